Source: an optimization exercise on an open RTL-to-GDS flow (aim: small area, a short achievable clock period and few clock cycles per item). Production flows keep margins and buffers that such runs may drop.
Where RTL was checked, it was by simulation tests only, not by an equivalence proof against the original.
The runs stand in the order in which they began. Some may have run side by side, so a run need not build on the results above it, and the first need not be the original design.
Some runs may be left out. An edit can pass the tests and still lose a function that they never use.
The RTL of runs 3 and 4 was laid out without a check of its function.

**flow/config.mk**
```make
export PLATFORM = sky130hd
export DESIGN_NAME = priority_ready_queue_dispatcher
export DESIGN_NICKNAME = priority_ready_queue_dispatcher
export VERILOG_FILES = /design/flow/design.v
export SDC_FILE = /design/flow/constraint.sdc
export NUM_CORES = 4
export LEC_CHECK = 0
export CAP_MARGIN = 20
export CORE_MARGIN = 2
export CORE_UTILIZATION = 40
export SLEW_MARGIN = 20
```
**flow/constraint.sdc**
```tcl
create_clock -name core_clock -period 5.0 [get_ports {i_clk}]
set_input_delay 1.0000 -clock core_clock [delete_from_list [all_inputs] [get_ports {i_clk}]]
set_output_delay 1.0000 -clock core_clock [all_outputs]
set_load 0.01 [all_outputs]
```
**flow/design.v**
```verilog
`timescale 1ns / 1ps
`default_nettype none
package prq_pkg;
    localparam int DEFAULT_QUEUE_DEPTH = 32;
    localparam int JOB_ID_W   = 16;
    localparam int PRIO_W     = 8;
    localparam int BURST_W    = 16;
    localparam int LEFT_W     = BURST_W + 1;
    localparam int COUNT_W    = 6;
    localparam int S_TDATA_W  = 40;
    localparam int M_TDATA_W  = 24;
    localparam logic REQ_ARRIVE = 1'b0;
    localparam logic REQ_TICK   = 1'b1;
    typedef enum logic [1:0] {
        EV_NONE   = 2'd0,
        EV_DISP   = 2'd1,
        EV_TERM   = 2'd2,
        EV_REJECT = 2'd3
    } t_event;
    typedef enum logic [2:0] {
        ST_IDLE,
        ST_ARR,
        ST_SCAN,
        ST_INS,
        ST_DISP,
        ST_REPLY
    } t_state;
    typedef struct packed {
        logic [BURST_W-1:0]  burst;
        logic [PRIO_W-1:0]   prio;
        logic [JOB_ID_W-1:0] id;
    } t_entry;
    typedef struct packed {
        t_event              code;
        logic [JOB_ID_W-1:0] job;
        logic [COUNT_W-1:0]  count;
        logic                busy;
    } t_result;
endpackage
`default_nettype wire
`timescale 1ns / 1ps
`default_nettype none
module prq_ram
#(
    parameter int QUEUE_DEPTH = prq_pkg::DEFAULT_QUEUE_DEPTH,
    localparam int ADDR_W = $clog2(QUEUE_DEPTH)
) (
    input  wire logic              i_clk,
    input  wire logic              i_we,
    input  wire logic [ADDR_W-1:0] i_waddr,
    input  wire prq_pkg::t_entry            i_wdata,
    input  wire logic [ADDR_W-1:0] i_raddr,
    output prq_pkg::t_entry                 o_rdata
);
    logic [prq_pkg::BURST_W+prq_pkg::PRIO_W+prq_pkg::JOB_ID_W-1:0] r_mem [0:QUEUE_DEPTH-1];
    always_ff @(posedge i_clk) begin
        if (i_we) begin
            r_mem[i_waddr] <= i_wdata;
        end
    end
    always_ff @(posedge i_clk) begin
        o_rdata <= r_mem[i_raddr];
    end
endmodule
`default_nettype wire
`timescale 1ns / 1ps
`default_nettype none
module prq_ctrl
#(
    parameter int QUEUE_DEPTH = prq_pkg::DEFAULT_QUEUE_DEPTH,
    localparam int ADDR_W = $clog2(QUEUE_DEPTH),
    localparam int FILL_W = $clog2(QUEUE_DEPTH + 1)
) (
    input  wire logic              i_clk,
    input  wire logic              i_rst_n,
    input  wire logic              i_req_valid,
    output logic                   o_req_ready,
    input  wire logic              i_req_type,
    input  wire prq_pkg::t_entry            i_job,
    output logic                   o_res_valid,
    input  wire logic              i_res_ready,
    output prq_pkg::t_result                o_res,
    output logic                   o_mem_we,
    output logic [ADDR_W-1:0]      o_mem_waddr,
    output prq_pkg::t_entry                 o_mem_wdata,
    output logic [ADDR_W-1:0]      o_mem_raddr,
    input  wire prq_pkg::t_entry            i_mem_rdata
);
    localparam logic [ADDR_W:0]   DEPTH_SUM = (ADDR_W + 1)'(QUEUE_DEPTH);
    localparam logic [FILL_W-1:0] FULL      = FILL_W'(QUEUE_DEPTH);
    localparam logic [ADDR_W-1:0] LAST_ADDR = ADDR_W'(QUEUE_DEPTH - 1);
    function automatic logic [ADDR_W-1:0] f_dec(input logic [ADDR_W-1:0] a);
        f_dec = (a == '0) ? LAST_ADDR : a - 1'b1;
    endfunction
    function automatic logic [ADDR_W-1:0] f_inc(input logic [ADDR_W-1:0] a);
        f_inc = (a == LAST_ADDR) ? '0 : a + 1'b1;
    endfunction
    prq_pkg::t_state              r_state, n_state;
    logic [ADDR_W-1:0]   r_head, n_head;
    logic [FILL_W-1:0]   r_fill, n_fill;
    logic                r_busy, n_busy;
    logic [prq_pkg::JOB_ID_W-1:0] r_run_job, n_run_job;
    logic [prq_pkg::LEFT_W-1:0]   r_run_left, n_run_left;
    prq_pkg::t_event              r_code, n_code;
    logic [prq_pkg::JOB_ID_W-1:0] r_ev_job, n_ev_job;
    prq_pkg::t_entry              r_item, n_item;
    logic [ADDR_W-1:0]   r_wptr, n_wptr;
    logic [ADDR_W-1:0]   r_rptr, n_rptr;
    logic [FILL_W-1:0]   r_cnt, n_cnt;
    logic [ADDR_W:0]     tail_sum;
    logic [ADDR_W-1:0]   tail;
    always_comb begin
        tail_sum = {1'b0, r_head} + (ADDR_W + 1)'(r_fill);
        if (tail_sum >= DEPTH_SUM) begin
            tail = ADDR_W'(tail_sum - DEPTH_SUM);
        end else begin
            tail = ADDR_W'(tail_sum);
        end
    end
    always_ff @(posedge i_clk) begin
        if (!i_rst_n) begin
            r_state    <= prq_pkg::ST_IDLE;
            r_head     <= '0;
            r_fill     <= '0;
            r_busy     <= 1'b0;
            r_run_job  <= '0;
            r_run_left <= '0;
            r_code     <= prq_pkg::EV_NONE;
        end else begin
            r_state    <= n_state;
            r_head     <= n_head;
            r_fill     <= n_fill;
            r_busy     <= n_busy;
            r_run_job  <= n_run_job;
            r_run_left <= n_run_left;
            r_code     <= n_code;
        end
    end
    always_ff @(posedge i_clk) begin
        r_ev_job <= n_ev_job;
        r_item   <= n_item;
        r_wptr   <= n_wptr;
        r_rptr   <= n_rptr;
        r_cnt    <= n_cnt;
    end
    always_comb begin
        n_state     = r_state;
        n_head      = r_head;
        n_fill      = r_fill;
        n_busy      = r_busy;
        n_run_job   = r_run_job;
        n_run_left  = r_run_left;
        n_code      = r_code;
        n_ev_job    = r_ev_job;
        n_item      = r_item;
        n_wptr      = r_wptr;
        n_rptr      = r_rptr;
        n_cnt       = r_cnt;
        o_req_ready = 1'b0;
        o_res_valid = 1'b0;
        o_mem_we    = 1'b0;
        o_mem_waddr = r_wptr;
        o_mem_wdata = r_item;
        o_mem_raddr = r_rptr;
        case (r_state)
            prq_pkg::ST_IDLE: begin
                o_req_ready = 1'b1;
                if (i_req_valid) begin
                    if (i_req_type == prq_pkg::REQ_ARRIVE) begin
                        n_ev_job = i_job.id;
                        if (r_fill == FULL) begin
                            n_code  = prq_pkg::EV_REJECT;
                            n_state = prq_pkg::ST_REPLY;
                        end else begin
                            n_code  = prq_pkg::EV_NONE;
                            n_item  = i_job;
                            n_wptr  = tail;
                            n_rptr  = f_dec(tail);
                            n_cnt   = r_fill;
                            n_state = prq_pkg::ST_ARR;
                        end
                    end else if (r_busy) begin
                        n_ev_job = r_run_job;
                        if (r_run_left <= prq_pkg::LEFT_W'(1)) begin
                            n_run_left = '0;
                            n_busy     = 1'b0;
                            n_code     = prq_pkg::EV_TERM;
                        end else begin
                            n_run_left = r_run_left - 1'b1;
                            n_code     = prq_pkg::EV_NONE;
                        end
                        n_state = prq_pkg::ST_REPLY;
                    end else if (r_fill == '0) begin
                        n_ev_job = '0;
                        n_code   = prq_pkg::EV_NONE;
                        n_state  = prq_pkg::ST_REPLY;
                    end else begin
                        o_mem_raddr = r_head;
                        n_state     = prq_pkg::ST_DISP;
                    end
                end
            end
            prq_pkg::ST_ARR: begin
                if (r_cnt == '0) begin
                    n_state = prq_pkg::ST_INS;
                end else begin
                    n_rptr  = f_dec(r_rptr);
                    n_cnt   = r_cnt - 1'b1;
                    n_state = prq_pkg::ST_SCAN;
                end
            end
            prq_pkg::ST_SCAN: begin
                o_mem_we = 1'b1;
                if (i_mem_rdata.prio < r_item.prio) begin
                    o_mem_wdata = i_mem_rdata;
                    n_wptr      = f_dec(r_wptr);
                    if (r_cnt == '0) begin
                        n_state = prq_pkg::ST_INS;
                    end else begin
                        n_rptr = f_dec(r_rptr);
                        n_cnt  = r_cnt - 1'b1;
                    end
                end else begin
                    n_fill  = r_fill + 1'b1;
                    n_state = prq_pkg::ST_REPLY;
                end
            end
            prq_pkg::ST_INS: begin
                o_mem_we = 1'b1;
                n_fill   = r_fill + 1'b1;
                n_state  = prq_pkg::ST_REPLY;
            end
            prq_pkg::ST_DISP: begin
                n_run_job  = i_mem_rdata.id;
                n_run_left = {1'b0, i_mem_rdata.burst};
                n_busy     = 1'b1;
                n_head     = f_inc(r_head);
                n_fill     = r_fill - 1'b1;
                n_code     = prq_pkg::EV_DISP;
                n_ev_job   = i_mem_rdata.id;
                n_state    = prq_pkg::ST_REPLY;
            end
            prq_pkg::ST_REPLY: begin
                o_res_valid = 1'b1;
                if (i_res_ready) begin
                    n_state = prq_pkg::ST_IDLE;
                end
            end
            default: begin
                n_state = prq_pkg::ST_IDLE;
            end
        endcase
    end
    always_comb begin
        o_res.code  = r_code;
        o_res.job   = r_ev_job;
        o_res.count = prq_pkg::COUNT_W'(r_fill);
        o_res.busy  = r_busy;
    end
endmodule
`default_nettype wire
`timescale 1ns / 1ps
`default_nettype none
module priority_ready_queue_dispatcher
#(
    parameter int QUEUE_DEPTH = prq_pkg::DEFAULT_QUEUE_DEPTH
) (
    input  wire logic                 i_clk,
    input  wire logic                 i_rst_n,
    input  wire logic                 s_axis_tvalid,
    output logic                      s_axis_tready,
    input  wire logic [prq_pkg::S_TDATA_W-1:0] s_axis_tdata,
    input  wire logic                 s_axis_tuser,
    output logic                      m_axis_tvalid,
    input  wire logic                 m_axis_tready,
    output logic [prq_pkg::M_TDATA_W-1:0]      m_axis_tdata,
    output logic [1:0]                m_axis_tuser
);
    localparam int ADDR_W = $clog2(QUEUE_DEPTH);
    prq_pkg::t_entry            in_job;
    logic              res_valid;
    logic              res_ready;
    prq_pkg::t_result           res;
    logic              mem_we;
    logic [ADDR_W-1:0] mem_waddr;
    prq_pkg::t_entry            mem_wdata;
    logic [ADDR_W-1:0] mem_raddr;
    prq_pkg::t_entry            mem_rdata;
    logic              r_out_valid;
    prq_pkg::t_result           r_out;
    always_comb begin
        in_job.id    = s_axis_tdata[15:0];
        in_job.prio  = s_axis_tdata[23:16];
        in_job.burst = s_axis_tdata[39:24];
    end
    prq_ctrl #(
        .QUEUE_DEPTH(QUEUE_DEPTH)
    ) u_ctrl (
        .i_clk       (i_clk),
        .i_rst_n     (i_rst_n),
        .i_req_valid (s_axis_tvalid),
        .o_req_ready (s_axis_tready),
        .i_req_type  (s_axis_tuser),
        .i_job       (in_job),
        .o_res_valid (res_valid),
        .i_res_ready (res_ready),
        .o_res       (res),
        .o_mem_we    (mem_we),
        .o_mem_waddr (mem_waddr),
        .o_mem_wdata (mem_wdata),
        .o_mem_raddr (mem_raddr),
        .i_mem_rdata (mem_rdata)
    );
    prq_ram #(
        .QUEUE_DEPTH(QUEUE_DEPTH)
    ) u_ram (
        .i_clk   (i_clk),
        .i_we    (mem_we),
        .i_waddr (mem_waddr),
        .i_wdata (mem_wdata),
        .i_raddr (mem_raddr),
        .o_rdata (mem_rdata)
    );
    assign res_ready = !r_out_valid || m_axis_tready;
    always_ff @(posedge i_clk) begin
        if (!i_rst_n) begin
            r_out_valid <= 1'b0;
        end else if (res_valid && res_ready) begin
            r_out_valid <= 1'b1;
        end else if (m_axis_tready) begin
            r_out_valid <= 1'b0;
        end
    end
    always_ff @(posedge i_clk) begin
        if (res_valid && res_ready) begin
            r_out <= res;
        end
    end
    assign m_axis_tvalid = r_out_valid;
    assign m_axis_tuser  = r_out.code;
    assign m_axis_tdata  = {1'b0, r_out.busy, r_out.count, r_out.job};
endmodule
`default_nettype wire
```
**flow/run.sh**
```bash
#!/bin/bash
# synth_recipe.tcl (not shown) runs the flow's synth.tcl, then flattens the netlist and writes it again
# the make line also repeats each setting of config.mk as NAME=value (left out here)
make -C /OpenROAD-flow-scripts/flow DESIGN_CONFIG=/design/flow/config.mk WORK_HOME=/design/flow/orfs CLKGATE_MAP_FILE= SYNTH_SCRIPT=/design/flow/synth_recipe.tcl finish
```
==> flow_metrics.env, run 1 <==
export IMPL_cts_inserted_buffers=145
export IMPL_rrSetupSlack_ns=1.10
export IMPL_layout_nets=4249
export IMPL_wl_mm=166
export IMPL_cts_resized=0
export IMPL_dp_slack_ns=0.779
export IMPL_dp_cells=5919
export IMPL_ant_nets=0
export IMPL_end_kind="flip-flop"
export IMPL_drt_iter0_markers=4337
export IMPL_slowest_stage="dfxtp_1"
export IMPL_grt_pass1_vias=33379
export IMPL_crit_start="u_ctrl.r_state[2]"
export IMPL_postCtsSetupBuffers=0
export IMPL_postSynthAreaPerCell_sq_um=14.0
export IMPL_die_w_um=383
export IMPL_max_freq_mhz=256
export IMPL_drt_vias_per_instance=5.79
export IMPL_grt_max_degree=102
export IMPL_hold_path_end="r_out[22]"
export IMPL_slew_headroom_pct=24.5
export IMPL_start_util_pct=40.4
export IMPL_dr_pass1_iters=5
export IMPL_synth_seq_cells=1468
export IMPL_reg2reg_from="u_ctrl.r_state[2]"
export IMPL_cts_sinks=1468
export IMPL_worst_slack_ns=1.10
export IMPL_clkLatencyLatePin_ns=0.79
export IMPL_synth_nets=4164
export IMPL_final_setup_tns_ns=0
export IMPL_max_cap_viol_count=0
export IMPL_maxSlewViolCount=0
export IMPL_worst_pin_slew_ns=1.13
export IMPL_min_from="u_ctrl.r_ev_job[15]"
export IMPL_antenna_found_initial=4
export IMPL_io_pins=73
export IMPL_cp_data_arrival_time_ns=4.33
export IMPL_mostFrequentLayoutCells="1377 x edfxtp_1, 1033 x nand2_1, 337 x nand3_1, 182 x a31oi_1, 164 x mux2i_1"
export IMPL_dp_hpwl_mm=83.9
export IMPL_rows=138
export IMPL_hp_class="reg2reg"
export IMPL_core_area_sq_um=142000
export IMPL_yosysSeqAreaShare_pct=75.3
export IMPL_synth_edf_count=1377
export IMPL_reg2reg_to="u_ram.r_mem[7][1]"
export IMPL_synthDominantCellAreaShare_pct=72.1
export IMPL_syn_area_sq_um=57400
export IMPL_cts_tree="built"
export IMPL_grt_pass1_wl_mm=236
export IMPL_wire_per_inst_um=26.8
export IMPL_layout_cells_non_filler=6188
export IMPL_finClkSkew_ns=0.0347
export IMPL_crit_path_start_kind="flip-flop"
export IMPL_criticalPathCategory="reg2reg"
export IMPL_synth_top_flop_cell="edfxtp_1"
export IMPL_clkSlewWorstSetupHoldPaths_ns=0.06
export IMPL_finalCriticalPeriod_ns=3.90
export IMPL_port_buffers=71
export IMPL_place_gp_congestion=0.823
export IMPL_grt_setup_unrepaired="no"
export IMPL_cts_hold_buf=0
export IMPL_syn_inst=4091
export IMPL_r2r_cells=6
export IMPL_whs_ns=0.418
export IMPL_hold_viol=0
export IMPL_grt_overflow=0
export IMPL_layout_commonest_cell="edfxtp_1"
export IMPL_post_route_period_util_pct=78.1
export IMPL_dieArea_sq_um=146000
export IMPL_vias=35834
export IMPL_synthArstFlopShare_pct=0
export IMPL_slowest_delay_ns=0.75
export IMPL_yosys_warnings=3
export IMPL_htreeDepth=4
export IMPL_drc=0
export IMPL_drive_gt1_share_pct=9.87
export IMPL_synth_area_leaders="edfxtp_1 72%, nand2_1 6.8%, dfxtp_1 3.2%"
export IMPL_die_h_um=383
export IMPL_critPathMaxFanout=32
export IMPL_cts_root_buf="clkbuf_16"
export IMPL_grt_usage_pct=22.1
export IMPL_whs_path_depth=0
export IMPL_synth_top_area_cell="edfxtp_1"
export IMPL_status="finished clean"
export IMPL_clk_path_buf_depth=3
export IMPL_worstPathCellList="nor2b_1 > nand2_1 > o21ai_0 > a31oi_4 > buf_4 > mux2_2"
export IMPL_synthToLayoutAreaGrowth_pct=14.6
export IMPL_post_synth_num_cell_types=61
export IMPL_critPathRequiredTime_ns=5.43
export IMPL_setup_violations_final=0
-- stage by stage --
stage                     instance area (sq um)  util (%)
final                                     65700      46.3
after global routing                      65700      46.3
after CTS                                 65700      46.3
after detailed placement                  61100      43.1
after global placement                    61100      43.1
after floorplan                           57400         -
-- state kept, by name, indices dropped and copies added (netlist names) --
| signal | cells |
|---|---|
| u_ctrl.r_run_job | 16 |
| u_ctrl.r_busy | 1 |
| u_ctrl.r_ev_job | 16 |
| u_ram.r_mem | 1280 |
| u_ctrl.r_wptr | 5 |
| u_ctrl.r_rptr | 5 |
| u_ctrl.r_head | 5 |
| u_ram.o_rdata | 40 |
| u_ctrl.r_code | 2 |
| r_out_valid | 1 |
| u_ctrl.r_item | 40 |
| u_ctrl.r_state | 3 |
| u_ctrl.r_run_left | 17 |
| u_ctrl.r_fill | 6 |
| r_out | 25 |
| u_ctrl.r_cnt | 6 |
-- layout make-up --
type	instances	area, sq um
diodes	1	2.50
clock buffers	210	4050
clock inverters	58	548
fillers	12363	76200
inverters	33	124
multi-input cells	2337	13300
flip-flops and latches	1468	43200
well taps	1890	2360
repair buffers	191	2180
-- synthesized netlist by cell type, types with 3 or more instances --
library cell,instances
o21ai_0,51
nor2_1,75
nor4_1,45
inv_1,32
a21o_1,7
buf_6,6
a21oi_1,57
nand3b_1,6
nor2b_1,20
buf_1,9
o21a_1,5
buf_4,13
a221oi_1,7
or4_1,3
nand2b_1,9
ha_1,26
buf_2,86
mux2_2,41
or2_2,3
edfxtp_1,1377
and3_1,4
xnor2_1,11
a32oi_1,161
mux2i_1,166
nor3b_1,3
or3_1,6
dfxtp_1,91
xor2_1,8
a22oi_1,10
nand2_1,1035
clkbuf_1,139
nor3_1,18
o22ai_1,4
nand3_1,337
a31oi_1,187
-- worst max path at each step --
stage,slack [ns],endpoint
floorplan,1.21,u_ctrl.r_cnt[0]
global placement,0.84,u_ram.o_rdata[39]
detailed placement,0.78,u_ram.o_rdata[7]
CTS,1.15,u_ram.r_mem[7][1]
global route,1.02,u_ram.r_mem[7][1]
finish,1.10,u_ram.r_mem[7][1]
-- worst max-delay path, delay by kind of cell (launching register included) --
family | cells | cell delay, ns
muxes | 1 | 0.65
and+or+nand+nor | 2 | 0.50
AOI/OAI and AO/OA | 2 | 0.85
DFF | 1 | 0.75
buffers and inverters | 1 | 0.73
-- cell families (layout without fill, tap and decap cells) --
logic type | Yosys count | count (layout) | synth area share [%]
other cells | 1 | 2 | 0.00654
flops | 1468 | 1468 | 75.3
mux | 207 | 207 | 3.70
fa+ha+maj | 28 | 28 | 0.637
xor+xnor | 19 | 19 | 0.290
simple gates | 1574 | 1574 | 11.6
buf+inv | 286 | 492 | 2.22
compound gates | 508 | 508 | 6.22
-- routing by layer --
metal  vias up  wire (um)  track usage, %
met3       277      15500            4.68
met1     18280      69300            31.1
met4         0       5150            7.47
met2      1716      75700            34.2
li1      15561          -               -
met5         -          0               0
Testbench counts, summed over its fixed seeds: cycles 89,081, items 20,000.
Power of run 1 is not shown: the default activity estimate is doubtful for this run.
==> run 2, diff against run 1 <==
==> flow/design.v (replaced) <==
`timescale 1ns / 1ps
`default_nettype none
package prq_pkg;
    localparam int DEFAULT_QUEUE_DEPTH = 32;
    localparam int JOB_ID_W   = 16;
    localparam int PRIO_W     = 8;
    localparam int BURST_W    = 16;
    localparam int LEFT_W     = BURST_W + 1;
    localparam int COUNT_W    = 6;
    localparam int S_TDATA_W  = 40;
    localparam int M_TDATA_W  = 24;
    localparam logic REQ_ARRIVE = 1'b0;
    localparam logic REQ_TICK   = 1'b1;
    typedef enum logic [1:0] {
        EV_NONE   = 2'd0,
        EV_DISP   = 2'd1,
        EV_TERM   = 2'd2,
        EV_REJECT = 2'd3
    } t_event;
    typedef enum logic [2:0] {
        ST_IDLE,
        ST_ARR,
        ST_SCAN,
        ST_INS,
        ST_DISP,
        ST_REPLY
    } t_state;
    typedef struct packed {
        logic [BURST_W-1:0]  burst;
        logic [PRIO_W-1:0]   prio;
        logic [JOB_ID_W-1:0] id;
    } t_entry;
    typedef struct packed {
        t_event              code;
        logic [JOB_ID_W-1:0] job;
        logic [COUNT_W-1:0]  count;
        logic                busy;
    } t_result;
endpackage
`default_nettype wire
`timescale 1ns / 1ps
`default_nettype none
module priority_ready_queue_dispatcher
#(
    parameter int QUEUE_DEPTH = prq_pkg::DEFAULT_QUEUE_DEPTH
) (
    input  wire logic                 i_clk,
    input  wire logic                 i_rst_n,
    input  wire logic                 s_axis_tvalid,
    output logic                      s_axis_tready,
    input  wire logic [prq_pkg::S_TDATA_W-1:0] s_axis_tdata,
    input  wire logic                 s_axis_tuser,
    output logic                      m_axis_tvalid,
    input  wire logic                 m_axis_tready,
    output logic [prq_pkg::M_TDATA_W-1:0]      m_axis_tdata,
    output logic [1:0]                m_axis_tuser
);
    localparam int D = QUEUE_DEPTH;
    localparam int RES_W = 2 + 1 + prq_pkg::COUNT_W + prq_pkg::JOB_ID_W;
    logic        r_tready;
    logic        r_in_v;
    logic        r_in_tick;
    logic [15:0] r_in_id;
    logic [7:0]  r_in_pri;
    logic [15:0] r_in_bst;
    logic [D-1:0] q_v;
    logic [7:0]   q_pri [D];
    logic [15:0]  q_id  [D];
    logic [15:0]  q_bst [D];
    logic [5:0]   r_cnt;
    logic        r_busy;
    logic [15:0] r_job;
    logic [15:0] r_left;
    logic             r_v0, r_v1;
    logic [RES_W-1:0] r_f0, r_f1;
    logic             proc, pop_out;
    logic             do_ins, do_pop, full;
    logic [D-1:0]     cmp;
    logic [1:0]       res_code;
    logic [15:0]      res_job;
    logic             n_busy;
    logic [15:0]      n_job, n_left;
    logic [5:0]       n_cnt;
    assign pop_out = r_v0 && m_axis_tready;
    assign proc    = r_in_v && !r_v1;
    assign full    = q_v[D-1];
    assign do_ins  = proc && !r_in_tick && !full;
    assign do_pop  = proc && r_in_tick && !r_busy && q_v[0];
    always_comb begin
        for (int i = 0; i < D; i++) begin
            cmp[i] = q_v[i] && (q_pri[i] >= r_in_pri);
        end
    end
    always_comb begin
        n_busy   = r_busy;
        n_job    = r_job;
        n_left   = r_left;
        n_cnt    = r_cnt;
        res_code = 2'd0;
        res_job  = 16'd0;
        if (!r_in_tick) begin
            res_job = r_in_id;
            if (full) begin
                res_code = 2'd3;
            end else begin
                n_cnt = r_cnt + 6'd1;
            end
        end else if (r_busy) begin
            res_job = r_job;
            if (r_left <= 16'd1) begin
                n_busy   = 1'b0;
                res_code = 2'd2;
            end else begin
                n_left = r_left - 16'd1;
            end
        end else if (q_v[0]) begin
            n_busy   = 1'b1;
            n_job    = q_id[0];
            n_left   = q_bst[0];
            n_cnt    = r_cnt - 6'd1;
            res_code = 2'd1;
            res_job  = q_id[0];
        end
    end
    always_ff @(posedge i_clk) begin
        if (!i_rst_n) begin
            q_v <= '0;
        end else if (do_ins) begin
            q_v <= {q_v[D-2:0], 1'b1};
        end else if (do_pop) begin
            q_v <= {1'b0, q_v[D-1:1]};
        end
    end
    always_ff @(posedge i_clk) begin
        for (int i = 0; i < D; i++) begin
            if (do_ins && !cmp[i]) begin
                if (i == 0 || cmp[i-1]) begin
                    q_pri[i] <= r_in_pri;
                    q_id[i]  <= r_in_id;
                    q_bst[i] <= r_in_bst;
                end else begin
                    q_pri[i] <= q_pri[i-1];
                    q_id[i]  <= q_id[i-1];
                    q_bst[i] <= q_bst[i-1];
                end
            end else if (do_pop && i < D - 1) begin
                q_pri[i] <= q_pri[i+1];
                q_id[i]  <= q_id[i+1];
                q_bst[i] <= q_bst[i+1];
            end
        end
    end
    always_ff @(posedge i_clk) begin
        if (!i_rst_n) begin
            r_cnt  <= '0;
            r_busy <= 1'b0;
        end else if (proc) begin
            r_cnt  <= n_cnt;
            r_busy <= n_busy;
        end
    end
    always_ff @(posedge i_clk) begin
        if (proc) begin
            r_job  <= n_job;
            r_left <= n_left;
        end
    end
    logic s_fire, n_in_v, n_v0, n_v1;
    assign s_fire = s_axis_tvalid && r_tready;
    assign n_in_v = s_fire || (r_in_v && !proc);
    always_comb begin
        n_v0 = r_v0;
        n_v1 = r_v1;
        if (pop_out) begin
            n_v0 = r_v1;
            n_v1 = 1'b0;
        end
        if (proc) begin
            if (n_v0) n_v1 = 1'b1;
            else      n_v0 = 1'b1;
        end
    end
    always_ff @(posedge i_clk) begin
        if (!i_rst_n) begin
            r_tready <= 1'b1;
            r_in_v   <= 1'b0;
            r_v0     <= 1'b0;
            r_v1     <= 1'b0;
        end else begin
            r_tready <= !(n_in_v && n_v0 && n_v1);
            r_in_v   <= n_in_v;
            r_v0     <= n_v0;
            r_v1     <= n_v1;
        end
    end
    always_ff @(posedge i_clk) begin
        if (r_tready) begin
            r_in_tick <= s_axis_tuser;
            r_in_id   <= s_axis_tdata[15:0];
            r_in_pri  <= s_axis_tdata[23:16];
            r_in_bst  <= s_axis_tdata[39:24];
        end
    end
    logic [RES_W-1:0] res;
    assign res = {res_code, n_busy, n_cnt, res_job};
    always_ff @(posedge i_clk) begin
        if (!r_v0 || pop_out) begin
            r_f0 <= r_v1 ? r_f1 : res;
        end
        if (proc && r_v0 && !pop_out) begin
            r_f1 <= res;
        end
    end
    assign s_axis_tready = r_tready;
    assign m_axis_tvalid = r_v0;
    assign m_axis_tuser  = r_f0[RES_W-1 -: 2];
    assign m_axis_tdata  = {1'b0, r_f0[RES_W-3:0]};
endmodule
`default_nettype wire
==> run 2 against run 1 <==
Still clean on timing, DRC and antenna. Cell area up 33%. Global-route usage increased by 0.47 points. Non-clock buffer count is 88 higher. Critical path depth rose by 5. Maximum frequency decreased by 0.55%. Register-to-register slack worse by 0.02 ns. Utilization shrank 2.1 points. Synthesized area rose by 38%. Via count increased by 58%. Clock skew shrank 0.0075 ns. Setup slack worse by 0.022 ns. Count of clock-buffer cells in the layout down 6.
==> flow_metrics.env, run 2 <==
export IMPL_status="finished clean"
export IMPL_place_area_sq_um=82200
export IMPL_synthToLayoutAreaGrowth_pct=10.1
export IMPL_drc=0
export IMPL_clk_path_buf_depth=3
export IMPL_reg_top3="q_bst (512), q_id (512), q_pri (256)"
export IMPL_wire_per_inst_um=25.2
export IMPL_maxSlewViolCount=0
export IMPL_layout_commonest_cell="a21oi_1"
export IMPL_postSynthAreaPerCell_sq_um=11.5
export IMPL_dp_slack_ns=1.15
export IMPL_layout_nets=6887
export IMPL_hold_path_end="r_tready"
export IMPL_syn_inst=6886
export IMPL_reg2reg_from="r_in_pri[5]"
export IMPL_min_from="r_v0"
export IMPL_dp_hpwl_mm=161
export IMPL_grt_setup_unrepaired="no"
export IMPL_final_setup_tns_ns=0
export IMPL_hp_class="reg2reg"
export IMPL_drt_iter0_markers=5407
export IMPL_ant_nets=0
export IMPL_synth_most_common_cell="a21oi_1"
export IMPL_post_synth_num_cell_types=53
export IMPL_drt_vias_per_instance=6.05
export IMPL_grt_usage_pct=22.6
export IMPL_synthArstFlopShare_pct=0
export IMPL_reg2reg_to="q_bst[7][12]"
export IMPL_postCtsSetupBuffers=0
export IMPL_grt_max_degree=181
export IMPL_synth_nets=7183
export IMPL_synth_top_flop_cell="edfxtp_1"
export IMPL_mostFrequentLayoutCells="2391 x a21oi_1, 1403 x edfxtp_1, 1162 x mux2i_1, 252 x ha_1, 173 x buf_4"
export IMPL_syn_area_sq_um=79300
export IMPL_n_fill_cell=18285
export IMPL_dr_pass1_iters=6
export IMPL_cts_inserted_buffers=156
export IMPL_clkLatencyLatePin_ns=0.81
export IMPL_wl_mm=236
export IMPL_top_usage_layer="met2"
export IMPL_die_w_um=449
export IMPL_synth_edf_count=1403
export IMPL_end_kind="flip-flop"
export IMPL_core_area_sq_um=197000
export IMPL_rrSetupSlack_ns=1.07
export IMPL_antenna_found_initial=2
export IMPL_synth_seq_cells=1446
export IMPL_critPathRequiredTime_ns=5.53
export IMPL_crit_path_start_kind="flip-flop"
export IMPL_stdcell_area_sq_um=87300
export IMPL_dieArea_sq_um=202000
export IMPL_cts_hold_buf=0
export IMPL_setup_violations_final=0
export IMPL_grt_pass1_wl_mm=357
export IMPL_io_pins=73
export IMPL_synthTopCellsByCount="2391 x a21oi_1, 1403 x edfxtp_1, 1162 x mux2i_1"
export IMPL_grt_pass1_vias=56324
export IMPL_cts_resized=0
export IMPL_start_util_pct=40.2
export IMPL_max_cap_viol_count=0
export IMPL_critPathMaxFanout=42
export IMPL_r2r_cells=11
export IMPL_worst_pin_slew_ns=1.23
export IMPL_htreeDepth=4
export IMPL_cts_tree="built"
export IMPL_rows=163
export IMPL_met2_usage_pct=37.1
export IMPL_synth_top_area_cell="edfxtp_1"
export IMPL_place_gp_congestion=0.901
export IMPL_cts_root_buf="clkbuf_16"
export IMPL_criticalPathCategory="reg2reg"
export IMPL_hold_viol=0
export IMPL_met3_usage_pct=3.71
export IMPL_post_route_period_util_pct=78.5
export IMPL_port_buffers=71
export IMPL_grt_overflow=0
export IMPL_clkSlewWorstSetupHoldPaths_ns=0.06
export IMPL_yosysSeqAreaShare_pct=54.2
export IMPL_whs_ns=0.474
export IMPL_die_h_um=449
export IMPL_slew_headroom_pct=17.9
export IMPL_yosys_warnings=5
export IMPL_cp_data_arrival_time_ns=4.45
export IMPL_drive_gt1_share_pct=9.73
export IMPL_vias=56587
export IMPL_max_freq_mhz=255
export IMPL_cts_sinks=1446
export IMPL_num_antenna_cells=0
export IMPL_synthDominantCellAreaShare_pct=53.2
export IMPL_gr_usage_met1_pct=30.1
export IMPL_whs_path_depth=1
export IMPL_finalCriticalPeriod_ns=3.93
export IMPL_synth_area_leaders="edfxtp_1 53%, a21oi_1 15%, mux2i_1 15%"
export IMPL_worst_slack_ns=1.07
export IMPL_finClkSkew_ns=0.0273
[run 2: cell types whose count changed in the layout (fill, tap and decap cells not counted), sizes merged, moves of 48 or more]
cell and change:
buf +89, mux2i +996, a31oi -187, dfxtp -48
mux2 +145, nand3 -275, a32oi -161, o21ai +48
a21oi +2334, ha +226, nand2 -962, inv +48
[run 2: routing by layer]
metal / part of all wire (%) / wire length (um)
met1: 42 / 99900
met2: 48 / 112000
met3: 6.4 / 15100
met4: 3.8 / 8950
met5: 0 / 0
[run 2: per-stage QoR]
step                utilization [%]  std cells
global route                   44.3       9359
global placement               41.7       9069
CTS                            44.2       9356
detailed placement             41.7       9069
floorplan                         -       6886
finish                         44.3       9359
[run 2: cell families after synthesis]
| logic type | after synthesis | share of synthesized area, % |
|---|---|---|
| AO/OA/AOI/OAI | 2643 | 17.4 |
| flip-flops | 1446 | 54.2 |
| multiplexers | 1348 | 17.3 |
| buffers and inverters | 811 | 4.56 |
| AND/OR/NAND/NOR | 363 | 2.29 |
| adder cells (fa/ha/maj) | 253 | 3.99 |
| XOR/XNOR | 21 | 0.232 |
| other | 1 | 0.00473 |
[run 2: worst max path at each step]
stage	start	to	slack (ns)	depth (start not counted)
finish	r_in_pri[5]	q_bst[7][12]	1.07	11
CTS	r_in_pri[5]	q_bst[7][12]	1.14	11
floorplan	r_in_pri[7]	q_bst[0][0]	0.30	9
detailed placement	r_in_pri[5]	q_bst[7][12]	1.15	11
global placement	r_in_pri[5]	q_bst[0][6]	1.27	11
global route	r_in_pri[5]	q_bst[7][12]	0.96	11
[run 2: worst max-delay path: stages (launching register included)]
cell and delay, ns:
edfxtp_1 0.36, buf_4 0.18, inv_2 0.48, buf_4 0.31, ha_1 0.27, a41oi_1 0.19, o21ai_0 0.15, a22oi_2 0.18
buf_4 0.48, buf_4 0.57, mux2i_1 0.32, a21oi_1 0.11
[run 2: final cells by class]
type	instances	area, sq um	area share (%)
Tap cell	2640	3300	3.78
Timing Repair Buffer	279	2710	3.11
Inverter	78	300	0.344
Clock inverter	83	825	0.945
Clock buffer	204	4180	4.79
Multi-Input combinational cell	4629	33000	37.8
Sequential cell	1446	43000	49.3
Testbench counts for the RTL of run 2, summed over its fixed seeds: cycles 20,016, items 20,000.
Power of run 2 is not shown: the default activity estimate is doubtful for this run.
==> run 3, diff against run 2 <==
--- a/flow/design.v
+++ b/flow/design.v
@@ -73,4 +73,5 @@
     logic [15:0] r_left;
     logic             r_v0, r_v1;
+    logic             r_nv0;      
     logic [RES_W-1:0] r_f0, r_f1;
     logic             proc, pop_out;
@@ -82,13 +83,28 @@
     logic [15:0]      n_job, n_left;
     logic [5:0]       n_cnt;
-    assign pop_out = r_v0 && m_axis_tready;
+    assign pop_out = !r_nv0 && m_axis_tready;
     assign proc    = r_in_v && !r_v1;
     assign full    = q_v[D-1];
     assign do_ins  = proc && !r_in_tick && !full;
     assign do_pop  = proc && r_in_tick && !r_busy && q_v[0];
-    always_comb begin
-        for (int i = 0; i < D; i++) begin
-            cmp[i] = q_v[i] && (q_pri[i] >= r_in_pri);
-        end
+    function automatic logic f_ge(input logic [7:0] a, input logic [7:0] b);
+        logic g;
+        g = 1'b1;
+        for (int k = 0; k < 8; k++) begin
+            g = (a[k] & ~b[k]) | (a[k] & g) | (~b[k] & g);
+        end
+        f_ge = g;
+    endfunction
+    logic [D-1:0] r_cmp;
+    logic [D:0]   c_port;
+    logic         c_in;
+    logic [D-1:0] n_cmp;
+    assign cmp = r_cmp;
+    always_comb begin
+        for (int i = 0; i < D; i++) begin
+            c_port[i] = q_v[i] && f_ge(q_pri[i], s_axis_tdata[23:16]);
+        end
+        c_port[D] = 1'b0;
+        c_in = f_ge(r_in_pri, s_axis_tdata[23:16]);
     end
     always_comb begin
@@ -132,21 +148,40 @@
         end
     end
-    always_ff @(posedge i_clk) begin
-        for (int i = 0; i < D; i++) begin
-            if (do_ins && !cmp[i]) begin
-                if (i == 0 || cmp[i-1]) begin
-                    q_pri[i] <= r_in_pri;
-                    q_id[i]  <= r_in_id;
-                    q_bst[i] <= r_in_bst;
-                end else begin
-                    q_pri[i] <= q_pri[i-1];
-                    q_id[i]  <= q_id[i-1];
-                    q_bst[i] <= q_bst[i-1];
-                end
-            end else if (do_pop && i < D - 1) begin
-                q_pri[i] <= q_pri[i+1];
-                q_id[i]  <= q_id[i+1];
-                q_bst[i] <= q_bst[i+1];
-            end
+    logic [D-1:0] s_keep, s_new, s_prev, s_next;
+    always_comb begin
+        for (int i = 0; i < D; i++) begin
+            s_new[i]  = do_ins && !cmp[i] && (i == 0 || cmp[i-1]);
+            s_prev[i] = do_ins && i != 0 && !cmp[i-1];
+            s_next[i] = do_pop;
+            s_keep[i] = !do_ins && !do_pop || do_ins && cmp[i];
+        end
+    end
+    always_comb begin
+        for (int i = 0; i < D; i++) begin
+            n_cmp[i] = s_keep[i] && c_port[i]
+                     || s_new[i] && c_in
+                     || s_prev[i] && c_port[(i + D) % (D + 1)]
+                     || s_next[i] && c_port[i + 1];
+        end
+    end
+    always_ff @(posedge i_clk) begin
+        if (ld_in) begin
+            r_cmp <= n_cmp;
+        end
+    end
+    always_ff @(posedge i_clk) begin
+        for (int i = 0; i < D; i++) begin
+            q_pri[i] <= {8{s_keep[i]}} & q_pri[i]
+                      | {8{s_new[i]}}  & r_in_pri
+                      | {8{s_prev[i]}} & q_pri[(i + D - 1) % D]
+                      | {8{s_next[i]}} & q_pri[(i + 1) % D];
+            q_id[i]  <= {16{s_keep[i]}} & q_id[i]
+                      | {16{s_new[i]}}  & r_in_id
+                      | {16{s_prev[i]}} & q_id[(i + D - 1) % D]
+                      | {16{s_next[i]}} & q_id[(i + 1) % D];
+            q_bst[i] <= {16{s_keep[i]}} & q_bst[i]
+                      | {16{s_new[i]}}  & r_in_bst
+                      | {16{s_prev[i]}} & q_bst[(i + D - 1) % D]
+                      | {16{s_next[i]}} & q_bst[(i + 1) % D];
         end
     end
@@ -166,9 +201,10 @@
         end
     end
-    logic s_fire, n_in_v, n_v0, n_v1;
-    assign s_fire = s_axis_tvalid && r_tready;
+    logic ld_in, s_fire, n_in_v, n_v0, n_v1;
+    assign ld_in  = !(r_in_v && r_v1);
+    assign s_fire = s_axis_tvalid && ld_in;
     assign n_in_v = s_fire || (r_in_v && !proc);
     always_comb begin
-        n_v0 = r_v0;
+        n_v0 = !r_nv0;
         n_v1 = r_v1;
         if (pop_out) begin
@@ -186,4 +222,5 @@
             r_in_v   <= 1'b0;
             r_v0     <= 1'b0;
+            r_nv0    <= 1'b1;
             r_v1     <= 1'b0;
         end else begin
@@ -191,9 +228,10 @@
             r_in_v   <= n_in_v;
             r_v0     <= n_v0;
+            r_nv0    <= !n_v0;
             r_v1     <= n_v1;
         end
     end
     always_ff @(posedge i_clk) begin
-        if (r_tready) begin
+        if (ld_in) begin
             r_in_tick <= s_axis_tuser;
             r_in_id   <= s_axis_tdata[15:0];
@@ -205,8 +243,8 @@
     assign res = {res_code, n_busy, n_cnt, res_job};
     always_ff @(posedge i_clk) begin
-        if (!r_v0 || pop_out) begin
+        if (r_nv0 || pop_out) begin
             r_f0 <= r_v1 ? r_f1 : res;
         end
-        if (proc && r_v0 && !pop_out) begin
+        if (proc && !r_nv0 && !pop_out) begin
             r_f1 <= res;
         end
--- a/flow/config.mk
+++ b/flow/config.mk
@@ -9,3 +9,4 @@
 export CORE_MARGIN = 2
 export CORE_UTILIZATION = 40
+export SETUP_SLACK_MARGIN = 2.2
 export SLEW_MARGIN = 20
==> run 3 against run 2 <==
Global-route usage increased by 8.4 points. Critical path type unchanged. Critical endpoint is now q_bst[24][12]. Setup slack improved by 1.0 ns. Sequential share of layout area fell by 6.3 points. Still clean on timing, DRC and antenna. Utilization is 1.6 points higher. Cell area down 17%. Die area shrank 19%. First-iteration DRC count increased to 2.6 times the previous value. Synthesized area decreased by 20%. Routed wire length is 12% higher. Maximum frequency increased by 35%. Clock skew grew 0.0056 ns. Count of clock-buffer cells in the layout up 43.
==> flow_metrics.env, run 3 <==
export IMPL_status="finished clean"
export IMPL_synth_nets=7194
export IMPL_synthDominantCellAreaShare_pct=41.6
export IMPL_n_fill_cell=15024
export IMPL_synthArstFlopShare_pct=0
export IMPL_maxSlewViolCount=0
export IMPL_reg_top3="q_bst (512), q_id (512), q_pri (256)"
export IMPL_cts_root_buf="clkbuf_16"
export IMPL_rows=146
export IMPL_grt_overflow=0
export IMPL_reg2reg_to="q_bst[24][12]"
export IMPL_reg2reg_from="r_in_tick"
export IMPL_layout_nets=6907
export IMPL_cts_inserted_buffers=163
export IMPL_wl_mm=265
export IMPL_dieArea_sq_um=163000
export IMPL_end_kind="flip-flop"
export IMPL_worst_pin_slew_ns=1.23
export IMPL_max_freq_mhz=345
export IMPL_met3_usage_pct=6.33
export IMPL_top_usage_layer="met2"
export IMPL_grt_usage_pct=31.1
export IMPL_yosys_warnings=6
export IMPL_io_pins=73
export IMPL_port_buffers=71
export IMPL_met2_usage_pct=47.5
export IMPL_post_route_period_util_pct=58.0
export IMPL_min_from="q_id[31][1]"
export IMPL_clkLatencyLatePin_ns=0.82
export IMPL_drt_vias_per_instance=6.82
export IMPL_drc=0
export IMPL_postSynthAreaPerCell_sq_um=8.93
export IMPL_vias=61788
export IMPL_synth_area_leaders="dfxtp_1 42%, nand2_1 13%, a22oi_1 12%"
export IMPL_clk_path_buf_depth=3
export IMPL_synth_seq_cells=1479
export IMPL_synth_most_common_cell="nand2_1"
export IMPL_core_area_sq_um=158000
export IMPL_drive_gt1_share_pct=9.35
export IMPL_stdcell_area_sq_um=72600
export IMPL_grt_pass1_wl_mm=387
export IMPL_dr_pass1_iters=13
export IMPL_final_setup_tns_ns=0
export IMPL_synth_edf_count=155
export IMPL_max_cap_viol_count=0
export IMPL_critPathRequiredTime_ns=5.66
export IMPL_yosysSeqAreaShare_pct=48.9
export IMPL_syn_inst=7145
export IMPL_synth_top_flop_cell="dfxtp_1"
export IMPL_syn_area_sq_um=63800
export IMPL_place_gp_congestion=0.931
export IMPL_crit_start="r_in_tick"
export IMPL_grt_pass1_vias=57136
export IMPL_layout_cells_non_filler=9060
export IMPL_critPathMaxFanout=43
export IMPL_hp_class="reg2reg"
export IMPL_place_area_sq_um=66100
export IMPL_setup_violations_final=0
export IMPL_dp_hpwl_mm=165
export IMPL_synth_top_area_cell="dfxtp_1"
export IMPL_die_h_um=403
export IMPL_criticalPathCategory="reg2reg"
export IMPL_hold_viol=0
export IMPL_htreeDepth=4
export IMPL_start_util_pct=40.3
export IMPL_slew_headroom_pct=17.8
export IMPL_finalCriticalPeriod_ns=2.90
export IMPL_die_w_um=403
export IMPL_layout_commonest_cell="nand2_1"
export IMPL_crit_path_start_kind="flip-flop"
export IMPL_synthToLayoutAreaGrowth_pct=13.8
export IMPL_drt_iter0_markers=13803
export IMPL_rrSetupSlack_ns=2.10
export IMPL_ant_nets=0
export IMPL_clkSlewWorstSetupHoldPaths_ns=0.06
export IMPL_wire_per_inst_um=29.3
export IMPL_cts_sinks=1479
export IMPL_mostFrequentLayoutCells="2169 x nand2_1, 1320 x dfxtp_1, 1038 x a22oi_1, 775 x a222oi_1, 178 x buf_4"
export IMPL_r2r_cells=8
export IMPL_synthTopCellsByCount="2172 x nand2_1, 1324 x dfxtp_1, 1038 x a22oi_1"
export IMPL_grt_max_degree=180
export IMPL_cts_tree="built"
export IMPL_dp_cells=8706
export IMPL_cp_data_arrival_time_ns=3.56
export IMPL_cp_endpoint="q_bst[24][12]"
export IMPL_grt_setup_unrepaired="yes"
export IMPL_finClkSkew_ns=0.0329
export IMPL_post_synth_num_cell_types=77
export IMPL_gr_usage_met1_pct=42.1
export IMPL_antenna_found_initial=3
[run 3: worst min path at each step]
stage	cells past startpoint	to
after floorplan	2	q_bst[31][0]
after global placement	2	q_bst[31][8]
after detailed placement	2	q_id[31][4]
after CTS	2	q_id[31][8]
after global routing	2	q_bst[31][2]
final	2	q_id[31][1]
[run 3: logic make-up (layout without fill, tap and decap cells)]
| family | Yosys count | after routing | synth area share [%] |
|---|---|---|---|
| flip-flops | 1479 | 1479 | 48.9 |
| other | 1 | 2 | 0.00588 |
| AO/OA/AOI/OAI | 2310 | 2310 | 29.7 |
| multiplexers | 26 | 26 | 0.459 |
| buffers and inverters | 853 | 681 | 5.37 |
| AND/OR/NAND/NOR | 2427 | 2441 | 14.9 |
| XOR/XNOR | 18 | 18 | 0.247 |
| adder cells (fa/ha/maj) | 31 | 31 | 0.502 |
[run 3: metrics by stage]
step / hold slack, ns / worst slack [ns] / util [%]
2_1_floorplan: 0.422 / 2.22 / -
3_3_place_gp: 0.430 / 0.917 / 41.6
3_5_place_dp: 0.435 / 0.930 / 41.7
4_1_cts: 0.445 / 2.14 / 45.6
5_1_grt: 0.454 / 2.19 / 45.8
6_report: 0.444 / 2.10 / 45.8
[run 3: repair_timing]
action / CTS / global route
setup endpoints to repair: 1359 / 541
hold buffers: 0 / 0
setup buffers: 28 / 11
pin swaps: 22 / 13
gates resized for setup: 73 / 52
cloned: 13 / 7
[run 3: per-layer routing]
metal | vias up | share of wire (%)
met5 | - | 0.0090
met1 | 30253 | 40
met3 | 640 | 12
met2 | 4164 | 44
li1 | 26727 | -
met4 | 4 | 4.6
[run 3: layout make-up]
class | instances | area (sq um) | area share (%)
diodes | 1 | 2.50 | 0.00345
clock buffers | 247 | 4960 | 6.84
flip-flops and latches | 1479 | 31200 | 42.9
repair buffers | 320 | 3220 | 4.44
repair inverters | 2 | 17.5 | 0.0241
well taps | 2072 | 2590 | 3.57
clock inverters | 47 | 551 | 0.758
multi-input cells | 4827 | 29800 | 41.1
inverters | 65 | 282 | 0.388
[run 3: critical path: stages (launching register included)]
cell	delay (ns)
edfxtp_1	0.37
buf_12	0.23
nor2_4	0.08
nand2_8	0.24
nor2_4	0.08
and2_1	0.23
buf_6	0.23
a222oi_1	1.10
nand2_1	0.10
Power of run 3 is not shown: the default activity estimate is doubtful for this run.
==> run 4, diff against run 3 <==
--- a/flow/config.mk
+++ b/flow/config.mk
@@ -9,4 +9,4 @@
 export CORE_MARGIN = 2
 export CORE_UTILIZATION = 40
-export SETUP_SLACK_MARGIN = 2.2
+export SETUP_SLACK_MARGIN = 2.6
 export SLEW_MARGIN = 20
==> run 4 against run 3 <==
Still clean. Critical path depth up 4. Cell area up 5.5%. Setup slack better by 0.36 ns. Hold slack worse by 0.00094 ns. Synthesized cell count unchanged. Sequential share of layout area down 2.2 points. Routed wire length up 6.2%. Synthesized area unchanged. Global-route usage up 0.98 points. Maximum frequency up 14%. Critical path type unchanged. Critical endpoint is now q_bst[7][1].
==> flow_metrics.env, run 4 <==
export IMPL_wl_met1_mm=106
export IMPL_post_synth_num_cell_types=77
export IMPL_routed_wl_met2_mm=125
export IMPL_yosys_warnings=6
export IMPL_clkLatencyLatePin_ns=0.81
export IMPL_synthToLayoutAreaGrowth_pct=20.1
export IMPL_clk_path_buf_depth=3
export IMPL_critPathMaxFanout=8
export IMPL_wl_met3_mm=34.1
export IMPL_grt_pass1_wl_mm=397
export IMPL_cts_sinks=1479
export IMPL_dr_pass1_iters=13
export IMPL_dp_cells=8695
export IMPL_mostFrequentLayoutCells="2165 x nand2_1, 1320 x dfxtp_1, 1017 x a22oi_1, 775 x a222oi_1, 251 x buf_4"
export IMPL_finClkSkew_ns=0.0316
export IMPL_reg_top3="q_bst (512), q_id (512), q_pri (256)"
export IMPL_port_buffers=71
export IMPL_cts_root_buf="clkbuf_16"
export IMPL_cp_data_arrival_time_ns=3.27
export IMPL_grt_overflow=0
export IMPL_io_pins=73
export IMPL_synth_seq_cells=1479
export IMPL_postSynthAreaPerCell_sq_um=8.93
export IMPL_rows=146
export IMPL_layout_nets=7156
export IMPL_synth_comb_area_leader="compound AO/OA/AOI/OAI gates"
export IMPL_cts_tree="built"
export IMPL_synth_top_area_cell="dfxtp_1"
export IMPL_final_setup_tns_ns=0
export IMPL_post_route_period_util_pct=50.8
export IMPL_top_layer_used="met5"
export IMPL_maxSlewViolCount=0
export IMPL_core_area_sq_um=158000
export IMPL_wire_per_inst_um=30.3
export IMPL_synthTopCellsByCount="2172 x nand2_1, 1324 x dfxtp_1, 1038 x a22oi_1"
export IMPL_synthAdderAreaFrac_pct=0.502
export IMPL_synth_edf_count=155
export IMPL_grt_usage_pct=32.0
export IMPL_dieArea_sq_um=163000
export IMPL_htreeDepth=4
export IMPL_syn_inst=7145
export IMPL_start_util_pct=40.3
export IMPL_worst_slack_ns=2.46
export IMPL_synthSimpleGateAreaFrac_pct=14.9
export IMPL_r2r_cells=12
export IMPL_yosysSeqAreaShare_pct=48.9
export IMPL_synth_most_common_cell="nand2_1"
export IMPL_antenna_found_initial=4
export IMPL_grt_max_degree=173
export IMPL_dp_hpwl_mm=157
export IMPL_worst_pin_slew_ns=1.14
export IMPL_cts_hold_buf=0
export IMPL_hp_class="reg2reg"
export IMPL_max_cap_viol_count=0
export IMPL_die_w_um=403
export IMPL_die_h_um=403
export IMPL_synth_top_flop_cell="dfxtp_1"
export IMPL_critPathRequiredTime_ns=5.74
export IMPL_clkSlewWorstSetupHoldPaths_ns=0.06
export IMPL_drive_gt1_share_pct=13.5
export IMPL_syn_area_sq_um=63800
export IMPL_synth_area_leaders="dfxtp_1 42%, nand2_1 13%, a22oi_1 12%"
export IMPL_hold_viol=0
export IMPL_place_gp_congestion=0.898
export IMPL_drt_vias_per_instance=6.91
export IMPL_wl_mm=282
export IMPL_synthArstFlopShare_pct=0
export IMPL_grt_pass1_vias=59873
export IMPL_grt_setup_unrepaired="yes"
export IMPL_dp_slack_ns=1.11
export IMPL_cts_inserted_buffers=160
export IMPL_crit_path_start_kind="flip-flop"
export IMPL_synthMuxAreaShare_pct=0.459
export IMPL_drc=0
export IMPL_layout_commonest_cell="nand2_1"
export IMPL_synth_compound_area_share_pct=29.7
export IMPL_num_antenna_cells=0
export IMPL_criticalPathCategory="reg2reg"
export IMPL_whs_path_depth=2
export IMPL_ant_nets=0
export IMPL_synthDominantCellAreaShare_pct=41.6
export IMPL_end_kind="flip-flop"
export IMPL_vias=64293
export IMPL_setup_violations_final=0
export IMPL_synth_xor_area_share_pct=0.247
export IMPL_max_freq_mhz=394
export IMPL_finalCriticalPeriod_ns=2.54
export IMPL_layout_cells_non_filler=9307
export IMPL_drt_iter0_markers=13503
export IMPL_synth_nets=7194
export IMPL_slew_headroom_pct=24.2
export IMPL_status="finished clean"
==> run 4: final timing paths <==
check | startpoint | to | slack (ns)
worst max-delay path | r_in_tick | q_bst[7][1] | 2.46
worst min-delay path | q_bst[31][8] | q_bst[31][8] | 0.44
worst max register to register | r_in_tick | q_bst[7][1] | 2.46
worst min register to register | q_bst[31][8] | q_bst[31][8] | 0.44
==> run 4: cells by family after synthesis <==
kind of cell	count (synthesis)
compound gates	2310
xor+xnor	18
fa+ha+maj	31
buf+inv	853
flops	1479
mux	26
other cells	1
simple gates	2427
==> run 4: timing repair <==
item / CTS / global route
setup buffers: 153 / 86
cloned: 51 / 32
pin swaps: 82 / 127
setup endpoints to repair: 1394 / 1012
gates resized for setup: 366 / 144
==> run 4: critical path: stages (launching register included) <==
cell and delay [ns]:
edfxtp_1 0.44, nor2_4 0.07, buf_12 0.13, nand2_8 0.16, buf_6 0.15, buf_16 0.14
buf_6 0.11, nor2_4 0.04, buf_12 0.14, nor2_4 0.56, clkbuf_16 0.32, a222oi_1 0.09
nand2_1 0.09
==> run 4: routing by layer <==
| layer | global-route usage [%] | vias to the layer above |
|---|---|---|
| met5 | 0 | - |
| met4 | 17.1 | 2 |
| met3 | 7.03 | 897 |
| met2 | 49.4 | 4575 |
| met1 | 41.8 | 31570 |
| li1 | - | 27249 |
==> run 4: stage by stage <==
step           hold slack [ns]  area [sq um]  util (%)
2_1_floorplan            0.422         64200         -
3_3_place_gp             0.430         66000      41.7
3_5_place_dp             0.435         66200      41.8
4_1_cts                  0.445         74500      47.0
5_1_grt                  0.464         76600      48.3
6_report                 0.443         76600      48.3
==> run 4: final cells by class <==
class,instances,area (sq um)
Inverter,65,367
Tap cell,2072,2590
Clock buffer,248,4740
Timing Repair inverter,5,67.6
Clock inverter,42,448
Sequential cell,1479,31200
Multi-Input combinational cell,4840,30300
Fill cell,14656,81800
Timing Repair Buffer,556,6910
Power of run 4 is not shown: the default activity estimate is doubtful for this run.
==> run 5, diff against run 4 <==
--- a/flow/design.v
+++ b/flow/design.v
@@ -64,5 +64,5 @@
     logic [7:0]  r_in_pri;
     logic [15:0] r_in_bst;
-    logic [D-1:0] q_v;
+    logic [D-1:0] q_v;             
     logic [7:0]   q_pri [D];
     logic [15:0]  q_id  [D];
@@ -85,5 +85,5 @@
     assign pop_out = !r_nv0 && m_axis_tready;
     assign proc    = r_in_v && !r_v1;
-    assign full    = q_v[D-1];
+    assign full    = r_cnt[5];
     assign do_ins  = proc && !r_in_tick && !full;
     assign do_pop  = proc && r_in_tick && !r_busy && q_v[0];
@@ -139,11 +139,7 @@
         end
     end
-    always_ff @(posedge i_clk) begin
-        if (!i_rst_n) begin
-            q_v <= '0;
-        end else if (do_ins) begin
-            q_v <= {q_v[D-2:0], 1'b1};
-        end else if (do_pop) begin
-            q_v <= {1'b0, q_v[D-1:1]};
+    always_comb begin
+        for (int i = 0; i < D; i++) begin
+            q_v[i] = r_cnt > 6'(i);
         end
     end
==> run 5 against run 4 <==
Still clean on timing, DRC and antenna. Utilization shrank 1.0 points. Count of clock-buffer cells in the layout unchanged. Final cell count fell by 1.9%. Routed wire length decreased by 12%. Clock skew is 0.0030 ns lower. Die area shrank 1.6%. Global-route usage shrank 2.7 points. Via count decreased by 5.0%. Sequential share of layout area is 0.63 points higher.
==> flow_metrics.env, run 5 <==
export IMPL_status="finished clean"
export IMPL_grt_max_degree=65
export IMPL_clkLatencyLatePin_ns=0.81
export IMPL_hold_viol=0
export IMPL_crit_top_cell="buf_12"
export IMPL_dp_slack_ns=1.18
export IMPL_layout_nets=7003
export IMPL_post_route_period_util_pct=48.4
export IMPL_hp_class="reg2reg"
export IMPL_synth_edf_count=155
export IMPL_synthArstFlopShare_pct=0
export IMPL_critPathRequiredTime_ns=5.55
export IMPL_slew_headroom_pct=29.7
export IMPL_finClkSkew_ns=0.0286
export IMPL_mostFrequentLayoutCells="2649 x nand2_1, 1285 x dfxtp_1, 1252 x a222oi_1, 191 x buf_4, 180 x clkbuf_16"
export IMPL_place_gp_congestion=0.919
export IMPL_grt_overflow=0
export IMPL_finalCriticalPeriod_ns=2.42
export IMPL_start_util_pct=40.2
export IMPL_grt_usage_pct=29.4
export IMPL_cts_inserted_buffers=151
export IMPL_yosys_warnings=6
export IMPL_syn_inst=7121
export IMPL_postLayoutCoreUtil_pct=47.4
export IMPL_multi_input_area_sq_um=29300
export IMPL_slowest_stage="dfxtp_4"
export IMPL_cp_data_arrival_time_ns=2.97
export IMPL_synth_top_flop_cell="dfxtp_1"
export IMPL_syn_area_sq_um=62700
export IMPL_drive_gt1_share_pct=12.1
export IMPL_crit_path_start_kind="flip-flop"
export IMPL_max_freq_mhz=413
export IMPL_die_h_um=400
export IMPL_cts_sinks=1447
export IMPL_port_buffers=71
export IMPL_slowest_delay_ns=0.39
export IMPL_synth_most_common_cell="nand2_1"
export IMPL_end_kind="flip-flop"
export IMPL_drc=0
export IMPL_rows=145
export IMPL_post_synth_num_cell_types=80
export IMPL_wl_mm=249
export IMPL_n_fill_cell=14466
export IMPL_worst_slack_ns=2.58
export IMPL_synth_seq_cells=1447
export IMPL_critPathMaxFanout=11
export IMPL_grt_setup_unrepaired="yes"
export IMPL_yosysSeqAreaShare_pct=48.7
export IMPL_synthTopCellsByCount="2654 x nand2_1, 1292 x dfxtp_1, 1252 x a222oi_1"
export IMPL_die_w_um=400
export IMPL_core_area_sq_um=156000
export IMPL_dr_pass1_iters=14
export IMPL_whs_ns=0.445
export IMPL_maxSlewViolCount=0
export IMPL_dieArea_sq_um=160000
export IMPL_final_setup_tns_ns=0
export IMPL_drt_iter0_markers=16572
export IMPL_reg_top3="q_bst (512), q_id (512), q_pri (256)"
export IMPL_max_cap_viol_count=0
export IMPL_drt_vias_per_instance=6.69
export IMPL_layout_commonest_cell="nand2_1"
export IMPL_synthToLayoutAreaGrowth_pct=17.8
export IMPL_io_pins=73
export IMPL_postSynthAreaPerCell_sq_um=8.81
export IMPL_setup_violations_final=0
export IMPL_grt_pass1_vias=54583
export IMPL_synth_top_area_cell="dfxtp_1"
export IMPL_synth_nets=7173
export IMPL_dp_hpwl_mm=146
export IMPL_seqCellArea_sq_um=30500
export IMPL_synthDominantCellAreaShare_pct=41.2
export IMPL_cts_tree="built"
export IMPL_ant_nets=0
export IMPL_criticalPathCategory="reg2reg"
export IMPL_worst_pin_slew_ns=1.04
export IMPL_cts_root_buf="clkbuf_16"
export IMPL_worstPathCellList="inv_2 > ha_4 > a21oi_4 > nand3_4 > buf_12 > inv_16 > buf_16 > buf_4 > nor2_4 > buf_12 > a211o_1"
export IMPL_clkSlewWorstSetupHoldPaths_ns=0.06
export IMPL_antenna_found_initial=1
export IMPL_synth_area_leaders="dfxtp_1 41%, a222oi_1 20%, nand2_1 16%"
export IMPL_grt_pass1_wl_mm=364
export IMPL_cts_hold_buf=0
export IMPL_htreeDepth=4
export IMPL_clk_path_buf_depth=3
export IMPL_vias=61086
export IMPL_wire_per_inst_um=27.3
==> run 5: changes by cell type after synthesis, moves of 12 or more <==
cell,before,now
dfxtp_1,1324,1292
a222oi_1,775,1252
a21o_1,6,18
clkbuf_1,583,438
a22oi_1,1038,69
nand2_1,2172,2654
o221ai_1,38,22
nor2_4,7,21
buf_2,152,288
nor2_1,110,122
buf_1,45,61
a21boi_0,36,2
==> run 5: metrics by stage <==
step	cells	cell area, sq um
global route	9131	73900
CTS	9068	72700
detailed placement	8654	64700
finish	9132	73900
global placement	8654	64700
floorplan	7121	63200
==> run 5: routing by layer <==
metal / global-route usage [%] / vias to the layer above / routed length [um]
met4: 11.1 / 2 / 9580
met1: 42.6 / 29144 / 102000
met3: 5.94 / 541 / 33200
met2: 42.7 / 4513 / 105000
li1: - / 26886 / -
met5: 0 / - / 11
==> run 5: area by class of cell <==
| class | count | share of cell area [%] |
|---|---|---|
| Antenna cell | 1 | 0.00339 |
| Clock buffer | 248 | 6.43 |
| Clock inverter | 27 | 0.403 |
| Inverter | 58 | 0.369 |
| Multi-Input combinational cell | 4825 | 39.7 |
| Sequential cell | 1447 | 41.3 |
| Tap cell | 2058 | 3.49 |
| Timing Repair Buffer | 463 | 8.19 |
| Timing Repair inverter | 5 | 0.0931 |
==> run 5: kinds of logic (layout without fill, tap and decap cells) <==
group	after synthesis	count (layout)	share of synthesized area [%]
compound gates	1767	1769	25.5
other cells	1	2	0.00598
simple gates	2967	2972	18.7
flops	1447	1447	48.7
xor+xnor	16	16	0.223
mux	28	28	0.497
fa+ha+maj	39	39	0.654
buf+inv	856	801	5.78
==> run 5: worst max-delay path, delay by kind of cell (launching register included) <==
| family | cells | cell delay, ns |
|---|---|---|
| and+or+nand+nor | 2 | 0.18 |
| buffers and inverters | 6 | 0.88 |
| DFF | 1 | 0.39 |
| adders and majority gates | 1 | 0.23 |
| AOI/OAI and AO/OA | 2 | 0.46 |
==> run 5: final timing paths <==
check,startpoint,to,slack [ns],cells after the start
setup / recovery,r_cnt[0],r_cmp[20],2.58,11
hold reg to reg,q_bst[31][6],q_bst[31][6],0.44,2
hold / removal,q_bst[31][6],q_bst[31][6],0.44,2
setup reg to reg,r_cnt[0],r_cmp[20],2.58,11
==> run 5: timing repair <==
item	4_1_cts	5_1_grt
resized for setup	377	125
gates cloned	53	21
pin swaps	67	89
setup endpoints to repair	1420	880
setup buffers	86	42
endpoints found under the hold margin	0	0
Testbench counts for the RTL of run 5, summed over its fixed seeds: cycles 20,016, items 20,000.
Power of run 5 is not shown: the default activity estimate is doubtful for this run.
==> run 6, diff against run 5 <==
--- a/flow/design.v
+++ b/flow/design.v
@@ -86,6 +86,7 @@
     assign proc    = r_in_v && !r_v1;
     assign full    = r_cnt[5];
-    assign do_ins  = proc && !r_in_tick && !full;
-    assign do_pop  = proc && r_in_tick && !r_busy && q_v[0];
+    logic r_do_ins, r_do_pop;
+    assign do_ins  = r_do_ins;
+    assign do_pop  = r_do_pop;
     function automatic logic f_ge(input logic [7:0] a, input logic [7:0] b);
         logic g;
@@ -213,4 +214,22 @@
         end
     end
+    logic       x_tick, x_busy;
+    logic [5:0] x_cnt;
+    logic       x_proc;
+    always_comb begin
+        x_tick = ld_in ? s_axis_tuser : r_in_tick;
+        x_cnt  = proc ? n_cnt : r_cnt;
+        x_busy = proc ? n_busy : r_busy;
+        x_proc = n_in_v && !n_v1;
+    end
+    always_ff @(posedge i_clk) begin
+        if (!i_rst_n) begin
+            r_do_ins <= 1'b0;
+            r_do_pop <= 1'b0;
+        end else begin
+            r_do_ins <= x_proc && !x_tick && !x_cnt[5];
+            r_do_pop <= x_proc && x_tick && !x_busy && x_cnt != 6'd0;
+        end
+    end
     always_ff @(posedge i_clk) begin
         if (!i_rst_n) begin
@@ -239,7 +258,7 @@
     assign res = {res_code, n_busy, n_cnt, res_job};
     always_ff @(posedge i_clk) begin
-        if (r_nv0 || pop_out) begin
-            r_f0 <= r_v1 ? r_f1 : res;
-        end
+        r_f0 <= {RES_W{!r_nv0 && !m_axis_tready}} & r_f0
+              | {RES_W{(r_nv0 || m_axis_tready) && r_v1}} & r_f1
+              | {RES_W{(r_nv0 || m_axis_tready) && !r_v1}} & res;
         if (proc && !r_nv0 && !pop_out) begin
             r_f1 <= res;
--- a/flow/config.mk
+++ b/flow/config.mk
@@ -9,4 +9,6 @@
 export CORE_MARGIN = 2
 export CORE_UTILIZATION = 40
-export SETUP_SLACK_MARGIN = 2.6
+export CTS_CLUSTER_DIAMETER = 100
+export CTS_CLUSTER_SIZE = 22
+export SETUP_SLACK_MARGIN = 2.8
 export SLEW_MARGIN = 20
==> run 6 against run 5 <==
Cell area down 3.7%. Non-clock buffer count down 19. Flip-flop and latch count up 2. Sequential share of layout area up 1.4 points. Die area up 0.19%. Highest routed layer is now met4.
==> flow_metrics.env, run 6 <==
export IMPL_setup_violations_final=0
export IMPL_grt_overflow=0
export IMPL_start_util_pct=40.2
export IMPL_grt_max_degree=242
export IMPL_antenna_found_initial=4
export IMPL_drc=0
export IMPL_synth_top_flop_cell="dfxtp_1"
export IMPL_hp_class="reg2reg"
export IMPL_cts_sinks=1449
export IMPL_hold_viol=0
export IMPL_cts_tree="built"
export IMPL_layout_commonest_cell="nand2_1"
export IMPL_post_synth_num_cell_types=88
export IMPL_grt_pass1_vias=56924
export IMPL_cp_num_buf_inv=1
export IMPL_synthToLayoutAreaGrowth_pct=13.2
export IMPL_critPathMaxFanout=3
export IMPL_syn_inst=7215
export IMPL_status="finished clean"
export IMPL_layout_nets=6996
export IMPL_clkSlewWorstSetupHoldPaths_ns=0.09
export IMPL_crit_path_start_kind="flip-flop"
export IMPL_vias=61660
export IMPL_final_setup_tns_ns=0
export IMPL_yosys_warnings=6
export IMPL_grt_setup_unrepaired="yes"
export IMPL_synth_nets=7267
export IMPL_slowest_delay_ns=0.45
export IMPL_max_freq_mhz=431
export IMPL_cts_root_buf="clkbuf_16"
export IMPL_finClkSkew_ns=0.0280
export IMPL_cts_hold_buf=0
export IMPL_rows=145
export IMPL_worstPathCellList="or3_4 > or4_4 > nor2_4 > o2111ai_4 > buf_6 > mux2i_2 > mux2i_1 > a21oi_1"
export IMPL_cp_top_family="simple AND/OR/NAND/NOR gates"
export IMPL_clk_path_buf_depth=3
export IMPL_dieArea_sq_um=160000
export IMPL_dr_pass1_iters=14
export IMPL_postSynthAreaPerCell_sq_um=8.71
export IMPL_reg_top3="q_bst (512), q_id (512), q_pri (256)"
export IMPL_htreeDepth=3
export IMPL_post_route_period_util_pct=46.5
export IMPL_core_area_sq_um=156000
export IMPL_drt_iter0_markers=14585
export IMPL_synthTopCellsByCount="2569 x nand2_1, 1320 x dfxtp_1, 1283 x a222oi_1"
export IMPL_yosysSeqAreaShare_pct=48.2
export IMPL_mostFrequentLayoutCells="2566 x nand2_1, 1283 x a222oi_1, 1281 x dfxtp_1, 221 x buf_4, 142 x a21oi_1"
export IMPL_cts_inserted_buffers=76
export IMPL_wl_mm=260
export IMPL_criticalPathCategory="reg2reg"
export IMPL_slowest_stage="or4_4"
export IMPL_synth_area_leaders="dfxtp_1 42%, a222oi_1 20%, nand2_1 15%"
export IMPL_synth_edf_count=129
export IMPL_max_cap_viol_count=0
export IMPL_worst_pin_slew_ns=1.16
export IMPL_cp_data_arrival_time_ns=2.98
export IMPL_dp_hpwl_mm=151
export IMPL_synth_top_area_cell="dfxtp_1"
export IMPL_clkLatencyLatePin_ns=0.74
export IMPL_syn_area_sq_um=62800
export IMPL_n_fill_cell=14758
export IMPL_maxSlewViolCount=0
export IMPL_grt_usage_pct=30.0
export IMPL_wire_per_inst_um=28.8
export IMPL_synthDominantCellAreaShare_pct=42.0
export IMPL_synth_seq_cells=1449
export IMPL_ant_nets=0
export IMPL_port_buffers=71
export IMPL_die_h_um=400
export IMPL_synth_most_common_cell="nand2_1"
export IMPL_die_w_um=400
export IMPL_drt_vias_per_instance=6.83
export IMPL_critPathRequiredTime_ns=5.65
export IMPL_place_gp_congestion=0.908
export IMPL_grt_pass1_wl_mm=374
export IMPL_synthArstFlopShare_pct=0
export IMPL_slew_headroom_pct=22.6
export IMPL_drive_gt1_share_pct=11.1
export IMPL_io_pins=73
export IMPL_finalCriticalPeriod_ns=2.32
export IMPL_end_kind="flip-flop"
run 6: cell types whose count changed in the layout (fill, tap and decap cells not counted), sizes merged, moves of 17 or more:
cell    before   now
a21oi      129   161
a222oi    1252  1283
a22oi       69    29
clkbuf     271   114
dfxtp     1292  1320
edfxtp     155   129
inv         66   106
mux2        25     2
mux2i        3    37
nand2     2654  2573
nand2b      20    46
nand3b       1    18
nor2       159   191
run 6: per-layer routing:
layer	vias up	global-route usage [%]	share of wire [%]
met4	0	13.9	5.0
li1	26872	-	-
met2	3943	49.8	46
met5	-	0	0
met3	686	4.79	11
met1	30159	38.4	38
run 6: kinds of logic after synthesis:
kind of cell             Yosys count  synth area share, %
AO/OA/AOI/OAI                   1789                 25.8
adder cells (fa/ha/maj)           41                0.697
flip-flops                      1449                 48.2
AND/OR/NAND/NOR                 2968                 18.6
buffers and inverters            912                 5.78
other                              1              0.00597
multiplexers                      39                0.631
XOR/XNOR                          16                0.223
run 6: worst min-delay path: stages, from the launching register on:
cell and delay [ns]:
dfxtp_1 0.32, nand2_1 0.05, nand2_1 0.04
run 6: final timing paths:
kind,start,endpoint,slack [ns],depth (start not counted)
hold / removal,q_bst[31][12],q_bst[31][12],0.45,2
setup reg to reg,r_left[10],r_f0[24],2.68,8
setup / recovery,r_left[10],r_f0[24],2.68,8
hold reg to reg,q_bst[31][12],q_bst[31][12],0.45,2
run 6: final cells by class:
class	instances	area (sq um)	area share [%]
clock buffers	99	2040	2.87
diodes	1	2.50	0.00352
multi-input cells	4864	30200	42.5
inverters	109	508	0.714
flip-flops and latches	1449	30400	42.7
clock inverters	9	133	0.187
repair buffers	444	5290	7.44
well taps	2058	2570	3.62
run 6: what timing repair did:
item,4_1_cts,5_1_grt
gates cloned,27,13
setup buffers,84,71
pin swaps,51,80
gates resized for setup,441,127
endpoints found under the setup margin,1406,933
run 6: per-stage QoR:
| stage | util, % | hold slack [ns] | setup WS [ns] | std cells | area (sq um) |
|---|---|---|---|---|---|
| finish | 45.5 | 0.448 | 2.68 | 9033 | 71100 |
| global route | 45.5 | 0.468 | 2.60 | 9032 | 71100 |
| CTS | 44.6 | 0.450 | 2.66 | 8948 | 69700 |
| detailed placement | 41.7 | 0.436 | 1.12 | 8729 | 65100 |
| global placement | 41.7 | 0.432 | 1.18 | 8729 | 65100 |
| floorplan | - | 0.422 | 2.33 | 7215 | 63300 |
Testbench counts for the RTL of run 6, summed over its fixed seeds: cycles 20,016, items 20,000.
Power of run 6 is not shown: the default activity estimate is doubtful for this run.
==> run 7, diff against run 6 <==
--- a/flow/config.mk
+++ b/flow/config.mk
@@ -11,4 +11,4 @@
 export CTS_CLUSTER_DIAMETER = 100
 export CTS_CLUSTER_SIZE = 22
-export SETUP_SLACK_MARGIN = 2.8
+export SETUP_SLACK_MARGIN = 2.65
 export SLEW_MARGIN = 20
==> run 7 against run 6 <==
Count of clock-buffer cells in the layout is 1 lower. Cell area is 3.9% lower. Via count decreased by 2.1%. Hold slack improved by 0.00073 ns. Clock skew rose by 0.0068 ns. Critical path depth unchanged. Setup slack worse by 0.068 ns. Routed wire length fell by 6.5%.
==> flow_metrics.env, run 7 <==
export IMPL_status="finished clean"
export IMPL_clkSlewWorstSetupHoldPaths_ns=0.10
export IMPL_antenna_found_initial=2
export IMPL_post_route_period_util_pct=47.8
export IMPL_grt_max_degree=244
export IMPL_drt_iter0_markers=13877
export IMPL_wire_per_inst_um=27.4
export IMPL_synth_top_flop_cell="dfxtp_1"
export IMPL_yosysSeqAreaShare_pct=48.2
export IMPL_grt_pass1_wl_mm=360
export IMPL_postSynthAreaPerCell_sq_um=8.71
export IMPL_die_h_um=400
export IMPL_critPathRequiredTime_ns=5.65
export IMPL_synth_edf_count=129
export IMPL_synthToLayoutAreaGrowth_pct=8.75
export IMPL_slowest_delay_ns=0.45
export IMPL_max_freq_mhz=418
export IMPL_drc=0
export IMPL_worst_pin_slew_ns=1.12
export IMPL_criticalPathCategory="reg2reg"
export IMPL_maxSlewViolCount=0
export IMPL_synthDominantCellAreaShare_pct=42.0
export IMPL_clkLatencyLatePin_ns=0.74
export IMPL_final_setup_tns_ns=0
export IMPL_drive_gt1_share_pct=7.94
export IMPL_drt_vias_per_instance=6.80
export IMPL_synth_seq_cells=1449
export IMPL_io_pins=73
export IMPL_layout_cells_non_filler=8886
export IMPL_cp_num_buf_inv=1
export IMPL_die_w_um=400
export IMPL_grt_usage_pct=28.6
export IMPL_reg_top3="q_bst (512), q_id (512), q_pri (256)"
export IMPL_start_util_pct=40.2
export IMPL_slew_headroom_pct=25.5
export IMPL_synth_nets=7267
export IMPL_syn_inst=7215
export IMPL_cts_tree="built"
export IMPL_dr_pass1_iters=17
export IMPL_wl_mm=243
export IMPL_wl_met1_mm=92.4
export IMPL_dieArea_sq_um=160000
export IMPL_rrSetupSlack_ns=2.61
export IMPL_core_area_sq_um=156000
export IMPL_clk_path_buf_depth=3
export IMPL_slowest_stage="or4_4"
export IMPL_cts_root_buf="clkbuf_16"
export IMPL_cp_data_arrival_time_ns=3.04
export IMPL_synth_most_common_cell="nand2_1"
export IMPL_vias=60392
export IMPL_htreeDepth=3
export IMPL_synthTopCellsByCount="2569 x nand2_1, 1320 x dfxtp_1, 1283 x a222oi_1"
export IMPL_post_synth_num_cell_types=88
export IMPL_end_kind="flip-flop"
export IMPL_place_gp_congestion=0.920
export IMPL_synth_area_leaders="dfxtp_1 42%, a222oi_1 20%, nand2_1 15%"
export IMPL_critPathMaxFanout=3
export IMPL_layout_commonest_cell="nand2_1"
export IMPL_wl_met3_mm=23.5
export IMPL_hp_class="reg2reg"
export IMPL_cts_sinks=1449
export IMPL_cts_inserted_buffers=76
export IMPL_routed_wl_met2_mm=116
export IMPL_port_buffers=71
export IMPL_grt_setup_unrepaired="yes"
export IMPL_mostFrequentLayoutCells="2567 x nand2_1, 1310 x dfxtp_1, 1283 x a222oi_1, 156 x buf_4, 155 x a21oi_1"
export IMPL_grt_overflow=0
export IMPL_top_layer_used="met4"
export IMPL_worstPathCellList="or3_4 > or4_4 > nor2_4 > o2111ai_4 > buf_6 > o22ai_4 > nand4_1 > a21oi_1"
export IMPL_dp_hpwl_mm=147
export IMPL_dp_cells=8725
export IMPL_rows=145
export IMPL_max_cap_viol_count=0
export IMPL_synthArstFlopShare_pct=0
export IMPL_crit_path_start_kind="flip-flop"
export IMPL_hold_viol=0
export IMPL_grt_pass1_vias=56502
export IMPL_syn_area_sq_um=62800
export IMPL_cp_top_family="simple AND/OR/NAND/NOR gates"
export IMPL_yosys_warnings=6
export IMPL_synth_top_area_cell="dfxtp_1"
export IMPL_finalCriticalPeriod_ns=2.39
export IMPL_setup_violations_final=0
export IMPL_layout_nets=6853
export IMPL_ant_nets=0
export IMPL_finClkSkew_ns=0.0348
run 7: area by class of cell:
class	instances	area (sq um)
multi-input combinational	4859	29800
inverter	109	472
antenna	1	2.50
timing repair inverter	1	8.76
tap	2058	2570
clock inverter	6	82.6
clock buffer	98	2040
timing repair buffer	305	3040
fill	15108	87900
sequential	1449	30300
run 7: through the flow:
stage / area [sq um] / utilization [%] / hold WS, ns / setup WS [ns]
2_1_floorplan: 63200 / - / 0.422 / 2.33
3_3_place_gp: 64900 / 41.6 / 0.432 / 1.08
3_5_place_dp: 65000 / 41.6 / 0.435 / 1.07
4_1_cts: 68000 / 43.5 / 0.450 / 2.53
5_1_grt: 68300 / 43.8 / 0.467 / 2.53
6_report: 68300 / 43.8 / 0.448 / 2.61
run 7: final timing paths:
kind | start | end | cells past startpoint
hold / removal | q_bst[31][13] | q_bst[31][13] | 2
setup reg to reg | r_left[8] | r_do_pop | 8
setup / recovery | r_left[8] | r_do_pop | 8
hold reg to reg | q_bst[31][13] | q_bst[31][13] | 2
run 7: logic make-up (layout without fill, tap and decap cells):
logic type	after synthesis	in the layout	share of synthesized area, %
AOI/OAI and AO/OA	1789	1789	25.8
xor gates and xnor gates	16	16	0.223
adders and majority gates	41	41	0.697
buffers and inverters	912	519	5.78
DFF	1449	1449	48.2
muxes	39	39	0.631
other	1	2	0.00597
and+or+nand+nor	2968	2973	18.6
run 7: worst reg2reg max path, delay by kind of cell, from the launching register on:
kind,cells,cell delay [ns]
flip-flops,1,0.41
buffers and inverters,1,0.24
AND/OR/NAND/NOR,4,1.10
AO/OA/AOI/OAI,3,0.57
run 7: what timing repair did:
action	CTS	global route
gates cloned	6	2
gates resized for setup	206	96
endpoints found under the setup margin	1398	687
setup buffers	42	6
pin swaps	19	10
hold buffers	0	0
run 7: metal layers:
| metal | global-route usage [%] | up-vias |
|---|---|---|
| li1 | - | 26530 |
| met1 | 36.2 | 29536 |
| met2 | 48.1 | 3703 |
| met3 | 3.82 | 623 |
| met4 | 13.5 | 0 |
| met5 | 0 | - |
Power of run 7 is not shown: the default activity estimate is doubtful for this run.

==> port drivers added, routing unchanged <==
The results above use ideal ports. As a check the final layouts listed here were re-extracted and re-timed, cells and wires unchanged. Step 1, drivers: a clkbuf_16 drives i_clk and a buf_2 each remaining input, both assumed. Step 2 moves the port delays by t, midway between the first and last clock arrival at a register: inputs arrive t later, outputs are due t later. That takes back most of the time a late clock gives input paths. a / b / c = ideal ports / drivers / drivers and shift; a / b = the first two.
run | shift t [ns] | slack for setup (ns) | worst register clock-pin slew, ns | pins driven straight from the clock port
run 1 | 0.851 | 1.096 / 1.096 / 0.678 | 0.07 / 0.07 | 1
run 2 | 0.884 | 1.075 / 1.075 / 1.075 | 0.07 / 0.07 | 1
run 3 | 0.889 | 2.098 / 2.098 / 1.519 | 0.07 / 0.07 | 1
run 4 | 0.878 | 2.462 / 2.462 / 1.804 | 0.06 / 0.06 | 1
run 5 | 0.874 | 2.579 / 2.568 / 1.829 | 0.07 / 0.07 | 1
run 6 | 0.812 | 2.677 / 2.677 / 1.929 | 0.11 / 0.11 | 1
run 7 | 0.807 | 2.609 / 2.609 / 1.919 | 0.11 / 0.11 | 1
After both steps every run listed still meets setup and hold. For run 5, which loses most, drivers alone change the setup slack by -0.011 ns; drivers and shift together by -0.750 ns.
